Source: an optimization exercise on an open RTL-to-GDS flow (aim: small area). Production flows keep margins and buffers that such runs may drop.
The RTL was checked by simulation tests, not by an equivalence proof against the original design.
Runs are listed by start time; runs that overlapped did not see each other's results, and the first one shown may already differ from the original design.
Not every run is shown, and edits may drop behaviour that the tests do not exercise.
Power figures rest on the tool's default switching activity, not on a simulated workload.

**flow/run.sh**
```bash
#!/bin/bash
# synth_recipe.tcl (not shown) runs the flow's synth.tcl, then flattens the netlist and writes it again
# the make line also repeats each setting of config.mk as NAME=value (left out here)
make -C /OpenROAD-flow-scripts/flow DESIGN_CONFIG=/design/flow/config.mk WORK_HOME=/design/flow/orfs CLKGATE_MAP_FILE= SYNTH_SCRIPT=/design/flow/synth_recipe.tcl finish
```
**flow/config.mk**
```make
export PLATFORM = sky130hd
export DESIGN_NAME = rfile_sb
export DESIGN_NICKNAME = rfile_sb
export VERILOG_FILES = /design/flow/design.v
export SDC_FILE = /design/flow/constraint.sdc
export NUM_CORES = 4
export LEC_CHECK = 0
export CAP_MARGIN = 20
export CORE_MARGIN = 2
export CORE_UTILIZATION = 40
export SETUP_SLACK_MARGIN = 0.5
export SLEW_MARGIN = 20
```
**flow/constraint.sdc**
```tcl
create_clock -name core_clock -period 6.5 [get_ports {Clk}]
set_input_delay 1.3000 -clock core_clock [delete_from_list [all_inputs] [get_ports {Clk}]]
set_output_delay 1.3000 -clock core_clock [all_outputs]
set_load 0.01 [all_outputs]
```
**flow/design.v**
```verilog
module rfile_sb #(
    parameter int DATA_W   = 32,
    parameter int ADDR_W   = 5,
    parameter int ZERO_REG = 1
) (
    input  logic              Clk,
    input  logic              Rst,
    input  logic              Run,
    input  logic [ADDR_W-1:0] Rs,
    input  logic [ADDR_W-1:0] Rt,
    input  logic              ReadEnA,
    input  logic              ReadEnB,
    output logic [DATA_W-1:0] busA,
    output logic [DATA_W-1:0] busB,
    input  logic              RegWr,
    input  logic [ADDR_W-1:0] Rw,
    input  logic [DATA_W-1:0] busW,
    input  logic              Issue,
    input  logic [ADDR_W-1:0] IssueRd,
    output logic              Stall,
    output logic [ADDR_W:0]   PendCnt
);
    localparam int DEPTH = 1 << ADDR_W;
    localparam bit ZR    = (ZERO_REG != 0);
    logic [DATA_W-1:0] mem [DEPTH];
    logic [DEPTH-1:0]  busy;
    logic [DEPTH-1:0]  busy_nxt;
    logic wb_fire;
    logic is_fire;
    logic haz_a;
    logic haz_b;
    logic haz_i;
    logic is_sets;
    logic wb_clears;
    assign wb_fire = Run & RegWr & ~(ZR & (Rw == '0));
    always_comb begin
        busA = mem[Rs];
        if (wb_fire && (Rw == Rs)) busA = busW;
        if (ZR && (Rs == '0))      busA = '0;
        busB = mem[Rt];
        if (wb_fire && (Rw == Rt)) busB = busW;
        if (ZR && (Rt == '0))      busB = '0;
    end
    always_comb begin
        haz_a = busy[Rs]      & ~(wb_fire & (Rw == Rs));
        haz_b = busy[Rt]      & ~(wb_fire & (Rw == Rt));
        haz_i = busy[IssueRd] & ~(wb_fire & (Rw == IssueRd));
        Stall = Run & ((ReadEnA & haz_a) | (ReadEnB & haz_b) | (Issue & haz_i));
    end
    always_comb begin
        is_fire   = Run & Issue & ~Stall & ~(ZR & (IssueRd == '0));
        is_sets   = is_fire & (~busy[IssueRd] | (wb_fire & (Rw == IssueRd)));
        wb_clears = wb_fire & busy[Rw];
    end
    always_comb begin
        busy_nxt = busy;
        if (wb_fire) busy_nxt[Rw]      = 1'b0;
        if (is_fire) busy_nxt[IssueRd] = 1'b1;
    end
    always_ff @(posedge Clk or posedge Rst) begin
        if (Rst) begin
            for (int i = 0; i < DEPTH; i++) mem[i] <= '0;
            busy    <= '0;
            PendCnt <= '0;
        end else begin
            if (wb_fire) mem[Rw] <= busW;
            busy    <= busy_nxt;
            PendCnt <= PendCnt + {{ADDR_W{1'b0}}, is_sets} - {{ADDR_W{1'b0}}, wb_clears};
        end
    end
endmodule
```
==> results of run 1 <==
[stage by stage]
| stage | instance area (um^2) | utilization [%] |
|---|---|---|
| global placement | 58080 | 44.29 |
| global route | 62640 | 47.77 |
| CTS | 62480 | 47.65 |
| detailed placement | 58110 | 44.31 |
| finish | 62640 | 47.77 |
| floorplan | 52670 | - |
[cell usage in the layout (no fill, tap or decap), types with 12 or more instances in the layout]
cell                                 n
sky130_fd_sc_hd__dfrtp_1          1030
sky130_fd_sc_hd__mux2_2            994
sky130_fd_sc_hd__a22oi_1           804
sky130_fd_sc_hd__buf_4             285
sky130_fd_sc_hd__nand2_1           186
sky130_fd_sc_hd__nand4_1           130
sky130_fd_sc_hd__clkbuf_16         114
sky130_fd_sc_hd__nor2_1             92
sky130_fd_sc_hd__o21ai_0            84
sky130_fd_sc_hd__clkdlybuf4s50_1    83
sky130_fd_sc_hd__a21oi_1            75
sky130_fd_sc_hd__nand3_1            70
sky130_fd_sc_hd__buf_12             70
sky130_fd_sc_hd__nor3_1             58
sky130_fd_sc_hd__nor2_4             52
sky130_fd_sc_hd__a222oi_1           52
sky130_fd_sc_hd__a21o_1             34
sky130_fd_sc_hd__clkbuf_8           32
sky130_fd_sc_hd__o41ai_1            31
sky130_fd_sc_hd__mux4_2             26
sky130_fd_sc_hd__a211oi_1           25
sky130_fd_sc_hd__nand2_2            24
sky130_fd_sc_hd__mux2i_1            20
sky130_fd_sc_hd__nor4_1             19
sky130_fd_sc_hd__clkbuf_1           19
sky130_fd_sc_hd__buf_2              19
sky130_fd_sc_hd__inv_1              18
sky130_fd_sc_hd__a22o_1             16
sky130_fd_sc_hd__ha_1               16
sky130_fd_sc_hd__dlymetal6s2s_1     16
sky130_fd_sc_hd__and4_1             15
sky130_fd_sc_hd__clkinv_2           15
sky130_fd_sc_hd__or3_1              14
sky130_fd_sc_hd__xnor2_1            13
sky130_fd_sc_hd__bufinv_16          13
sky130_fd_sc_hd__xor2_1             12
[cell families (layout without fill, tap and decap cells)]
kind of cell	after synthesis	after routing	share of synthesized area (%)
adders and majority gates	17	17	0.4181
AOI/OAI and AO/OA	1186	1186	16.58
xor gates and xnor gates	25	25	0.4158
and+or+nand+nor	750	751	7.082
other	0	4	0
buffers and inverters	465	722	3.668
DFF	1030	1030	48.94
muxes	1043	1043	22.90
[final timing paths]
path,from,end
worst max-delay path,Rs[0],busA[12]
worst min-delay path,PendCnt[0],PendCnt[0]
worst max register to register,busy[16],PendCnt[4]
worst min register to register,PendCnt[0],PendCnt[0]
max in group asynchronous,Rst,mem[9][19]
min in group asynchronous,Rst,mem[25][26]
[routing by layer]
metal	vias to the layer above	global-route usage [%]	wire length, um
met5	-	0	50
met1	23740	49.83	98800
met2	3831	54.20	107300
met3	1271	13.78	36180
li1	17770	-	-
met4	8	23.51	21460
[worst max-delay path: stages]
cell and delay, ns:
sky130_fd_sc_hd__clkdlybuf4s50_1 0.69, sky130_fd_sc_hd__nand2b_2 0.29, sky130_fd_sc_hd__buf_4 0.27, sky130_fd_sc_hd__nor2_4 0.07
sky130_fd_sc_hd__buf_4 0.30, sky130_fd_sc_hd__a221oi_1 0.33, sky130_fd_sc_hd__nand4_1 0.21, sky130_fd_sc_hd__nor4_2 0.43
sky130_fd_sc_hd__o31ai_1 0.14, sky130_fd_sc_hd__buf_4 0.17, sky130_fd_sc_hd__clkdlybuf4s50_1 0.47
[power breakdown]
group | total (uW) | internal, uW | switching, uW
Combinational | 2450 | 1210 | 1230
Sequential | 8180 | 7300 | 879
Clock | 7020 | 4120 | 2900
[cell usage after synthesis, types with 69 or more instances]
master | instances | area, um^2
sky130_fd_sc_hd__dfrtp_1 | 1030 | 25770
sky130_fd_sc_hd__clkbuf_1 | 221 | 829.6
sky130_fd_sc_hd__buf_1 | 111 | 416.7
sky130_fd_sc_hd__nor3_1 | 69 | 345.3
sky130_fd_sc_hd__nand2_1 | 212 | 795.8
sky130_fd_sc_hd__a22oi_1 | 804 | 6036
sky130_fd_sc_hd__a21oi_1 | 77 | 385.4
sky130_fd_sc_hd__mux2_2 | 994 | 11190
sky130_fd_sc_hd__buf_2 | 104 | 520.5
sky130_fd_sc_hd__nand4_1 | 130 | 813.3
sky130_fd_sc_hd__nor2_1 | 143 | 536.8
sky130_fd_sc_hd__nand3_1 | 77 | 385.4
sky130_fd_sc_hd__o21ai_0 | 86 | 430.4
[repair_timing]
item | 4_1_cts | 5_1_grt
endpoints found under the setup margin | 65 | 54
gates resized for setup | 31 | 32
setup buffers | 30 | 9
cloned | 1 | 0
pin swaps | 14 | 8
[area by class of cell]
cell class / count / area share (%)
Antenna cell: 4 / 0.01598
Clock buffer: 165 / 5.371
Clock inverter: 47 / 1.099
Inverter: 19 / 0.1198
Multi-Input combinational cell: 3022 / 40.98
Sequential cell: 1030 / 41.15
Tap cell: 1755 / 3.505
Timing Repair Buffer: 491 / 7.762
[registers in the layout (all words and copies together) (netlist names)]
| signal | cells |
|---|---|
| mem | 992 |
| PendCnt | 6 |
| busy | 32 |
==> notes.md, run 1 <==
The flow ran to the end and the layout has no timing, DRC or antenna violations. The post-layout instance count excluding filler cells is 6,533. The number of top-level pins is 130. The maximum ir drop on the vdd rail is 201.6 uV. The total congestion overflow is 0. The initial antenna violation count is 10. In this run, the number of DRC markers left after iteration 0 of detailed routing was 7,382. Synthesis produced a netlist whose cell count is 4,516.

The mean area per synthesized cell came out at 11.66 um^2. The cell row count came out at 133. The global-route total usage across every layer is 38.31%.

Timing analysis after detailed placement gives a worst setup slack of -0.3784 ns. The post-detailed-route count of antenna-violating nets came out at 0. The overall power of the completed layout is 17,650 uW. Across all layers, the routed design uses 46,620 vias. The number of max-cap violations is 0. The clock reaches the later pin of the worst-skew pair after 0.80 ns. The final number of setup-violating endpoints came out at 0. The shortest clock period the worst path allows after layout is 5.992 ns. The footprint of the flip-flops and latches came out at 25,770 um^2.

The placeable core region came out at 131,100 um^2. The overall routed net length is 263.8 mm. The clock input transition at the sequential cells of the worst setup and hold paths came out at 0.05 ns. The worst hold margin came out at 0.5052 ns. The share of the clock period used by the worst path after layout came out at 92.19%. The netlist area before placement came out at 52,660 um^2. The largest driver fanout on the critical path is 13. The final count of hold timing violations is 0. The wire length of the first global-routing pass came out at 365.7 mm. TritonCTS built the clock tree. CTS built an H-tree with a depth of 3. The horizontal die dimension is 366.8 um.

Using the TritonRoute via totals, the vias-per-cell ratio works out to 7.136. The fraction of final layout cells sized beyond drive strength 1 came out at 36.22%. The number of max-slew violations in the final report came out at 0. The number of global-route vias before repair is 45,420.

The final layout net count came out at 4,754. The actual transition at the worst max-transition pin is 1.177 ns. Entering global routing, the biggest net connects 167 pins. The starting density of the core came out at 40.16%. In the final timing run, aggregate negative setup slack is 0 ns.

The leakage power of the design is 0.02849 uW. Dividing the detail-routed wire length by the instance count gives 40.38 um. The number of unique standard cell types used by synthesis is 71. Setup repair after global routing left no endpoint under its margin. The synthesized design contains 0 enable-type register cells.

The die boundary height is 366.8 um. The number of clock sinks seen by CTS came out at 1,030. The worst relative slew slack came out at 21.23%. The commonest register cell after synthesis is sky130_fd_sc_hd__dfrtp_1. STA puts the critical path data required time at 5.20 ns.

The setup slack after layout is 0.5076 ns. The number of inserted filler cells in the final layout is 12,130. The setup path with the least slack is of type in -> out. The min-delay analysis places its worst path in the category reg -> reg. STA classifies the critical path endpoint as a primary output. The TritonCTS buffer count is 114.

The clock root buffer master is sky130_fd_sc_hd__clkbuf_16. The synthesis-stage register bit count is 1,030. The total of warnings raised by yosys is 2. The cell depth of the worst flop-to-flop path is 16. The placed instance count came out at 6,276. The first detailed-routing pass took 10 iterations. On the final layout, the worst clock skew is 0.03104 ns. Along the worst hold path, the cell count comes to 1. Detailed placement ended at an HPWL of 162.5 mm. The number of buffers inserted by hold repair at cts came out at 0.

Summing all multi-input logic gate instances after layout gives 25,670 um^2. The share of flip-flops with an asynchronous set or reset after synthesis came out at 100.0%. The area of the die came out at 134,600 um^2. The minimum setup slack among reg-to-reg paths came out at 2.34 ns. For this design the ratio of total power to cell area is 281.7 nW/um^2. The area added between synthesis and finish is 18.95%.

STA classifies the critical path startpoint as an input port. Buffers placed on the I/O ports in this run total 129. The residual DRC count came out at 0. The congestion estimate from routability-driven global placement came to 0.9766.

The share of the Yosys chip area taken by registers is 48.94%. The maximum buffer depth of the clock tree is 3. The data arrival time of the worst path came out at 4.69 ns. The highest clock rate came out at 166.9 MHz.
==> inputs of run 2 (changes only) <==
==> flow/design.v (replaced) <==
module rfile_sb #(
    parameter int DATA_W   = 32,
    parameter int ADDR_W   = 5,
    parameter int ZERO_REG = 1
) (
    input  logic              Clk,
    input  logic              Rst,
    input  logic              Run,
    input  logic [ADDR_W-1:0] Rs,
    input  logic [ADDR_W-1:0] Rt,
    input  logic              ReadEnA,
    input  logic              ReadEnB,
    output logic [DATA_W-1:0] busA,
    output logic [DATA_W-1:0] busB,
    input  logic              RegWr,
    input  logic [ADDR_W-1:0] Rw,
    input  logic [DATA_W-1:0] busW,
    input  logic              Issue,
    input  logic [ADDR_W-1:0] IssueRd,
    output logic              Stall,
    output logic [ADDR_W:0]   PendCnt
);
    localparam int DEPTH = 1 << ADDR_W;
    localparam int LO    = (ZERO_REG != 0) ? 1 : 0;
    localparam int NR    = DEPTH - LO + 1;     
    localparam int AL    = ADDR_W / 2;         
    localparam int AH    = ADDR_W - AL;
    logic [DATA_W-1:0] mem [DEPTH];
    logic [DEPTH-1:LO] vld_r, busy_r;
    logic [DEPTH-1:0]  busy;
    logic wb_fire, is_fire, wb_clears, byp_a, byp_b, busy_a, busy_b, busy_i;
    assign wb_fire = Run & RegWr & ((LO == 0) | (Rw != '0));
    assign byp_a   = wb_fire & (Rw == Rs);
    assign byp_b   = wb_fire & (Rw == Rt);
    logic [(1<<AL)-1:0] lo_w, lo_s, lo_t, lo_i;
    logic [(1<<AH)-1:0] hi_w, hi_s, hi_t, hi_i;
    always_comb begin
        for (int k = 0; k < (1 << AL); k++) begin
            lo_w[k] = wb_fire & (Rw[AL-1:0] == AL'(k));
            lo_s[k] = (Rs[AL-1:0] == AL'(k));
            lo_t[k] = (Rt[AL-1:0] == AL'(k));
            lo_i[k] = is_fire & (IssueRd[AL-1:0] == AL'(k));
        end
        for (int k = 0; k < (1 << AH); k++) begin
            hi_w[k] = (Rw[ADDR_W-1:AL] == AH'(k));
            hi_s[k] = (Rs[ADDR_W-1:AL] == AH'(k));
            hi_t[k] = (Rt[ADDR_W-1:AL] == AH'(k));
            hi_i[k] = (IssueRd[ADDR_W-1:AL] == AH'(k));
        end
    end
    logic [DEPTH-1:0] we, hold, sa, sb, busy_n, vld_n, clr;
    for (genvar i = 0; i < DEPTH; i++) begin : g_r
        if (i < LO) begin : g_z
            assign we[i]     = 1'b0;
            assign hold[i]   = 1'b0;
            assign sa[i]     = 1'b0;
            assign sb[i]     = 1'b0;
            assign busy_n[i] = 1'b0;
            assign vld_n[i]  = 1'b0;
            assign clr[i]    = 1'b0;
            assign busy[i]   = 1'b0;
        end else begin : g_c
            assign busy[i] = busy_r[i];
            rfile_sb_rowctl u_c (
                .lo_w(lo_w[i % (1 << AL)]), .hi_w(hi_w[i >> AL]),
                .lo_s(lo_s[i % (1 << AL)]), .hi_s(hi_s[i >> AL]),
                .lo_t(lo_t[i % (1 << AL)]), .hi_t(hi_t[i >> AL]),
                .lo_i(lo_i[i % (1 << AL)]), .hi_i(hi_i[i >> AL]),
                .vld(vld_r[i]), .busy(busy_r[i]),
                .we(we[i]), .hold(hold[i]), .sa(sa[i]), .sb(sb[i]),
                .busy_n(busy_n[i]), .vld_n(vld_n[i]), .clr(clr[i]));
        end
    end
    logic [NR-1:0][DATA_W-1:0] mem_q;
    logic [DATA_W-1:0] mem_d [DEPTH];
    always_comb begin
        mem_q[0] = busW;
        for (int i = LO; i < DEPTH; i++) mem_q[i - LO + 1] = mem[i];
    end
    rfile_sb_rdmux #(.DATA_W(DATA_W), .N(NR)) u_rda (
        .sel({sa[DEPTH-1:LO], byp_a}), .d(mem_q), .y(busA));
    rfile_sb_rdmux #(.DATA_W(DATA_W), .N(NR)) u_rdb (
        .sel({sb[DEPTH-1:LO], byp_b}), .d(mem_q), .y(busB));
    for (genvar i = LO; i < DEPTH; i++) begin : g_w
        rfile_sb_wcell #(.DATA_W(DATA_W)) u_w (
            .we(we[i]), .hold(hold[i]), .w(busW), .q(mem[i]), .d(mem_d[i]));
    end
    rfile_sb_bitmux #(.ADDR_W(ADDR_W)) u_ba (.d(busy), .a(Rs),      .y(busy_a));
    rfile_sb_bitmux #(.ADDR_W(ADDR_W)) u_bb (.d(busy), .a(Rt),      .y(busy_b));
    rfile_sb_bitmux #(.ADDR_W(ADDR_W)) u_bi (.d(busy), .a(IssueRd), .y(busy_i));
    always_comb begin
        Stall = Run & ((ReadEnA & busy_a & ~byp_a) | (ReadEnB & busy_b & ~byp_b) |
                       (Issue & busy_i & ~(wb_fire & (Rw == IssueRd))));
        is_fire   = Run & Issue & ~Stall & ((LO == 0) | (IssueRd != '0));
        wb_clears = |clr;
    end
    always_ff @(posedge Clk) begin
        for (int i = LO; i < DEPTH; i++) mem[i] <= mem_d[i];
    end
    always_ff @(posedge Clk or posedge Rst) begin
        if (Rst) begin
            vld_r   <= '0;
            busy_r  <= '0;
            PendCnt <= '0;
        end else begin
            vld_r   <= vld_n[DEPTH-1:LO];
            busy_r  <= busy_n[DEPTH-1:LO];
            PendCnt <= PendCnt + {{ADDR_W{1'b0}}, is_fire} - {{ADDR_W{1'b0}}, wb_clears};
        end
    end
endmodule
module rfile_sb_rowctl (
    input  logic lo_w, hi_w, lo_s, hi_s, lo_t, hi_t, lo_i, hi_i,
    input  logic vld, busy,
    output logic we, hold, sa, sb, busy_n, vld_n, clr
);
    assign we     = lo_w & hi_w;
    assign hold   = vld & ~we;
    assign sa     = lo_s & hi_s & hold;
    assign sb     = lo_t & hi_t & hold;
    assign busy_n = (busy & ~we) | (lo_i & hi_i);
    assign vld_n  = vld | we;
    assign clr    = busy & we;
endmodule
module rfile_sb_bitmux #(
    parameter int ADDR_W = 5
) (
    input  logic [(1<<ADDR_W)-1:0] d,
    input  logic [ADDR_W-1:0]      a,
    output logic                   y
);
    assign y = d[a];
endmodule
module rfile_sb_wcell #(
    parameter int DATA_W = 32
) (
    input  logic              we,
    input  logic              hold,
    input  logic [DATA_W-1:0] w,
    input  logic [DATA_W-1:0] q,
    output logic [DATA_W-1:0] d
);
    assign d = ({DATA_W{we}} & w) | ({DATA_W{hold}} & q);
endmodule
module rfile_sb_rdmux #(
    parameter int DATA_W = 32,
    parameter int N      = 32
) (
    input  logic [N-1:0]             sel,
    input  logic [N-1:0][DATA_W-1:0] d,
    output logic [DATA_W-1:0]        y
);
    localparam int NG = (N + 2) / 3;       
    localparam int NF = (N - 1) / 3;       
    for (genvar b = 0; b < DATA_W; b++) begin : g_b
        logic [NG-1:0] t;
        for (genvar g = 0; g < NF; g++) begin : g_g
            rfile_sb_aoi222 u_g (
                .a0(sel[3*g]),     .b0(d[3*g][b]),
                .a1(sel[3*g + 1]), .b1(d[3*g + 1][b]),
                .a2(sel[3*g + 2]), .b2(d[3*g + 2][b]),
                .y(t[g]));
        end
        if (N - 3 * NF == 3) begin : g_l3
            rfile_sb_aoi222 u_g (
                .a0(sel[N-3]), .b0(d[N-3][b]),
                .a1(sel[N-2]), .b1(d[N-2][b]),
                .a2(sel[N-1]), .b2(d[N-1][b]),
                .y(t[NG-1]));
        end else if (N - 3 * NF == 2) begin : g_l2
            rfile_sb_aoi22 u_g (
                .a0(sel[N-2]), .b0(d[N-2][b]),
                .a1(sel[N-1]), .b1(d[N-1][b]),
                .y(t[NG-1]));
        end else begin : g_l1
            assign t[NG-1] = ~(sel[N-1] & d[N-1][b]);
        end
        assign y[b] = ~&t;
    end
endmodule
module rfile_sb_aoi222 (
    input  logic a0, b0, a1, b1, a2, b2,
    output logic y
);
    assign y = ~((a0 & b0) | (a1 & b1) | (a2 & b2));
endmodule
module rfile_sb_aoi22 (
    input  logic a0, b0, a1, b1,
    output logic y
);
    assign y = ~((a0 & b0) | (a1 & b1));
endmodule
==> flow/flow/run.sh (new file) <==
#!/bin/bash
# Own layout flow: the standard ORFS layout (standard.sh, unchanged synthesis), with
# - port buffers of a plain buffer cell instead of the default pick (a delay cell)
# - clock tree built from large clusters of clkbuf_16 leaf buffers
# The make output of the whole run goes to standard.log in the work folder.
set -euo pipefail
export BUFFER_PORTS_ARGS="-buffer_cell sky130_fd_sc_hd__buf_2"
export CTS_ARGS="-sink_clustering_enable -repair_clock_nets -buf_list sky130_fd_sc_hd__clkbuf_16 -sink_clustering_size 30 -sink_clustering_max_diameter 80"
bash standard.sh > standard.log 2>&1
==> flow/standard.sh (new file) <==
#!/bin/bash
# synth_recipe.tcl (not shown) runs the flow's synth.tcl, then flattens the netlist and writes it again
# the make line also repeats each setting of config.mk as NAME=value (left out here)
make -C /OpenROAD-flow-scripts/flow DESIGN_CONFIG=/design/flow/config.mk WORK_HOME=/design/flow/orfs CLKGATE_MAP_FILE= SYNTH_SCRIPT=/design/flow/synth_recipe.tcl "${@:-finish}"
--- a/flow/config.mk
+++ b/flow/config.mk
@@ -9,4 +9,5 @@
 export CORE_MARGIN = 2
-export CORE_UTILIZATION = 40
-export SETUP_SLACK_MARGIN = 0.5
+export CORE_UTILIZATION = 50
+export SETUP_SLACK_MARGIN = 0.1
 export SLEW_MARGIN = 20
+export SYNTH_HIERARCHICAL = 1
removed: flow/run.sh
==> run 2 against run 1 <==
Still clean; count of clock-buffer cells in the layout shrank 116; clock power shrank 41%; final cell count shrank 22%; die area shrank 32%; first-iteration DRC count grew 44%; via count shrank 7.1%; utilization grew 7.3 points; synthesized cell count shrank 18%; sequential cell count grew 30; global-route usage grew 5.5 points; critical path type unchanged; critical endpoint is now busB[5]; largest cell class unchanged.
==> notes.md, run 2 <==
The top cell types in the final layout, fill and taps aside, are sky130_fd_sc_hd__dfxtp_1, sky130_fd_sc_hd__a22o_1, sky130_fd_sc_hd__a222oi_1. The fraction of final layout cells sized beyond drive strength 1 came out at 16.52%. The most used flip-flop cell after synthesis is sky130_fd_sc_hd__dfxtp_1.

The highest clock rate came out at 159.3 MHz. In this run the power density over the cells is 256.6 nW/um^2. The worst hold path belongs to the class reg -> reg.

The overall routed net length is 210.9 mm. The path with the worst hold slack has its endpoint at vld_r[12]. Counting flops per register, the top entry is mem.

The clock input transition at the sequential cells of the worst setup and hold paths came out at 0.09 ns. In the synthesized netlist the async set-or-reset flop fraction comes to 6.415%. The commonest cells after synthesis are sky130_fd_sc_hd__dfxtp_1, sky130_fd_sc_hd__a22o_1, sky130_fd_sc_hd__a222oi_1. The sequential cells in the finished layout cover a total of 21,560 um^2. The share of the clock period used by the worst path after layout is 96.57%. The number of unique standard cell types used by synthesis came out at 51. CTS saw 1,060 sinks. The total via count in the routed design is 43,320. The floorplan step defined a die boundary enclosing 92,060 um^2.

The first-pass detailed-route iteration total came out at 17. The setup path with the least slack is of type in -> out. CTS placed an instance of sky130_fd_sc_hd__clkbuf_16 at the clock tree root. The post-synthesis compound-gate area fraction came out at 37.69%. The number of max-cap violations is 0.

The total congestion overflow came out at 0. STA classifies the critical path startpoint as an input port. The initialized floorplan defines 109 standard-cell rows.

Buffers inserted to repair hold after CTS numbered 0. The flip-flop count of the largest register after layout is 992. TritonCTS built the clock tree.

After synthesis, the largest family of logic cells by area is compound AO/OA/AOI/OAI gates. The area share of the largest cell type after synthesis came out at 44.30%. The area growth from synthesis to layout is 8.848%.

Routability-driven placement finished with a final weighted congestion of 1.017. The detailed-route wire length per cell is 41.20 um. The initial antenna violation count is 22. The instance count of the mapped netlist is 3,715. The pin count of the biggest net entering global routing came out at 69.

The final count of hold timing violations came out at 0. The global-route total usage across every layer is 43.82%. The mean area per synthesized cell is 12.07 um^2.

Among all cell types in the netlist, the one instantiated most often is sky130_fd_sc_hd__dfxtp_1. Across all register-to-register paths, the minimum setup slack is 2.82 ns. The worst hold margin came out at 0.4766 ns.

In this run the deepest clock path goes through 3 buffers. Measured against the total synthesized area, the mux share comes to 1.072%. The worst register-to-register path ends at PendCnt[4]. The total of warnings raised by yosys came out at 10. Port buffering added 129 buffers. The starting density of the core is 50.57%. The number of DRC markers in iteration 0 came out at 10,630. The residual DRC count is 0. Leaving out fill and tap cells, the most frequent cell in the layout is sky130_fd_sc_hd__dfxtp_1. The horizontal die dimension is 303.4 um. Measured in cells, the most critical reg-to-reg path has a length of 15. At the pin with the least slew margin, the transition time is 1.283 ns. In this run the critical register-to-register path is launched from busy_r[19]. The total negative slack for setup checks came out at 0 ns. The analysis attributes to cell leakage a power of 0.01887 uW. Synthesis inferred 1,060 register bits. The number of H-tree levels came out at 2.

The wire length of the first global-routing pass came out at 296.0 mm. After floorplanning, the core was sized to cover 88,650 um^2. The number of flops mapped to enable cells by yosys came out at 0. The number of inserted filler cells in the final layout came out at 7,616. The total of cells resized after clock tree synthesis is 0.

The per-cell via count in the routed design is 8.462. Measured along the y axis, the die boundary spans 303.4 um. For this run, the post-layout net count is 3,981. Counting I/O delays and the setup requirement, the final critical path takes 6.277 ns. Setup repair after global routing left no endpoint under its margin.

The netlist area before placement came out at 44,830 um^2. TritonCTS created 49 clock buffers. Ranked by total cell area, the synthesized netlist is headed by sky130_fd_sc_hd__dfxtp_1, sky130_fd_sc_hd__a22o_1, sky130_fd_sc_hd__a222oi_1, sky130_fd_sc_hd__buf_6, sky130_fd_sc_hd__dfrtp_1. The run finished with no timing, DRC or antenna violations. The required time at the endpoint of the critical path is 5.20 ns. STA classifies the critical path endpoint as a primary output. For the worst setup path, the data arrival time is 4.98 ns. The largest registers in the layout are mem (992), busy_r (31), vld_r (31).

The largest driver fanout on the critical path is 24. The detailed placement HPWL came out at 127.5 mm. In this run the worst setup path begins at Run. The number of global-route vias before repair came out at 41,260. Headroom to the max-slew limit came out at 14.45%. The fraction of the yosys area taken by sequential cells came out at 48.10%.

The area fraction in and, or, nand and nor cells after synthesis is 7.137%. After Yosys synthesis, XOR and XNOR cells account for 0.3712% of the synthesized area. In the final layout, the multi-input gates occupy 21,150 um^2. Once detail routing completed, the nets flagged for antenna violations numbered 0.

The beginning of the worst hold path is vld_r[12]. The maximum ir drop on the vdd rail came out at 277.6 uV. In this run the count of I/O pins placed on the die edge is 130.

The clock skew came out at 0.04159 ns. Counting instances, the worst hold path has a depth of 1. The synthesized design spends more area on one cell type than any other, namely sky130_fd_sc_hd__dfxtp_1.

Of the total synthesized cell area, the portion taken by full adders, half adders and majority gates is 0.2121%. The final number of setup-violating endpoints came out at 0. Once the clock tree was built, the setup fixing pass inserted 0 buffers. The clock reaches the later pin of the worst-skew pair after 0.70 ns. The number of max-slew violations in the final report came out at 0.
-- run 2: cells by family after synthesis --
| group | after synthesis |
|---|---|
| AO/OA/AOI/OAI | 1796 |
| XOR/XNOR | 19 |
| adder cells (fa/ha/maj) | 7 |
| buffers and inverters | 245 |
| flip-flops | 1060 |
| multiplexers | 48 |
| other | 1 |
| AND/OR/NAND/NOR | 539 |
-- run 2: worst max-delay path by stage --
stage | endpoint | cells after the start
after detailed placement | busB[27] | 11
after floorplan | busA[10] | 7
after CTS | busA[27] | 11
final | busB[5] | 11
after global placement | busA[31] | 11
after global routing | busA[27] | 11
-- run 2: where the power goes --
| part | total [uW] | switching (uW) | internal, uW | leakage (uW) |
|---|---|---|---|---|
| combinational | 1600 | 1230 | 374 | 0.00917 |
| clock | 4130 | 2420 | 1720 | 0.000846 |
| sequential | 6790 | 158 | 6630 | 0.00886 |
| total | 12500 | 3800 | 8720 | 0.0189 |
-- run 2: layer usage --
layer  track usage (%)  vias to the layer above  part of all wire, %
met5            0.1553                        -                0.081
met4             30.18                       18                  8.2
met3             13.87                      942                   15
met2             63.07                     4260                   41
met1             55.87                    21180                   36
li1                  -                    16920                    -
-- run 2: per-module statistics from Yosys (local to each module, per instance), excerpt --
module,cell area (um^2),times used,cells inside,flip-flops and latches
rfile_sb_aoi22,12.51,64,1,0
rfile_sb,22590,1,1206,1060
rfile_sb_aoi222,10.01,640,1,0
rfile_sb_rowctl,53.80,31,8,0
-- run 2: cell type report --
cell class              count  area share [%]
flip-flops and latches   1060           44.19
well taps                1165           2.987
clock inverters            34           1.069
inverters                  39          0.3000
clock buffers              49           2.513
diodes                      7         0.03590
repair buffers            353           5.565
multi-input cells        2412           43.34
-- run 2: worst max-delay path, cell delays in order --
cell	delay [ns]
sky130_fd_sc_hd__buf_2	0.11
sky130_fd_sc_hd__nand2_1	0.16
sky130_fd_sc_hd__nor3b_2	0.60
sky130_fd_sc_hd__buf_4	0.42
sky130_fd_sc_hd__a21boi_4	0.11
sky130_fd_sc_hd__and3_2	0.51
sky130_fd_sc_hd__buf_4	0.27
sky130_fd_sc_hd__a222oi_1	0.59
sky130_fd_sc_hd__nand3_1	0.24
sky130_fd_sc_hd__or3_1	0.42
sky130_fd_sc_hd__buf_2	0.17
-- run 2: through the flow --
stage / cells / total power (uW) / setup WS, ns / instance area, um^2 / utilization [%]
6_report: 5119 / 12520 / 0.2227 / 48790 / 55.04
5_1_grt: 5114 / 12750 / 0.1745 / 48780 / 55.03
4_1_cts: 5112 / 12410 / 0.3669 / 48780 / 55.02
3_5_place_dp: 5029 / 8434 / 0.3863 / 47030 / 53.05
3_3_place_gp: 5029 / 8396 / 0.3862 / 47030 / 53.05
2_1_floorplan: 3717 / 7774 / 0.2291 / 44840 / -
==> inputs of run 3 (changes only) <==
--- a/flow/config.mk
+++ b/flow/config.mk
@@ -7,7 +7,7 @@
 export LEC_CHECK = 0
-export CAP_MARGIN = 20
+export CAP_MARGIN = 10
 export CORE_MARGIN = 2
-export CORE_UTILIZATION = 50
+export CORE_UTILIZATION = 45
 export SETUP_SLACK_MARGIN = 0.1
-export SLEW_MARGIN = 20
+export SLEW_MARGIN = 10
 export SYNTH_HIERARCHICAL = 1
==> run 3 against run 2 <==
Sequential power about the same; critical endpoint is now busB[24]; area after synthesis stayed put; global-route usage down 6.0 points; count of clock-buffer cells in the layout grew 1; total power down 1.7%; non-clock buffer count down 62; sequential cell count did not move; die area increased by 11%; design area decreased by 1.3%; worst setup slack got worse by 0.064 ns; synthesized cell count is the same; still clean.
==> notes.md, run 3 <==
The total of warnings raised by yosys came out at 10. Each instance of the synthesized netlist takes up on average 12.07 um^2. The per-cell via count in the routed design is 8.098.

The source-to-sink clock delay at the later pin of the worst-skew pair is 0.72 ns. The actual transition at the worst max-transition pin came out at 1.353 ns. Yosys attributes the largest share of cell area to sky130_fd_sc_hd__dfxtp_1, sky130_fd_sc_hd__a22o_1, sky130_fd_sc_hd__a222oi_1, sky130_fd_sc_hd__buf_6, sky130_fd_sc_hd__dfrtp_1. The number of buffers inserted by hold repair at cts is 0. The cell that appears most often on the critical path is sky130_fd_sc_hd__buf_2. The leakage power of the design came out at 0.01838 uW. The number of clock sinks seen by CTS came out at 1,060.

Sorting the synthesized cells by how often they occur yields sky130_fd_sc_hd__dfxtp_1, sky130_fd_sc_hd__a22o_1, sky130_fd_sc_hd__a222oi_1. In the final layout, the registers with the most flip-flops are mem (992), busy_r (31), vld_r (31). The root buffer cell chosen for the clock tree is sky130_fd_sc_hd__clkbuf_16.

The netlist area before placement is 44,830 um^2. Leaving out fill and tap cells, the most frequent cell in the layout is sky130_fd_sc_hd__dfxtp_1. The share of total power dissipated in sequential elements is 55.0%.

The TritonCTS buffer count came out at 49. The clock input transition at the sequential cells of the worst setup and hold paths is 0.11 ns. The final layout net count is 3,919.

The critical path in this run is classified as in -> out. Clock skew on the completed layout was measured at 0.04725 ns. The flow ran to the end and the layout has no timing, DRC or antenna violations. In this run the biggest area consumer among cell types represents 44.30% of the synthesized area. The number of DRC markers in iteration 0 came out at 9,918. Yosys mapped a number of flops with a built-in enable equal to 0. The H-tree was split into 2 levels.

The number of unique standard cell types used by synthesis is 51. The detailed placement HPWL came out at 120.9 mm. The library cells used most frequently in the layout, excluding fill and tap cells, are sky130_fd_sc_hd__dfxtp_1, sky130_fd_sc_hd__a22o_1, sky130_fd_sc_hd__a222oi_1.

The path class of the tightest hold or removal check is reg -> reg. STA classifies the critical path endpoint as a primary output. The flip-flop count of the largest register after layout came out at 992. The critical path goes through buf_2, and4_2, a21boi_4, and3_2, a222oi_1, nand4_1, or3_1, buf_2. The slowest stage of the critical path belongs to the cell sky130_fd_sc_hd__and4_2. The final count of hold timing violations is 0. Setup repair after global routing left no endpoint under its margin. The net switching power came out at 3760 uW.

The placeable core region came out at 98,560 um^2. The total negative slack for setup checks came out at 0 ns. The commonest register cell after synthesis is sky130_fd_sc_hd__dfxtp_1. The startpoint identified for the worst register-to-register timing path is busy_r[23].

The detailed-route wire length per cell is 39.32 um. The kind of cell with the highest combined delay along the critical path is simple AND/OR/NAND/NOR gates. The clock share of power is 32.2%. STA classifies the critical path startpoint as an input port. The wire length of the first global-routing pass came out at 285.6 mm.

The count of nets left with antenna violations once routing finished came out at 0. The cell row count is 115. The first-pass detailed-route iteration total is 14. The internal power contribution is 8551 uW.

The data arrival time of the worst path is 5.04 ns. The count of port buffers added during placement is 129. The die is 319.6 um wide.

Compared with the post-synthesis result, the final layout area differs by 7.408%. Static timing analysis puts the maximum clock frequency at 157.7 MHz. The initial antenna violation count came to 11. Across every metal layer, demand over resource in global routing totals 37.80%. The placer congestion estimate is 0.9683. TritonCTS built the clock tree. The switching power as a share of total power came out at 30.54%. mem holds more flip-flops than any other register. The cell depth of the worst flop-to-flop path is 15. For this run, design rule violations remaining after detail routing come to 0. Yosys instantiated no cell more often than sky130_fd_sc_hd__dfxtp_1.

The synthesis-stage register bit count came out at 1,060. The die is 319.6 um tall. For hold timing, the worst endpoint is vld_r[18]. The maximum ir drop on the vdd rail is 189.6 uV. For this design the top-level I/O count stands at 130. The layout has 8,782 filler cells. The worst path uses 97.56% of the clock period. The number of max-slew violations in the final report is 0. The area of the die came out at 102,200 um^2. The starting density of the core is 45.48%.

The buffering stage count on the worst path with inverters included came out at 2. In this design, the stage delay of the slowest critical-path cell is 0.71 ns. The total congestion overflow came out at 0. The maximum buffer depth of the clock tree is 3. Cells with a size suffix above 1 make up 16.03% of the layout.

In this run, placement finished with an instance count of 5,089. The required time at the endpoint of the critical path is 5.20 ns. The number of cells on the worst hold path came out at 1. The share of total power in combinational logic came out at 12.8%. The final number of setup-violating endpoints is 0.

The worst path in the final design needs a cycle of 6.341 ns, including I/O delays and setup. The largest driver fanout on the critical path is 11. The total via count in the routed design came out at 41,930. In this run the most critical hold path is launched from vld_r[18]. The finished layout holds 5,178 standard cells, fillers aside.

The number of max-cap violations came out at 0. The endpoint identified for the worst register-to-register timing path is PendCnt[4]. The worst relative slew slack came out at 9.710%.

For this run, asynchronously set or reset flops after synthesis account for 6.415%. The ratio of total power to cell area came out at 255.7 nW/um^2. Entering global routing, the biggest net connects 69 pins. The minimum setup slack among reg-to-reg paths is 2.71 ns. Of the synthesized area, sequential elements account for 48.10%.

The overall routed net length came out at 203.6 mm. The cell taking the most area after synthesis is sky130_fd_sc_hd__dfxtp_1. The number of global-route vias before repair was 38,480. The instance count of the mapped netlist is 3,715.
-- run 3: timing repair --
item / in CTS / in global routing
setup buffers: 0 / 0
endpoints found under the hold margin: 0 / 0
setup endpoints to repair: 0 / 2
resized for setup: 0 / 2
-- run 3: stage by stage --
stage | power [uW] | setup WS [ns] | hold WS [ns] | util (%) | cell area, um^2
floorplan | 7774 | 0.2291 | 0.4265 | - | 44840
global placement | 8398 | 0.3991 | 0.4505 | 47.16 | 46490
detailed placement | 8407 | 0.3556 | 0.4549 | 47.16 | 46490
CTS | 12230 | 0.3447 | 0.4815 | 48.83 | 48120
global route | 12580 | 0.1687 | 0.4991 | 48.85 | 48140
finish | 12310 | 0.1588 | 0.4845 | 48.85 | 48150
-- run 3: per-module statistics from Yosys (local to each module, per instance), a selection --
module	flops+latches	times used
rfile_sb_aoi22	0	64
rfile_sb_aoi222	0	640
rfile_sb	1060	1
rfile_sb_rowctl	0	31
-- run 3: area by class of cell --
type / instances / area (um^2) / share of cell area [%]
multi-input combinational: 2412 / 21210 / 44.04
clock buffer: 50 / 1251 / 2.599
inverter: 39 / 146.4 / 0.3040
timing repair buffer: 291 / 1974 / 4.101
tap: 1287 / 1610 / 3.345
antenna: 5 / 12.51 / 0.02599
sequential: 1060 / 21560 / 44.78
clock inverter: 34 / 386.6 / 0.8030
-- run 3: kinds of logic after synthesis --
group / share of synthesized area (%)
xor gates and xnor gates: 0.3712
adders and majority gates: 0.2121
buffers and inverters: 5.412
AOI/OAI and AO/OA: 37.69
and+or+nand+nor: 7.137
other: 0.008366
muxes: 1.072
DFF: 48.10
-- run 3: worst max path at each step --
stage          start  endpoint  cells past startpoint
2_1_floorplan  RegWr  busA[10]                      7
3_3_place_gp     Run  busB[31]                     11
3_5_place_dp     Run  busB[31]                     11
4_1_cts          Run  busB[31]                     11
5_1_grt          Run  busA[29]                     10
6_report       Rw[1]  busB[24]                      8
-- run 3: power groups by stage --
stage	clock network [uW]	logic, uW	registers [uW]
3_3_place_gp	0	1490	6910
2_1_floorplan	0	911	6860
6_report	3960	1580	6770
5_1_grt	4200	1590	6790
4_1_cts	3970	1500	6760
3_5_place_dp	0	1500	6910
-- run 3: routing by layer --
metal / up-vias / track usage, % / wire length [um]
li1: 16790 / - / -
met4: 8 / 24.44 / 15090
met3: 767 / 8.859 / 28540
met1: 20540 / 51.34 / 77390
met5: - / 0 / 57
met2: 3828 / 53.56 / 82530
==> inputs of run 4 (changes only) <==
--- a/flow/design.v
+++ b/flow/design.v
@@ -170,5 +170,6 @@
         end else if (N - 3 * NF == 2) begin : g_l2
-            rfile_sb_aoi22 u_g (
+            rfile_sb_aoi222 u_g (
                 .a0(sel[N-2]), .b0(d[N-2][b]),
                 .a1(sel[N-1]), .b1(d[N-1][b]),
+                .a2(sel[N-1]), .b2(d[N-1][b]),
                 .y(t[NG-1]));
@@ -186,7 +187 @@
 endmodule
-module rfile_sb_aoi22 (
-    input  logic a0, b0, a1, b1,
-    output logic y
-);
-    assign y = ~((a0 & b0) | (a1 & b1));
-endmodule
==> flow/flow/run.sh (replaced) <==
#!/bin/bash
# Own layout flow: the standard ORFS layout (standard.sh, unchanged synthesis), with
# - port buffers of a plain buffer cell instead of the default pick (a delay cell)
# - clock tree built from clusters of up to 24 sinks on clkbuf_16 leaf buffers, no dummy loads
# The make output of the whole run goes to standard.log in the work folder.
set -euo pipefail
export BUFFER_PORTS_ARGS="-buffer_cell sky130_fd_sc_hd__buf_2"
export CTS_ARGS="-sink_clustering_enable -repair_clock_nets -buf_list sky130_fd_sc_hd__clkbuf_16 -sink_clustering_size 24 -sink_clustering_max_diameter 60 -dont_use_dummy_load"
bash standard.sh > standard.log 2>&1
--- a/flow/config.mk
+++ b/flow/config.mk
@@ -7,3 +7,3 @@
 export LEC_CHECK = 0
-export CAP_MARGIN = 10
+export CAP_MARGIN = 5
 export CORE_MARGIN = 2
@@ -11,3 +11,3 @@
 export SETUP_SLACK_MARGIN = 0.1
-export SLEW_MARGIN = 10
+export SLEW_MARGIN = 5
 export SYNTH_HIERARCHICAL = 1
==> run 4 against run 3 <==
Clock power increased by 19%; design area grew 0.51%; sequential share of layout area is 0.23 points lower; synthesized cell count stayed put.
==> notes.md, run 4 <==
The total overflow left after global routing is 0. Max-cap violations in this run came to 0. Synthesis handed over a netlist of 3,715 instances.

After synthesis the netlist holds a flip-flop and latch count of 1,060. The number of cells on the worst hold path came out at 1. The worst relative slew slack is 23.54%. The placeable core region came out at 98,420 um^2.

The detailed-route wire length per cell came out at 38.31 um. The post-detailed-route count of antenna-violating nets is 0. The area share of the largest cell type after synthesis came out at 44.46%. The mean area per synthesized cell is 12.02 um^2. The maximum ir drop on the vdd rail came out at 185.9 uV. The number of clock sinks seen by CTS came out at 1,060.

The data arrival time of the worst path is 4.87 ns. For this block, the via count after detailed routing is 41,670. Setup repair after global routing left no endpoint under its margin. The placer congestion estimate is 0.9616. The synthesized design contains 0 enable-type register cells.

In this run, flip-flops and latches consume 51.9% of the power. The initial antenna violation count is 6. The leakage power of the design is 0.01861 uW. Summed over all nets, the switching power comes to 3671 uW. After detailed placement, the total cell area comes to 46,210 um^2.

Among all flip-flop cells after synthesis, the most frequent one is sky130_fd_sc_hd__dfxtp_1. The overall routed net length came out at 197.8 mm. The most common cell after layout, fill and taps aside is sky130_fd_sc_hd__dfxtp_1. The largest driver fanout on the critical path came out at 32. STA classifies the critical path startpoint as an input port. Measured along the x axis, the die boundary spans 319.1 um. The internal portion of the total power is 9352 uW. The highest clock rate is 162.0 MHz. Clock-pin slew was measured on the worst setup and hold paths at 0.05 ns. The number of global-route vias before repair is 39,100. In this run the worst setup path terminates at busB[31]. In this run the worst setup path begins at Rw[4]. At the later pin of the worst-skew pair, clock insertion delay measures 0.71 ns. The starting density of the core is 45.38%. The residual DRC count is 0. In this run the number of cells on the critical path is 9. The shortest clock period the worst path allows after layout is 6.174 ns. The H-tree generated during clock tree synthesis spans 3 levels. The design draws 13,020 uW.

The cell sitting at the root of the clock tree is a sky130_fd_sc_hd__clkbuf_16. For the pin with the worst max-slew slack, the measured transition is 1.147 ns. In this run the count of I/O pins placed on the die edge is 130. The minimum setup slack among reg-to-reg paths came out at 2.88 ns. For this run, asynchronously set or reset flops after synthesis account for 6.415%. The cell row count came out at 115. By count the netlist is led by sky130_fd_sc_hd__dfxtp_1, sky130_fd_sc_hd__a22o_1, sky130_fd_sc_hd__a222oi_1. The most frequent cell after synthesis is sky130_fd_sc_hd__dfxtp_1. Power spread over the standard cell area amounts to 269.1 nW/um^2.

The share of the clock period used by the worst path after layout came out at 94.98%. The worst register-to-register path begins at busy_r[23]. The flip-flop count of the largest register after layout came out at 992.

The endpoint identified for the worst register-to-register timing path is PendCnt[4]. The slowest stage of the critical path belongs to the cell sky130_fd_sc_hd__and3_2. The cell family contributing the most delay on the critical path is simple AND/OR/NAND/NOR gates.

The detailed router finished its first iteration with 9,701 violations. The global-route total usage across every layer came out at 36.99%. The multi-input gate area in the final layout is 21,040 um^2. The required time at the endpoint of the critical path came out at 5.20 ns. The share of total power in combinational logic came out at 11.7%. The switching power as a share of total power came out at 28.19%. Yosys attributes the largest share of cell area to sky130_fd_sc_hd__dfxtp_1, sky130_fd_sc_hd__a22o_1, sky130_fd_sc_hd__a222oi_1, sky130_fd_sc_hd__buf_6, sky130_fd_sc_hd__dfrtp_1.

The clock skew is 0.08273 ns. Final hold analysis gives a worst-case slack of 0.4669 ns. The final layout net count came out at 3,942. The critical path's largest stage delay is 0.66 ns. The die boundary height is 319.1 um. The per-cell via count in the routed design is 8.070. The largest registers in the layout are mem (992), busy_r (31), vld_r (31).

The number of max-slew violations in the final report is 0. The signal on the critical path passes through buf_2, nor3_2, buf_4, a21boi_4, and3_2, a222oi_1, nand4_1, or3_1, buf_2. Measured in cells, the most critical reg-to-reg path has a length of 15.

The TritonCTS buffer count is 87. The detailed placement HPWL came out at 114.3 mm. The category of the critical setup timing path is in -> out. The netlist area before placement came out at 44,670 um^2. Fill cells in the final layout number 8,862.

The area added between synthesis and finish is 8.345%. The worst min-delay path category is reg -> reg. The area of the die came out at 101,800 um^2. In this run, distinct cell masters in the synthesized netlist total 50. The buffering stage count on the worst path with inverters included is 3. The fraction of final layout cells sized beyond drive strength 1 is 14.51%.

The largest register by flop count is mem. The number of buffers inserted by hold repair at cts is 0. The pin count of the biggest net entering global routing came out at 69. The startpoint identified for the worst hold timing path is vld_r[5]. The worst setup path is captured at a primary output. The cell area after layout is 48,390 um^2. The final count of hold timing violations came out at 0. The final number of setup-violating endpoints is 0.

Across the whole layout, storage elements account for 21,560 um^2. The longest clock path from root to sink contains 3 buffers. The first-pass detailed-route iteration total came out at 13.

In the layout the commonest cells are sky130_fd_sc_hd__dfxtp_1, sky130_fd_sc_hd__a22o_1, sky130_fd_sc_hd__a222oi_1. The total of warnings raised by yosys came out at 10. The TritonCTS clock tree is done.

During placement, the flow inserted port buffers numbering 129. The first global-routing pass estimated 281.2 mm of wire. The number of buffers added for setup after CTS is 0. Sequential cells were found to cover 48.27% of the synthesized design area. Summed over all instances, the cell type with the most area after synthesis is sky130_fd_sc_hd__dfxtp_1.

The most numerous cell type found on the critical path is sky130_fd_sc_hd__buf_2. At the end of the flow the core is filled with cells to 49.17%. Gates resized during post-CTS repair numbered 0. The clock share of power came out at 36.3%.

The total negative slack for setup checks came out at 0 ns. The run finished with no timing, DRC or antenna violations.
==> run 4: modules after synthesis, one instance, submodules excluded, excerpt <==
module           flip-flops and latches  cell area (um^2)
rfile_sb                           1060             22590
rfile_sb_rowctl                       0             53.80
rfile_sb_aoi222                       0             10.01
==> run 4: layout make-up <==
cell class                 instances  share of cell area, %
antenna                            3                0.01551
clock buffer                      87                  4.499
inverter                          39                 0.3025
multi-input combinational       2412                  43.48
sequential                      1060                  44.55
tap                             1287                  3.327
timing repair buffer             276                  3.821
==> run 4: how the worst min path moves through the flow <==
stage	endpoint	slack [ns]
final	vld_r[5]	0.47
after global routing	vld_r[23]	0.48
after global placement	vld_r[16]	0.45
after detailed placement	vld_r[20]	0.45
after CTS	vld_r[5]	0.47
after floorplan	vld_r[10]	0.43
==> run 4: power groups by stage <==
stage | Clock, uW | Combinational, uW | Sequential (uW)
after floorplan | 0 | 910 | 6860
after global placement | 0 | 1450 | 6900
after detailed placement | 0 | 1450 | 6900
after CTS | 4750 | 1460 | 6760
after global routing | 4970 | 1560 | 6780
final | 4730 | 1530 | 6760
==> run 4: metrics by stage <==
step / instances / worst slack [ns]
global placement: 5074 / 0.5768
global route: 5162 / 0.3607
CTS: 5161 / 0.5383
detailed placement: 5074 / 0.5487
finish: 5164 / 0.3264
floorplan: 3717 / 0.3546
==> run 4: cell families (layout without fill, tap and decap cells) <==
group           Yosys count  in the layout  synth area share (%)
compound gates         1796           1796                 37.47
xor+xnor                 19             19                0.3726
buf+inv                 245            402                 5.432
mux                      48             48                 1.076
flops                  1060           1060                 48.27
other cells               1              6              0.008396
simple gates            539            539                 7.163
fa+ha+maj                 7              7                0.2129
==> run 4: routing by layer <==
metal | part of all wire [%] | vias to the layer above | wire (um) | track usage, %
li1 | - | 16930 | - | -
met4 | 7.1 | 6 | 13980 | 23.38
met3 | 14 | 663 | 28190 | 9.627
met5 | 0.015 | - | 30 | 0.1891
met2 | 40 | 3732 | 79640 | 51.01
met1 | 38 | 20350 | 75990 | 51.03
==> run 4: worst register-to-register path, delay by kind of cell (launching register included) <==
| family | cells | cell delay, ns |
|---|---|---|
| buf+inv | 1 | 0.04 |
| simple gates | 4 | 0.89 |
| flops | 1 | 0.43 |
| compound gates | 5 | 0.87 |
| fa+ha+maj | 3 | 0.98 |
| xor+xnor | 1 | 0.13 |
| mux | 1 | 0.21 |
==> inputs of run 5 (changes only) <==
--- a/flow/design.v
+++ b/flow/design.v
@@ -30,3 +30,3 @@
     logic [DEPTH-1:0]  busy;
-    logic wb_fire, is_fire, wb_clears, byp_a, byp_b, busy_a, busy_b, busy_i;
+    logic wb_fire, is_fire, wb_clears, byp_a, byp_b;
     assign wb_fire = Run & RegWr & ((LO == 0) | (Rw != '0));
@@ -34,3 +34,3 @@
     assign byp_b   = wb_fire & (Rw == Rt);
-    logic [(1<<AL)-1:0] lo_w, lo_s, lo_t, lo_i;
+    logic [(1<<AL)-1:0] lo_w, lo_s, lo_t, lo_i, lo_ha, lo_hb, lo_hi;
     logic [(1<<AH)-1:0] hi_w, hi_s, hi_t, hi_i;
@@ -42,2 +42,5 @@
             lo_i[k] = is_fire & (IssueRd[AL-1:0] == AL'(k));
+            lo_ha[k] = ReadEnA & lo_s[k];
+            lo_hb[k] = ReadEnB & lo_t[k];
+            lo_hi[k] = Issue & (IssueRd[AL-1:0] == AL'(k));
         end
@@ -50,3 +53,3 @@
     end
-    logic [DEPTH-1:0] we, hold, sa, sb, busy_n, vld_n, clr;
+    logic [DEPTH-1:0] we, hold, sa, sb, busy_n, vld_n, clr, hz;
     for (genvar i = 0; i < DEPTH; i++) begin : g_r
@@ -60,2 +63,3 @@
             assign clr[i]    = 1'b0;
+            assign hz[i]     = 1'b0;
             assign busy[i]   = 1'b0;
@@ -68,5 +72,7 @@
                 .lo_i(lo_i[i % (1 << AL)]), .hi_i(hi_i[i >> AL]),
+                .lo_ha(lo_ha[i % (1 << AL)]), .lo_hb(lo_hb[i % (1 << AL)]),
+                .lo_hi(lo_hi[i % (1 << AL)]),
                 .vld(vld_r[i]), .busy(busy_r[i]),
                 .we(we[i]), .hold(hold[i]), .sa(sa[i]), .sb(sb[i]),
-                .busy_n(busy_n[i]), .vld_n(vld_n[i]), .clr(clr[i]));
+                .busy_n(busy_n[i]), .vld_n(vld_n[i]), .clr(clr[i]), .hz(hz[i]));
         end
@@ -87,8 +93,4 @@
     end
-    rfile_sb_bitmux #(.ADDR_W(ADDR_W)) u_ba (.d(busy), .a(Rs),      .y(busy_a));
-    rfile_sb_bitmux #(.ADDR_W(ADDR_W)) u_bb (.d(busy), .a(Rt),      .y(busy_b));
-    rfile_sb_bitmux #(.ADDR_W(ADDR_W)) u_bi (.d(busy), .a(IssueRd), .y(busy_i));
     always_comb begin
-        Stall = Run & ((ReadEnA & busy_a & ~byp_a) | (ReadEnB & busy_b & ~byp_b) |
-                       (Issue & busy_i & ~(wb_fire & (Rw == IssueRd))));
+        Stall     = Run & (|hz);
         is_fire   = Run & Issue & ~Stall & ((LO == 0) | (IssueRd != '0));
@@ -112,5 +114,5 @@
 module rfile_sb_rowctl (
-    input  logic lo_w, hi_w, lo_s, hi_s, lo_t, hi_t, lo_i, hi_i,
+    input  logic lo_w, hi_w, lo_s, hi_s, lo_t, hi_t, lo_i, hi_i, lo_ha, lo_hb, lo_hi,
     input  logic vld, busy,
-    output logic we, hold, sa, sb, busy_n, vld_n, clr
+    output logic we, hold, sa, sb, busy_n, vld_n, clr, hz
 );
@@ -123,11 +125,3 @@
     assign clr    = busy & we;
-endmodule
-module rfile_sb_bitmux #(
-    parameter int ADDR_W = 5
-) (
-    input  logic [(1<<ADDR_W)-1:0] d,
-    input  logic [ADDR_W-1:0]      a,
-    output logic                   y
-);
-    assign y = d[a];
+    assign hz     = busy & ~we & ((lo_ha & hi_s) | (lo_hb & hi_t) | (lo_hi & hi_i));
 endmodule
==> flow/flow/run.sh (replaced) <==
#!/bin/bash
# Own layout flow: the standard ORFS layout (standard.sh, unchanged synthesis), with
# - port buffers of a plain buffer cell instead of the default pick (a delay cell)
# - clock tree built from clusters of up to 30 sinks on clkbuf_16 leaf buffers, no dummy loads
# The make output of the whole run goes to standard.log in the work folder.
set -euo pipefail
export BUFFER_PORTS_ARGS="-buffer_cell sky130_fd_sc_hd__buf_2"
export CTS_ARGS="-sink_clustering_enable -repair_clock_nets -buf_list sky130_fd_sc_hd__clkbuf_16 -sink_clustering_size 30 -sink_clustering_max_diameter 80 -dont_use_dummy_load"
bash standard.sh > standard.log 2>&1
--- a/flow/config.mk
+++ b/flow/config.mk
@@ -7,3 +7,3 @@
 export LEC_CHECK = 0
-export CAP_MARGIN = 5
+export CAP_MARGIN = 10
 export CORE_MARGIN = 2
@@ -11,3 +11,3 @@
 export SETUP_SLACK_MARGIN = 0.1
-export SLEW_MARGIN = 5
+export SLEW_MARGIN = 10
 export SYNTH_HIERARCHICAL = 1
==> run 5 against run 4 <==
Still clean on timing, DRC and antenna; first-iteration DRC count increased by 18%; die area decreased by 0.91%; count of clock-buffer cells in the layout decreased by 38; register-to-register slack improved by 0.44 ns; wire length increased by 4.9%; non-clock buffer count increased by 99; maximum frequency decreased by 1.2%; sequential cell count unchanged; via count increased by 2.6%; clock skew increased by 0.011 ns; critical path depth decreased by 1; sequential share of layout area increased by 0.24 points; critical endpoint is now busB[28].
==> notes.md, run 5 <==
The run finished with no timing, DRC or antenna violations. The share of total power in combinational logic is 13.4%. The clock root buffer master is sky130_fd_sc_hd__clkbuf_16. For this run, design rule violations remaining after detail routing come to 0. The pin count of the biggest net entering global routing is 69. Dividing the detail-routed via count by the number of cells gives 8.246. The netlist area before placement came out at 44,260 um^2. The die boundary height is 317.6 um. With fillers left out, the area of the finished cells amounts to 48,130 um^2. The leakage power of the design is 0.01835 uW.

The total via count in the routed design came out at 42,750. The global-route total usage across every layer came out at 38.88%. Leaving out fill and tap cells, the most frequent cells in the layout are sky130_fd_sc_hd__dfxtp_1, sky130_fd_sc_hd__a22o_1, sky130_fd_sc_hd__a222oi_1.

In this run the worst hold path is classified as reg -> reg. Adding up every negative setup slack in the final design gives 0 ns. The number of max-cap violations came out at 0. The most prevalent standard cell on the critical path is sky130_fd_sc_hd__buf_2. The number of unique standard cell types used by synthesis came out at 38. The beginning of the worst hold path is vld_r[25].

Counting instances, the worst hold path has a depth of 1. The worst setup path is launched from an input port. The critical path's slowest cell is sky130_fd_sc_hd__nor3b_2. The switching power as a share of total power came out at 29.21%. The horizontal die dimension came out at 317.6 um. The starting density of the core came out at 45.17%.

The path with the worst hold slack has its endpoint at vld_r[25]. The placer congestion estimate came out at 0.9963. The fraction of final layout cells sized beyond drive strength 1 came out at 16.93%.

The endpoint of the most critical register-to-register path is PendCnt[4]. In the final layout, the registers with the most flip-flops are mem (992), busy_r (31), vld_r (31). The setup slack after layout is 0.2537 ns. For this block, the initial DRC count from the detailed router was 11,470. The wire length of the first global-routing pass is 290.7 mm. The flip-flop count of the largest register after layout is 992. The maximum ir drop on the vdd rail is 225.3 uV. The launching point of the worst reg2reg path is busy_r[11]. STA classifies the critical path endpoint as a primary output. Setup repair after global routing left no endpoint under its margin. The most used flip-flop cell after synthesis is sky130_fd_sc_hd__dfxtp_1. Cell internal power was estimated by the tool at 8371 uW. After synthesis the netlist holds a flip-flop and latch count of 1,060.

The number of global-route vias before repair came to 39,510. The clock share of power came out at 29.6%. The number of clock sinks seen by CTS came out at 1,060. The worst hold margin is 0.4681 ns. At the pin with the least slew margin, the transition time is 1.215 ns.

Walking the worst path, the cells encountered are buf_2, nor3b_2, a21boi_4, and3_2, a222oi_1, nand4_1, or3_1, buf_2. The cell depth of the worst flop-to-flop path came out at 12. The initial antenna violation count came out at 13. TritonCTS built the clock tree. The area share of the largest cell type after synthesis came out at 44.87%. For this run, the number of Yosys warnings is 10. The source-to-sink clock delay at the later pin of the worst-skew pair is 0.70 ns. The number of top-level pins is 130. Yosys instantiated no cell more often than sky130_fd_sc_hd__dfxtp_1. The post-detailed-route count of antenna-violating nets came out at 0.

Dividing total power by cell area gives a power density of 245.7 nW/um^2. The total of cells resized after clock tree synthesis is 0. The commonest cells after synthesis are sky130_fd_sc_hd__dfxtp_1, sky130_fd_sc_hd__a22o_1, sky130_fd_sc_hd__a222oi_1. The highest clock rate came out at 160.1 MHz. The share of flip-flops with an asynchronous set or reset after synthesis came out at 6.415%. At the placement stage, the worst setup path has a slack of 0.4493 ns.

The most common cell after layout, fill and taps aside is sky130_fd_sc_hd__dfxtp_1. The clock skew came out at 0.09394 ns. The mean area per synthesized cell came out at 12.08 um^2. The number of buffers added for setup after CTS came out at 0.

By area the synthesized netlist is led by sky130_fd_sc_hd__dfxtp_1, sky130_fd_sc_hd__a22o_1, sky130_fd_sc_hd__a222oi_1, sky130_fd_sc_hd__buf_6, sky130_fd_sc_hd__dfrtp_1. After detailed routing, the average wire length per cell comes to 40.05 um. The count of port buffers added during placement is 129. After global routing the overflow that remains totals 0. The fraction of the yosys area taken by sequential cells came out at 48.72%.

The sequential share of power is 57.0%. The cell count after synthesis came out at 3,663. The largest register by flop count is mem.

The minimum setup slack among reg-to-reg paths came out at 3.32 ns. The final count of hold timing violations came out at 0. The TritonCTS buffer count came out at 49. Row generation in the floorplan step produced 115 rows. The detailed placement HPWL came out at 123.1 mm. The placed instances occupy a cell area of 46,880 um^2. The number of max-slew violations in the final report was 0. The critical path's largest stage delay came out at 0.94 ns. Dividing the final minimum period by the clock period gives 96.10%. The clock period could shrink to 6.246 ns.

The category of the critical setup timing path is in -> out. In this run the standard cell core region covers 97,990 um^2. After clock tree synthesis, the clock-pin slew on the worst setup and hold paths is 0.08 ns.

Before antenna repair, the detailed router went through 15 iterations. The worst pin sits at a relative slew slack of 18.85%. After clock tree synthesis, the flow added hold-fix buffers numbering 0. The cell taking the most area after synthesis is sky130_fd_sc_hd__dfxtp_1. The number of flops mapped to enable cells by yosys is 0. The data arrival time of the worst path came out at 4.95 ns. The clock passes through at most 3 buffers.

The final number of setup-violating endpoints came out at 0. In this run the power spent charging and discharging nets is 3454 uW. The overall routed net length came out at 207.6 mm. Relative to the synthesized area, the layout overhead comes to 8.753%.

The largest driver fanout on the critical path is 25. The final layout contains 3,954 nets. The number of H-tree levels came out at 2.

The required time at the endpoint of the critical path is 5.20 ns. The area of the die is 100,900 um^2.
-- run 5: worst max-delay path: cells and delay by family --
kind                   cells  cell delay [ns]
and+or+nand+nor            4             2.67
AOI/OAI and AO/OA          2             0.59
buffers and inverters      2             0.36
-- run 5: through the flow --
stage	std cells	total power, uW	utilization (%)
after global placement	5124	8361	47.84
final	5184	11830	49.12
after CTS	5173	11730	49.09
after floorplan	3663	7730	-
after global routing	5175	12050	49.10
after detailed placement	5124	8367	47.84
-- run 5: how the worst max path moves through the flow --
stage | startpoint | to | slack (ns) | depth (start not counted)
2_1_floorplan | Rw[4] | busA[0] | 0.10 | 7
3_3_place_gp | Rw[2] | busA[18] | 0.47 | 10
3_5_place_dp | Rw[0] | busA[18] | 0.45 | 11
4_1_cts | Rw[0] | busA[18] | 0.44 | 11
5_1_grt | Rw[2] | busA[28] | 0.16 | 8
6_report | Rw[2] | busB[28] | 0.25 | 8
-- run 5: metal layers --
layer	vias to the layer above	part of all wire [%]	track usage (%)	routed length, um
met2	4303	39	51.96	80480
met4	10	7.3	24.15	15120
met3	726	17	13.55	34900
li1	16960	-	-	-
met1	20750	37	53.09	77020
met5	-	0.038	0	79
-- run 5: area by class of cell --
cell class | instances | area (um^2)
antenna | 11 | 27.53
clock buffer | 49 | 1226
multi-input combinational | 2363 | 20780
sequential | 1060 | 21560
timing repair buffer | 375 | 2780
tap | 1287 | 1610
fill | 8770 | 49860
inverter | 39 | 146.4
-- run 5: power by group through the flow --
stage	Sequential (uW)	Combinational, uW	Clock (uW)
floorplan	6860	871	0
finish	6740	1580	3500
CTS	6740	1490	3510
detailed placement	6880	1480	0
global placement	6890	1480	0
global route	6760	1580	3700
-- run 5: logic make-up (layout without fill, tap and decap cells) --
| logic type | Yosys count | count (layout) | synth area share [%] |
|---|---|---|---|
| other | 0 | 11 | 0 |
| AO/OA/AOI/OAI | 1798 | 1798 | 37.96 |
| buffers and inverters | 240 | 463 | 5.191 |
| flip-flops | 1060 | 1060 | 48.72 |
| XOR/XNOR | 15 | 15 | 0.2968 |
| adder cells (fa/ha/maj) | 7 | 7 | 0.2149 |
| AND/OR/NAND/NOR | 543 | 543 | 7.619 |
-- run 5: modules after synthesis (local to each module, per instance), excerpt --
module | flip-flops and latches | times used | cells | cell area (um^2)
rfile_sb | 1060 | 1 | 1215 | 22580
rfile_sb_rowctl | 0 | 31 | 10 | 72.57
rfile_sb_aoi222 | 0 | 704 | 1 | 10.01
==> inputs of run 6 (changes only) <==
--- a/flow/config.mk
+++ b/flow/config.mk
@@ -7,7 +7,7 @@
 export LEC_CHECK = 0
-export CAP_MARGIN = 10
+export CAP_MARGIN = 5
 export CORE_MARGIN = 2
-export CORE_UTILIZATION = 45
+export CORE_UTILIZATION = 40
 export SETUP_SLACK_MARGIN = 0.1
-export SLEW_MARGIN = 10
+export SLEW_MARGIN = 5
 export SYNTH_HIERARCHICAL = 1
==> run 6 against run 5 <==
Register-to-register slack got worse by 0.07 ns; wire length rose by 2.5%; count of clock-buffer cells in the layout fell by 1; global-route usage fell by 3.3 points; clock skew rose by 0.030 ns; via count rose by 0.31%; total power fell by 0.16%; critical path type unchanged; largest power group unchanged; highest routed layer unchanged.
==> notes.md, run 6 <==
The flow ran to the end and the layout has no timing, DRC or antenna violations. For this run, the leading register cell type out of synthesis is sky130_fd_sc_hd__dfxtp_1. The maximum ir drop on the vdd rail is 229.8 uV. The die boundary height came out at 336.6 um.

Tracing the worst setup path back leads to its startpoint at Rw[0]. The share of flip-flops with an asynchronous set or reset after synthesis came out at 6.415%. During I/O placement, the number of pins put on the boundary was 130. Yosys mapped a number of flops with a built-in enable equal to 0.

Before antenna repair, the detailed router went through 14 iterations. Data on the critical path arrives at its endpoint at 5.06 ns. The pin count of the biggest net entering global routing is 69. The flip-flop count of the largest register after layout is 992. The highest clock rate came out at 157.2 MHz. The ratio of total power to cell area came out at 246.2 nW/um^2. The synthesis-stage register bit count came out at 1,060. The top cell type by area accounts for 44.87% of the synthesized area. Summing all non-filler instances in the final layout gives an area of 47,950 um^2. The min-delay analysis places its worst path in the category reg -> reg. The share of the clock period used by the worst path after layout came out at 97.85%. The sequential share of power is 57.1%.

The commonest cells after synthesis are sky130_fd_sc_hd__dfxtp_1, sky130_fd_sc_hd__a22o_1, sky130_fd_sc_hd__a222oi_1. Routability-driven placement finished with a final weighted congestion of 0.9902. Leaving out fill and tap cells, the most frequent cell in the layout is sky130_fd_sc_hd__dfxtp_1. sky130_fd_sc_hd__dfxtp_1 is the most common cell in the netlist. The die covers 113,300 um^2. Compared with the post-synthesis result, the final layout area differs by 8.348%.

The net switching power came out at 3468 uW. The residual DRC count came out at 0. The setup slack after layout came out at 0.1399 ns. Setup repair after global routing left no endpoint under its margin.

The worst hold path begins at vld_r[11]. The instance count of the mapped netlist is 3,663. The maximum buffer depth of the clock tree is 3.

After floorplanning, the core was divided into 122 placement rows. The clock input transition at the sequential cells of the worst setup and hold paths is 0.06 ns. The number of unique standard cell types used by synthesis is 38. For the final database, setup skew stands at 0.1240 ns. The number of global-route vias before repair is 39,280. The sort of element at the end of the critical path is a primary output.

Summing every instance area after synthesis gives 44,260 um^2. The pre-CTS worst setup slack came out at 0.01471 ns. Of the total power, the clock network draws 29.5%. Dividing the detail-routed wire length by the instance count gives 39.78 um. The initial antenna violation count is 10. Ranked by total cell area, the synthesized netlist is headed by sky130_fd_sc_hd__dfxtp_1, sky130_fd_sc_hd__a22o_1, sky130_fd_sc_hd__a222oi_1, sky130_fd_sc_hd__buf_6, sky130_fd_sc_hd__dfrtp_1. The critical path in this run is classified as in -> out.

The final count of hold timing violations is 0. The fraction of final layout cells sized beyond drive strength 1 came out at 16.27%. The number of DRC markers in iteration 0 came out at 11,440. The overall routed net length came out at 212.8 mm. STA classifies the critical path startpoint as an input port.

The total congestion overflow came out at 0. The actual transition at the worst max-transition pin came out at 1.259 ns. The TritonCTS buffer count is 48.

The number of clock sinks seen by CTS came out at 1,060. The horizontal die dimension came out at 336.6 um. The leakage power of the design is 0.01812 uW. Along the worst path, the maximum fanout reaches 20. The clock tree synthesis step divided the H-tree into 2 levels. The share of the Yosys chip area taken by registers is 48.72%. TritonCTS built the clock tree. The post-detailed-route count of antenna-violating nets is 0. In the final layout, the registers with the most flip-flops are mem (992), busy_r (31), vld_r (31).

In the layout the commonest cells are sky130_fd_sc_hd__dfxtp_1, sky130_fd_sc_hd__a22o_1, sky130_fd_sc_hd__a222oi_1. The number of max-cap violations came out at 0. Once the floorplan was initialized, standard cells occupied 40.16% of the core. Combinational logic is responsible for 13.4% of the overall power. After detailed routing, the number of vias per cell comes to 8.018.

The largest register by flop count is mem. The count of port buffers added during placement came out at 129. The floorplan step defined a core boundary enclosing 110,200 um^2.

The worst hold margin is 0.4677 ns. The global-route total usage across every layer is 35.59%. The minimum setup slack among reg-to-reg paths is 3.25 ns. The source-to-sink clock delay at the later pin of the worst-skew pair came out at 0.73 ns. Across all layers, the routed design uses 42,880 vias. The switching power as a share of total power is 29.38%.

The post-layout instance count excluding filler cells came out at 5,348. The net count of the finished layout is 3,922. The internal power contribution came out at 8338 uW. The worst path needs 6.360 ns of the cycle, external delays included. STA puts the critical path data required time at 5.20 ns. The wire length of the first global-routing pass is 295.0 mm. The startpoint identified for the worst register-to-register timing path is busy_r[24]. The number of max-slew violations in the final report came to 0. The cell sitting at the root of the clock tree is a sky130_fd_sc_hd__clkbuf_16.

Including well taps, the total number of placed cells is 5,290. Measured against its own limit, the worst slew margin works out to 16.08%. The overall power of the completed layout is 11,810 uW.

Setup violations remaining at the end of the flow were counted as 0. The biggest area contributor in the post-synthesis netlist is sky130_fd_sc_hd__dfxtp_1. Once placement finished, the instance area stood at 46,680 um^2. The detailed placement HPWL is 124.8 mm.

The Yosys step of the flow raised 10 warnings. After synthesis, the mean cell area works out to 12.08 um^2.
## run 6: modules after synthesis (local to each module, per instance), a selection
| module | cells inside | flops+latches | times used |
|---|---|---|---|
| rfile_sb | 1215 | 1060 | 1 |
| rfile_sb_rowctl | 10 | 0 | 31 |
| rfile_sb_aoi222 | 1 | 0 | 704 |
## run 6: repair_timing
| item | in CTS | in global routing |
|---|---|---|
| setup endpoints to repair | 3 | 48 |
| setup buffers | 1 | 3 |
| pin swaps | 1 | 1 |
| hold buffers | 0 | 0 |
| resized for setup | 1 | 0 |
| hold endpoints to repair | 0 | 0 |
## run 6: stage by stage
step | setup TNS, ns | util [%]
floorplan | 0 | -
global placement | -0.01042 | 42.35
detailed placement | 0 | 42.35
CTS | 0 | 43.45
global route | 0 | 43.50
finish | 0 | 43.51
## run 6: metal layers
layer / up-vias / wire (um) / GRT usage (%) / share of wire (%)
li1: 16900 / - / - / -
met1: 21030 / 79940 / 47.45 / 38
met2: 4198 / 82680 / 48.39 / 39
met3: 755 / 34360 / 13.08 / 16
met4: 8 / 15690 / 21.70 / 7.4
met5: - / 85 / 0.2128 / 0.040
## run 6: area by class of cell
cell class,count,area (um^2)
multi-input combinational,2363,20780
inverter,39,146.4
tap,1488,1862
clock buffer,48,1201
fill,10420,62260
sequential,1060,21560
timing repair buffer,344,2385
antenna,6,15.01
## run 6: cell families (layout without fill, tap and decap cells)
family | after synthesis | after routing | share of synthesized area, %
DFF | 1060 | 1060 | 48.72
AOI/OAI and AO/OA | 1798 | 1798 | 37.96
other | 0 | 6 | 0
and+or+nand+nor | 543 | 543 | 7.619
xor gates and xnor gates | 15 | 15 | 0.2968
buffers and inverters | 240 | 431 | 5.191
adders and majority gates | 7 | 7 | 0.2149
## run 6: final timing paths
kind / end / cells past startpoint
min reg2reg: vld_r[11] / 1
min in group asynchronous: busy_r[11] / 3
max reg2reg: PendCnt[4] / 11
max in group asynchronous: busy_r[8] / 3
max: busB[24] / 10
min: vld_r[11] / 1
## run 6: power groups by stage
stage	Clock, uW	Combinational [uW]	Sequential [uW]
2_1_floorplan	0	871	6860
3_3_place_gp	0	1480	6880
3_5_place_dp	0	1490	6880
4_1_cts	3490	1490	6740
5_1_grt	3670	1580	6760
6_report	3480	1580	6740
## run 6: critical path: stages
cell and delay, ns:
sky130_fd_sc_hd__buf_2 0.20, sky130_fd_sc_hd__nand3_1 0.21, sky130_fd_sc_hd__nor2_4 0.62, sky130_fd_sc_hd__a21boi_4 0.18, sky130_fd_sc_hd__and3_2 0.57, sky130_fd_sc_hd__buf_4 0.33
sky130_fd_sc_hd__a222oi_1 0.59, sky130_fd_sc_hd__nand3_1 0.28, sky130_fd_sc_hd__or3_1 0.52, sky130_fd_sc_hd__buf_2 0.20
==> inputs of run 7 (changes only) <==
--- a/flow/config.mk
+++ b/flow/config.mk
@@ -9,3 +9,3 @@
 export CORE_MARGIN = 2
-export CORE_UTILIZATION = 40
+export CORE_UTILIZATION = 35
 export SETUP_SLACK_MARGIN = 0.1
==> run 7 against run 6 <==
Final cell count increased by 3.2%; total power decreased by 0.57%; utilization decreased by 5.1 points; highest routed layer unchanged; hold slack got worse by 0.0022 ns; clock skew decreased by 0.054 ns; sequential cell count unchanged; wire length decreased by 5.1%; register-to-register slack improved by 0.17 ns; sequential share of layout area decreased by 0.27 points; via count decreased by 0.88%.
==> notes.md, run 7 <==
The flow ran to the end and the layout has no timing, DRC or antenna violations. The residual DRC count is 0. The number of buffers added for setup after CTS came out at 0.

The cell taking the most area after synthesis is sky130_fd_sc_hd__dfxtp_1. The pin count of the biggest net entering global routing came out at 69. The number of top-level pins is 130. In the finished design, the share of the clock period the worst path needs comes to 96.76%. Sorting the synthesized cells by how often they occur yields sky130_fd_sc_hd__dfxtp_1, sky130_fd_sc_hd__a22o_1, sky130_fd_sc_hd__a222oi_1. Setup repair after global routing left no endpoint under its margin. In this run the tool buffered the top-level ports with 129 buffer cells. The cell row count came out at 130. The data arrival time of the worst path is 4.99 ns. The highest clock rate came out at 159.0 MHz.

In the final design database the tool counted 3,936 nets. The final count of hold timing violations is 0. Clock-pin slew was measured on the worst setup and hold paths at 0.06 ns. The area of the die is 129,300 um^2.

The critical path in this run is classified as in -> out. Fill cells in the final layout number 12,200. In this run the power density over the cells is 243.3 nW/um^2. The clock skew came out at 0.07041 ns.

In this run the remaining antenna-violating nets after routing total 0. The number of max-slew violations in the final report came out at 0. CTS built an H-tree with a depth of 2. Detailed routing inserted a total of 42,500 vias.

The synthesis-stage register bit count came out at 1,060. Setup violations remaining at the end of the flow were counted as 0. The die boundary height is 359.6 um.

The per-cell via count in the routed design came out at 7.700. STA puts the critical path data required time at 5.20 ns. The area growth from synthesis to layout is 9.004%. The worst hold margin came out at 0.4655 ns. The synthesized design contains 0 enable-type register cells. The maximum ir drop on the vdd rail is 204.3 uV. Synthesis produced 3,663 cells.

The first global-routing pass estimated 287.9 mm of wire. The critical path's largest stage delay came out at 0.67 ns. Yosys mapped the design onto 38 distinct sky130hd cell types. After synthesis, the mean cell area works out to 12.08 um^2. The share of flip-flops with an asynchronous set or reset after synthesis is 6.415%.

Detailed placement finished with a half-perimeter wire length of 123.5 mm. For this block, the initial DRC count from the detailed router was 11,220. The flip-flop count of the largest register after layout came out at 992. The initial antenna violation count is 13.

The number of clock sinks seen by CTS came out at 1,060. The horizontal die dimension is 359.6 um. By instance count, the leading cell after synthesis is sky130_fd_sc_hd__dfxtp_1.

The overall routed net length came out at 201.9 mm. TritonCTS built the clock tree. The global-route total usage across every layer came out at 29.34%. The fraction of final layout cells sized beyond drive strength 1 came out at 16.44%. The library cell used most frequently in the layout, excluding fill and tap cells, is sky130_fd_sc_hd__dfxtp_1. The leakage power of the design came out at 0.01819 uW.

The total of cells resized after clock tree synthesis is 0. The register with the most flip-flops in the final layout is mem. The clock root buffer master is sky130_fd_sc_hd__clkbuf_16. The total of warnings raised by yosys is 10. The placeable core region is 125,600 um^2. The clock period could shrink to 6.289 ns. The top cell types in the final layout, fill and taps aside, are sky130_fd_sc_hd__dfxtp_1, sky130_fd_sc_hd__a22o_1, sky130_fd_sc_hd__a222oi_1. The slowest stage of the critical path is the sky130_fd_sc_hd__nor2_4 cell.

The overall power of the completed layout came out at 11,740 uW. By area the synthesized netlist is led by sky130_fd_sc_hd__dfxtp_1, sky130_fd_sc_hd__a22o_1, sky130_fd_sc_hd__a222oi_1, sky130_fd_sc_hd__buf_6, sky130_fd_sc_hd__dfrtp_1. The footprint of the flip-flops and latches is 21,560 um^2. The number of global-route vias before repair came out at 39,480. The multi-input gate area in the final layout is 20,770 um^2.

The detailed-route wire length per cell is 36.57 um. The actual transition at the worst max-transition pin came out at 1.213 ns. The number of max-cap violations came out at 0.

The largest registers in the layout are mem (992), busy_r (31), vld_r (31). STA classifies the critical path endpoint as a primary output. The worst hold path belongs to the class reg -> reg.

The total congestion overflow is 0. The source-to-sink clock delay at the later pin of the worst-skew pair is 0.69 ns. The largest driver fanout on the critical path came out at 21.

The worst pin sits at a relative slew slack of 19.15%. Buffers inserted during clock tree synthesis total 48. The starting density of the core is 35.25%. The commonest register cell after synthesis is sky130_fd_sc_hd__dfxtp_1. The netlist area before placement is 44,260 um^2.

The first-pass detailed-route iteration total came out at 15. The total negative slack for setup checks came out at 0 ns. The number of buffers inserted by hold repair at cts came out at 0. Walking the worst path, the cells encountered are buf_2, nand3_1, nor2_4, a21boi_4, and3_2, buf_4, a222oi_1, buf_4, nand4_1, or3_1, buf_2. STA classifies the critical path startpoint as an input port. In this run the deepest clock path goes through 3 buffers.

The area share of the largest cell type after synthesis is 44.87%. The fraction of the yosys area taken by sequential cells is 48.72%. The placer congestion estimate is 0.9839.
run 7: worst max-delay path, delay by kind of cell:
family | cells | cell delay, ns
compound gates | 2 | 0.61
buf+inv | 4 | 0.83
simple gates | 5 | 2.21
run 7: final timing paths:
check,startpoint,to,slack (ns),cells past startpoint
worst max-delay path,Rw[0],busB[16],0.21,11
worst min-delay path,vld_r[4],vld_r[4],0.47,1
worst max register to register,busy_r[21],PendCnt[4],3.42,11
worst min register to register,vld_r[4],vld_r[4],0.47,1
max in group asynchronous,Rst,vld_r[22],4.92,3
min in group asynchronous,Rst,busy_r[5],0.93,3
run 7: metal layers:
metal | wire (um) | part of all wire (%) | GRT usage (%) | up-vias
met5 | 54 | 0.027 | 0 | -
met4 | 12750 | 6.3 | 15.39 | 10
met3 | 30960 | 15 | 8.956 | 728
met2 | 81560 | 40 | 41.52 | 4025
met1 | 76560 | 38 | 39.83 | 20830
li1 | - | - | - | 16910
run 7: final cells by class:
cell class	instances	share of cell area (%)
Timing Repair Buffer	358	5.161
Clock buffer	48	2.490
Multi-Input combinational cell	2363	43.06
Tap cell	1650	4.279
Inverter	39	0.3034
Sequential cell	1060	44.69
Antenna cell	2	0.01037
run 7: modules after synthesis (local to each module, per instance), excerpt:
module	area, um^2	cells inside	times used	flip-flops and latches
rfile_sb	22580	1215	1	1060
rfile_sb_rowctl	72.57	10	31	0
rfile_sb_aoi222	10.01	1	704	0
run 7: where the power goes:
part,internal (uW),switching (uW)
combinational,363,1150
clock,1330,2150
sequential,6640,102
run 7: kinds of logic (layout without fill, tap and decap cells):
group,after synthesis,in the layout,share of synthesized area (%)
buffers and inverters,240,445,5.191
AOI/OAI and AO/OA,1798,1798,37.96
other,0,2,0
DFF,1060,1060,48.72
xor gates and xnor gates,15,15,0.2968
adders and majority gates,7,7,0.2149
and+or+nand+nor,543,543,7.619
run 7: stage by stage:
step | cell area, um^2 | worst slack, ns | util, % | cells
final | 48240 | 0.2108 | 38.42 | 5520
after global routing | 48240 | 0.1416 | 38.41 | 5518
after global placement | 47040 | 0.3538 | 37.46 | 5470
after CTS | 48240 | 0.3764 | 38.41 | 5518
after floorplan | 44270 | 0.1017 | - | 3663
after detailed placement | 47040 | 0.3897 | 37.46 | 5470

-- re-timing with driven ports --
No port has a modelled driver above. Below, the same layouts with a new extraction and two added sets of constraints. Step 1 (the two cells are an assumption about what drives the block):
set clk [get_ports {Clk}]
set_driving_cell -lib_cell sky130_fd_sc_hd__clkbuf_16 $clk
set_driving_cell -lib_cell sky130_fd_sc_hd__buf_2 [delete_from_list [all_inputs] $clk]
Step 2 also shifts input and output timing later by t, the mid clock arrival at the registers, as if the neighbouring blocks saw the same clock. a / b / c = ideal / step 1 / step 2; a / b = the first two.
run | shift t [ns] | setup WS [ns] | worst hold slack (ns) | worst setup path after step 2 | worst data-port slew with drivers (ns)
run 1 | 0.859 | 0.508 / 0.348 / 0.348 | 0.505 / 0.505 / 0.505 | input to output | 0.16
run 2 | 0.758 | 0.223 / 0.199 / 0.199 | 0.477 / 0.477 / 0.477 | input to output | 0.12
run 3 | 0.763 | 0.159 / 0.136 / 0.136 | 0.485 / 0.485 / 0.485 | input to output | 0.13
run 4 | 0.734 | 0.326 / 0.304 / 0.304 | 0.467 / 0.467 / 0.467 | input to output | 0.09
run 5 | 0.724 | 0.254 / 0.227 / 0.227 | 0.468 / 0.468 / 0.468 | input to output | 0.10
run 6 | 0.747 | 0.140 / 0.114 / 0.114 | 0.468 / 0.468 / 0.468 | input to output | 0.08
run 7 | 0.726 | 0.211 / 0.187 / 0.187 | 0.466 / 0.466 / 0.466 | input to output | 0.07
After both steps every run listed still meets setup and hold. For run 1, which loses most, drivers alone change the setup slack by -0.160 ns; drivers and shift together by -0.160 ns.
